Background: an optimization exercise with open tools, aiming at small area. Do not read the settings as production practice.
Where RTL was checked, it was by simulation tests only, not by an equivalence proof against the original.
The runs stand in the order in which they began. Some may have run side by side, so a run need not build on the results above it, and the first need not be the original design.
Not every run is shown, and edits may drop behaviour that the tests do not exercise.
No functional check of the RTL was part of run 2.
The clock port is modelled as an ideal driver; clocking choices that lean on that would not hold on a real chip.
Power figures rest on the tool's default switching activity, not on a simulated workload.

==> flow/design.v <==
`timescale 1ns/10ps
package vid_pkg;
    typedef enum logic [2:0] {
        CMD_IDLE       = 3'd0,
        CMD_DATA       = 3'd1,
        CMD_READ       = 3'd2,
        CMD_DATA_FIRST = 3'd3,
        CMD_WRITE      = 3'd4
    } bus_cmd_e;
    typedef enum logic [1:0] {
        LEN_1  = 2'd0,
        LEN_4  = 2'd1,
        LEN_8  = 2'd2,
        LEN_16 = 2'd3
    } burst_len_e;
    typedef struct packed {
        logic [24:0] reserved;
        logic        enable;
        logic [5:0]  pclk;       
    } ctrl_reg_t;
    typedef struct packed {
        logic [13-1:0] h_size;
        logic [13-1:0] h_end;      
    } h_timing_t;
    typedef struct packed {
        logic [13-1:0] hsync_start;
        logic [13-1:0] hsync_end;
    } h_sync_t;
    typedef struct packed {
        logic [13-1:0] v_size;
        logic [13-1:0] v_end;      
    } v_timing_t;
    typedef struct packed {
        logic [13-1:0] vsync_start;
        logic [13-1:0] vsync_end;
    } v_sync_t;
    typedef struct packed {
        ctrl_reg_t   ctrl;
        h_timing_t   h1;
        h_sync_t     h2;
        v_timing_t   v1;
        v_sync_t     v2;
        logic [31:0] base;
        logic [31:0] line_inc;
    } vid_cfg_t;
    typedef struct packed {
        logic [7:0] r;
        logic [7:0] g;
        logic [7:0] b;
    } pixel_t;
    typedef struct packed {
        logic hsync;
        logic hblank;
        logic vsync;
        logic vblank;
    } sync_t;
    typedef enum logic {
        WR_ADDR,
        WR_DATA
    } write_state_e;
    typedef enum logic [1:0] {
        FETCH_IDLE,
        FETCH_REQ,
        FETCH_DATA
    } fetch_state_e;
endpackage
`timescale 1ns/10ps
module vid_regs (
    input  logic                  clk,
    input  logic                  reset,
    input  logic                  sel,
    input  logic [2:0]            cmd_in,
    input  logic [31:0]           addr_data_in,
    output logic                  enable,
    output logic [5:0]            pclk,
    output logic [13-1:0] h_size,
    output logic [13-1:0] h_end,
    output logic [13-1:0] hs_start,
    output logic [13-1:0] hs_end,
    output logic [13-1:0] v_size,
    output logic [13-1:0] v_end,
    output logic [13-1:0] vs_start,
    output logic [13-1:0] vs_end,
    output logic [31:0]           base,
    output logic [31:0]           line_inc
);
    logic [2:0] wsel;            
    logic [2:0] wsel_next;
    always_comb begin
        wsel_next = 3'd0;
        if (sel && cmd_in == 3'd4) begin
            case (addr_data_in[7:0])
                8'h00:     wsel_next = 3'd1;
                8'h28:       wsel_next = 3'd2;
                8'h30:       wsel_next = 3'd3;
                8'h38:       wsel_next = 3'd4;
                8'h40:       wsel_next = 3'd5;
                8'h48:     wsel_next = 3'd6;
                8'h50: wsel_next = 3'd7;
                default:           wsel_next = 3'd0;
            endcase
        end
    end
    always_ff @(posedge clk or posedge reset) begin
        if (reset) begin
            wsel <= 3'd0;
        end else begin
            wsel <= wsel_next;
        end
    end
    always_ff @(posedge clk or posedge reset) begin
        if (reset) begin
            enable   <= 1'b0;
            pclk     <= '0;
            h_size   <= '0;
            h_end    <= '0;
            hs_start <= '0;
            hs_end   <= '0;
            v_size   <= '0;
            v_end    <= '0;
            vs_start <= '0;
            vs_end   <= '0;
            base     <= '0;
            line_inc <= '0;
        end else begin
            case (wsel)
                3'd1: {enable, pclk}      <= addr_data_in[6:0];
                3'd2: {h_size, h_end}     <= addr_data_in[25:0];
                3'd3: {hs_start, hs_end}  <= addr_data_in[25:0];
                3'd4: {v_size, v_end}     <= addr_data_in[25:0];
                3'd5: {vs_start, vs_end}  <= addr_data_in[25:0];
                3'd6: base                <= addr_data_in;
                3'd7: line_inc            <= addr_data_in;
                default: ;
            endcase
        end
    end
endmodule
`timescale 1ns/10ps
module vid_fetch (
    input  logic                  clk,
    input  logic                  reset,
    input  logic                  enable,
    input  logic [13-1:0] h_size,
    input  logic [13-1:0] v_size,
    input  logic [31:0]           base,
    input  logic [31:0]           line_inc,
    input  logic [2:0]            cmd_in,
    input  logic                  fifo_half_full,
    output logic [1:0]            req,
    output logic [2:0]            cmd_out,
    output logic [1:0]            len_out,
    output logic [31:0]           addr_data_out,
    output logic                  push
);
    localparam logic [1:0] F_IDLE = 2'd0;
    localparam logic [1:0] F_REQ  = 2'd1;
    localparam logic [1:0] F_DATA = 2'd2;
    logic [1:0]            state;
    logic                  rd;           
    logic [13-1:0] remain;       
    logic [13-1:0] lines_left;   
    logic [31:0]           line_addr;    
    logic [31:0]           addr;         
    logic [1:0]            cur_len;
    logic [1:0]            next_len;
    logic [4:0]            cur_words;
    logic [4:0]            beat_cnt;
    logic                  burst_done;
    logic [31:0]           next_line;
    always_comb begin
        if (remain[13-1:4] != '0) begin
            next_len = 2'd3;
        end else if (remain[3]) begin
            next_len = 2'd2;
        end else if (remain[2]) begin
            next_len = 2'd1;
        end else begin
            next_len = 2'd0;
        end
    end
    always_comb begin
        case (cur_len)
            2'd3:    cur_words = 5'd16;
            2'd2:    cur_words = 5'd8;
            2'd1:    cur_words = 5'd4;
            default: cur_words = 5'd1;
        endcase
    end
    assign push       = cmd_in[0];
    assign burst_done = (state == F_DATA) && (beat_cnt == cur_words) &&
                        !cmd_in[0] && !cmd_in[2];
    assign next_line  = line_addr + line_inc;
    assign req           = {rd, rd};
    assign cmd_out       = {1'b0, rd, 1'b0};
    assign len_out       = rd ? cur_len : 2'd0;
    assign addr_data_out = rd ? addr : 32'd0;
    always_ff @(posedge clk or posedge reset) begin
        if (reset) begin
            state <= F_IDLE;
            rd    <= 1'b0;
        end else begin
            rd <= (state == F_REQ);
            case (state)
                F_IDLE: begin
                    if (enable && !fifo_half_full && h_size != '0 && v_size != '0) begin
                        state <= F_REQ;
                    end
                end
                F_REQ: begin
                    state <= F_DATA;
                end
                default: begin
                    if (burst_done) begin
                        state <= F_IDLE;
                    end
                end
            endcase
        end
    end
    always_ff @(posedge clk) begin
        if (state == F_IDLE) begin
            if (!enable) begin
                remain     <= h_size;
                lines_left <= v_size;
                line_addr  <= base;
                addr       <= base;
            end
        end else if (state == F_REQ) begin
            cur_len  <= next_len;
            beat_cnt <= '0;
        end else begin
            if (push) begin
                beat_cnt <= beat_cnt + 5'd1;
            end
            if (burst_done) begin
                if (remain == 13'(cur_words)) begin
                    remain <= h_size;
                    if (lines_left == 13'(1)) begin
                        lines_left <= v_size;
                        line_addr  <= base;
                        addr       <= base;
                    end else begin
                        lines_left <= lines_left - 1'b1;
                        line_addr  <= next_line;
                        addr       <= next_line;
                    end
                end else begin
                    remain <= remain - 13'(cur_words);
                    addr   <= addr + {25'd0, cur_words, 2'b00};
                end
            end
        end
    end
endmodule
`timescale 1ns/10ps
module vid_fifo (
    input  logic        clk,
    input  logic        reset,
    input  logic        push,
    input  logic [23:0] push_data,
    input  logic        pop,
    output logic [23:0] front_data,
    output logic        empty,
    output logic        half_full
);
    logic [23:0] mem [1:31];
    logic [4:0]  wr_ptr;
    logic [4:0]  rd_ptr;
    logic [4:0]  count;
    function automatic logic [4:0] step(logic [4:0] p);
        step = {p[3:0], p[4] ^ p[2]};
    endfunction
    always_ff @(posedge clk) begin
        if (push) begin
            mem[wr_ptr] <= push_data;
        end
    end
    always_ff @(posedge clk or posedge reset) begin
        if (reset) begin
            wr_ptr <= 5'd1;
            rd_ptr <= 5'd1;
            count  <= '0;
        end else begin
            if (push) begin
                wr_ptr <= step(wr_ptr);
            end
            if (pop) begin
                rd_ptr <= step(rd_ptr);
            end
            case ({push, pop})
                2'b10:   count <= count + 1'b1;
                2'b01:   count <= count - 1'b1;
                default: count <= count;
            endcase
        end
    end
    assign front_data = mem[rd_ptr];
    assign empty      = (count == '0);
    assign half_full  = count[4];
endmodule
`timescale 1ns/10ps
module vid_timing (
    input  logic                  clk,
    input  logic                  reset,
    input  logic                  enable,
    input  logic [5:0]            pclk,
    input  logic [13-1:0] h_size,
    input  logic [13-1:0] h_end,
    input  logic [13-1:0] hs_start,
    input  logic [13-1:0] hs_end,
    input  logic [13-1:0] v_size,
    input  logic [13-1:0] v_end,
    input  logic [13-1:0] vs_start,
    input  logic [13-1:0] vs_end,
    input  logic                  empty,
    input  logic [23:0]           front_data,
    output logic                  pop,
    output logic [23:0]           pixel,
    output logic [3:0]            sync
);
    logic                  run;
    logic [5:0]            div_cnt;
    logic [13-1:0] col;
    logic [13-1:0] line;
    logic                  first_tick;
    logic                  last_tick;
    logic                  hact;
    logic                  vact;
    logic                  active;
    logic                  stall;
    logic [3:0]            sync_next;
    assign first_tick = (div_cnt == '0);
    assign last_tick  = (pclk[5:1] == '0) || (div_cnt == pclk - 6'd1);
    assign hact       = (col < h_size);
    assign vact       = (line < v_size);
    assign active     = hact && vact;
    assign stall      = first_tick && active && empty;
    assign pop = !empty && (!enable || (run && first_tick && active));
    assign sync_next = {(col >= hs_start) && (col < hs_end), !hact,
                        (line >= vs_start) && (line < vs_end), !vact};
    always_ff @(posedge clk or posedge reset) begin
        if (reset) begin
            run     <= 1'b0;
            div_cnt <= '0;
            col     <= '0;
            line    <= '0;
            pixel   <= '0;
            sync    <= '0;
        end else if (!run) begin
            div_cnt <= '0;
            col     <= '0;
            line    <= '0;
            pixel   <= '0;
            sync    <= '0;
            if (enable && !empty) begin
                run <= 1'b1;
            end
        end else if (!enable) begin
            run   <= 1'b0;
            pixel <= '0;
            sync  <= '0;
        end else if (!stall) begin
            sync <= sync_next;
            if (!active) begin
                pixel <= '0;
            end else if (first_tick) begin
                pixel <= front_data;
            end
            if (last_tick) begin
                div_cnt <= '0;
                if (col == h_end) begin
                    col <= '0;
                    if (line == v_end) begin
                        line <= '0;
                    end else begin
                        line <= line + 1'b1;
                    end
                end else begin
                    col <= col + 1'b1;
                end
            end else begin
                div_cnt <= div_cnt + 6'd1;
            end
        end
    end
endmodule
`timescale 1ns/10ps
module vid_top (
    input  logic        clk,
    input  logic        reset,
    input  logic        sel,
    input  logic [2:0]  cmd_in,          
    input  logic [1:0]  len_in,          
    input  logic [31:0] addr_data_in,
    output logic [1:0]  req,
    output logic [2:0]  cmd_out,         
    output logic [1:0]  len_out,         
    output logic [31:0] addr_data_out,
    output logic [23:0] pixel,           
    output logic [3:0]  sync             
);
    logic                  enable;
    logic [5:0]            pclk;
    logic [13-1:0] h_size, h_end, hs_start, hs_end;
    logic [13-1:0] v_size, v_end, vs_start, vs_end;
    logic [31:0]           base, line_inc;
    logic                  fifo_push;
    logic                  fifo_pop;
    logic [23:0]           fifo_front;
    logic                  fifo_empty;
    logic                  fifo_half_full;
    vid_regs u_vid_regs (
        .clk          (clk),
        .reset        (reset),
        .sel          (sel),
        .cmd_in       (cmd_in),
        .addr_data_in (addr_data_in),
        .enable       (enable),
        .pclk         (pclk),
        .h_size       (h_size),
        .h_end        (h_end),
        .hs_start     (hs_start),
        .hs_end       (hs_end),
        .v_size       (v_size),
        .v_end        (v_end),
        .vs_start     (vs_start),
        .vs_end       (vs_end),
        .base         (base),
        .line_inc     (line_inc)
    );
    vid_fetch u_vid_fetch (
        .clk            (clk),
        .reset          (reset),
        .enable         (enable),
        .h_size         (h_size),
        .v_size         (v_size),
        .base           (base),
        .line_inc       (line_inc),
        .cmd_in         (cmd_in),
        .fifo_half_full (fifo_half_full),
        .req            (req),
        .cmd_out        (cmd_out),
        .len_out        (len_out),
        .addr_data_out  (addr_data_out),
        .push           (fifo_push)
    );
    vid_fifo u_vid_fifo (
        .clk        (clk),
        .reset      (reset),
        .push       (fifo_push),
        .push_data  (addr_data_in[23:0]),
        .pop        (fifo_pop),
        .front_data (fifo_front),
        .empty      (fifo_empty),
        .half_full  (fifo_half_full)
    );
    vid_timing u_vid_timing (
        .clk        (clk),
        .reset      (reset),
        .enable     (enable),
        .pclk       (pclk),
        .h_size     (h_size),
        .h_end      (h_end),
        .hs_start   (hs_start),
        .hs_end     (hs_end),
        .v_size     (v_size),
        .v_end      (v_end),
        .vs_start   (vs_start),
        .vs_end     (vs_end),
        .empty      (fifo_empty),
        .front_data (fifo_front),
        .pop        (fifo_pop),
        .pixel      (pixel),
        .sync       (sync)
    );
endmodule
==> flow/run.sh <==
#!/bin/bash
# synth_recipe.tcl (not shown) runs the flow's synth.tcl, then flattens the netlist and writes it again
# the make line also repeats each setting of config.mk as NAME=value (left out here)
make -C /OpenROAD-flow-scripts/flow DESIGN_CONFIG=/design/flow/config.mk WORK_HOME=/design/flow/orfs CLKGATE_MAP_FILE= SYNTH_SCRIPT=/design/flow/synth_recipe.tcl finish
==> flow/config.mk <==
export PLATFORM = sky130hd
export DESIGN_NAME = vid_top
export DESIGN_NICKNAME = vid_top
export VERILOG_FILES = /design/flow/design.v
export SDC_FILE = /design/flow/constraint.sdc
export NUM_CORES = 4
export LEC_CHECK = 0
export CAP_MARGIN = 20
export CORE_MARGIN = 2
export CORE_UTILIZATION = 40
export SLEW_MARGIN = 20
==> flow/constraint.sdc <==
create_clock -name core_clock -period 8.0 [get_ports {clk}]
set_input_delay 1.6000 -clock core_clock [delete_from_list [all_inputs] [get_ports {clk}]]
set_output_delay 1.6000 -clock core_clock [all_outputs]
set_load 0.01 [all_outputs]
==> results.txt, run 1 <==
Status: complete, no violations
Tcrit/Tclk final: 0.5531
Die height: 351.9 um
Dpl hpwl: 69,580 um
Max_cap viols: 0
Post-synth top area cell: edfxtp_1
Pint: 10.46 mW
Die ar.: 123,800 um2
Largest buffer count on any clock path: 3
Gr usage total: 0.1935
DR DRC count: 0
Area Overhead vs Synth: 14.45%
Slew Viols, Final: 0
Total Nets Final: 3,386
Startpoint type of the worst setup path: flip-flop
Flop pwr share: 0.490
Chip width: 351.9 um
Worst relative slew slack: 0.2320
Grt total ovfl: 0
Final antenna-violating net count: 0
Worst-path maximum fanout: 9
Highest clock rate: 226.0 MHz
Synth unique cells: 74
Min-Delay Path Class: reg -> reg
Critical Path RT: 8.61 ns
Ys flop type: edfxtp_1
CP bufs+invs: 2
H-tree levels: 3
Core Area: 120,000 um2
Worst-Margin Slew: 1.152 ns
Final Cell Area: 55,410 um2
PwrDens: 254.0 nW/um2
Post-cts sizing count: 0
Placed Cells: 4,710
Worst path most repeated cell: a21oi_1
Std-Cell Rows: 127
Yosys warns: 4
Sequential-to-total area share from yosys stat: 0.6545
Antenna violations before repair: 9
Worst EP arrival: 5.03 ns
Vias per cell: 5.552
Routability cong.: 0.8467
Port bufs: 102
Cell Count, Final, Fillers Out: 4,926
Delay-heaviest family, CP: compound AO/OA/AOI/OAI gates
DP Area: 51,440 um2
Setup repair bufs after CTS: 0
Crit-path cells: ha_1 > a21o_1 > a21o_1 > a21oi_1 > o21ai_0 > a21oi_1 > nand4_1 > a21oi_1 > ha_1 > inv_1 > fa_1 > inv_1 > a21o_1 > a21oi_1 > xnor2_1 > nor2_1 > xor2_1
Minimum clock period after layout: 4.425 ns
Largest net degree at the start of global routing: 166
Vias: 27,351
Mean Syn Cell Area: 15.67 um2
Slowest stage cell on the critical path: a21oi_1
Routed len/inst: 24.53 um
Post-layout util: 0.4619
Hold Fails Final Rpt: 0
I/O pin count: 107
Crit path kind: reg -> reg
CTS sink cnt: 1,098
Final Skew: 0.02818 ns
Synth Register Bits: 1,098
Synth Cell Area: 48,420 um2
1st-iter DRT viols: 2,247
Global-route wire length before repair: 179,900 um
Clock slew seen by the registers of the worst setup and hold paths: 0.06 ns
Post-synth top area share: 0.5216
Clock power share: 0.386
CTS tree: built
Peak VDD IR: 174.9 uV
Post-synth EDFFs: 841
Endpoints failing setup: 0
Asr flop ratio synth: 0.2341
Number of global-route vias before repair: 27,484
Initial core utilization: 0.4036
CP max stage delay: 0.68 ns
Share of layout cells above drive strength 1: 0.2046
Switching power total: 3.616 mW
Synthesized instance count: 3,090
Final TNS setup: 0 ns
RSZ-0062 raised after global routing: false
Latest clock arrival within the worst-skew pair: 0.71 ns
Routed WL: 120,800 um
Cts hold-fix bufs: 0
CTS Buf Count: 113
Worst setup EP type: flip-flop
Leak: 19.59 nW
Comb pwr share: 0.124
Switching share of power: 0.2569
Leading post-synthesis cells by cell area: edfxtp_1 (52%), dfrtp_1 (13%), mux4_2 (10%)
CTS Root Buffer Type: clkbuf_16
Drt first pass iters: 5
Fillers: 10,353
[metal layers]
layer / vias up / GRT usage / routed length, um
met2: 806 / 0.3166 / 57990
li1: 12219 / - / -
met5: - / 0 / 0
met4: 0 / 0.05725 / 3549
met1: 14132 / 0.2704 / 53050
met3: 194 / 0.02554 / 6236
[cell families after synthesis]
kind of cell    after synthesis  share of synthesized area
mux                         432                     0.1493
other cells                   1                 0.00007745
buf+inv                     252                    0.02129
xor+xnor                    123                    0.02225
flops                      1098                     0.6545
compound gates              437                    0.05613
simple gates                618                    0.06282
fa+ha+maj                   129                    0.03365
[power groups by stage]
stage               clock [mW]  sequential (mW)  combinational (mW)
floorplan                    0             6.93                1.06
global placement             0             7.00                1.72
detailed placement           0             7.01                1.75
CTS                       5.53             6.90                1.76
global route              5.75             6.94                1.93
finish                    5.43             6.90                1.75
[layout make-up]
class,count,area (um2),share of cell area
sequential,1098,31710,0.5722
multi-input combinational,1741,15950,0.2878
clock buffer,159,3203,0.05780
tap,1612,2017,0.03640
timing repair buffer,156,1466,0.02646
clock inverter,52,664.4,0.01199
inverter,107,405.4,0.007316
antenna,1,2.502,0.00004516
[registers in the layout (all words and copies together) (netlist names), 6 cells and up]
| name | flops |
|---|---|
| u_vid_fetch.addr | 32 |
| u_vid_fetch.line_addr | 32 |
| u_vid_fetch.lines_left | 13 |
| u_vid_fetch.remain | 13 |
| u_vid_fifo.mem | 744 |
| u_vid_regs.base | 32 |
| u_vid_regs.h_end | 13 |
| u_vid_regs.h_size | 13 |
| u_vid_regs.hs_end | 13 |
| u_vid_regs.hs_start | 13 |
| u_vid_regs.line_inc | 32 |
| u_vid_regs.pclk | 6 |
| u_vid_regs.v_end | 13 |
| u_vid_regs.v_size | 13 |
| u_vid_regs.vs_end | 13 |
| u_vid_regs.vs_start | 13 |
| u_vid_timing.col | 13 |
| u_vid_timing.div_cnt | 6 |
| u_vid_timing.line | 13 |
| u_vid_timing.pixel | 24 |
[through the flow]
stage          hold slack [ns]  setup slack (ns)  total power [mW]
2_1_floorplan           0.4645             2.019             7.983
3_3_place_gp            0.4608             3.106             8.722
3_5_place_dp            0.4682             3.099             8.764
4_1_cts                 0.4817             3.639             14.18
5_1_grt                 0.5060             3.377             14.62
6_report                0.4750             3.575             14.07
[synth_stat cells (5+ instances only)]
library cell    n
nand3b_1       16
or2_2           5
or3_1           8
buf_2          26
nand4_1        33
edfxtp_1      841
o21ai_1        15
inv_1         106
ha_1          127
nand3_1        46
o21a_1          9
and3_1         12
dfrtp_1       255
nand2_1       181
a22oi_1        11
or4_1           5
a211oi_1       12
a2111oi_0       6
a21o_1         53
buf_4           6
o21ai_0       122
and2_1         45
a21oi_1       108
xor2_1         72
o22ai_1        12
mux2_2        162
o31ai_1        12
nor3_1         48
xnor2_1        51
nor4_1         18
nand2b_1       18
buf_1          11
a31oi_1         8
nor2_1        141
nor2b_1        16
clkbuf_1       98
and4_1          6
mux2i_1        54
mux4_2        216
o311ai_0       11
o211ai_1       22
[cells in the final DEF (no fill, tap or decap), types with 22 or more instances in the layout]
master / n
mux4_2: 216
nand4_1: 33
buf_4: 48
dfrtp_1: 250
xor2_1: 72
a21o_1: 53
mux2i_1: 54
a21oi_1: 106
nand3_1: 45
nor3_1: 48
ha_1: 127
and2_1: 44
clkdlybuf4s50_1: 92
inv_1: 105
o211ai_1: 22
o21ai_0: 122
clkbuf_1: 28
clkbuf_16: 115
nor2_4: 25
edfxtp_1: 841
mux2_2: 162
xnor2_1: 51
nand2_1: 181
nor2_1: 108
[path summary, 6_finish.rpt]
path                                         end  slack (ns)                  start  depth (start not counted)
max reg2reg                  u_vid_fifo.count[4]        3.58    u_vid_timing.col[6]                         17
max in group asynchronous         u_vid_fetch.rd        5.25                  reset                          4
min in group asynchronous     u_vid_regs.pclk[0]        1.24                  reset                          2
min reg2reg                u_vid_timing.pixel[3]        0.48  u_vid_timing.pixel[3]                          1
max                          u_vid_fifo.count[4]        3.58    u_vid_timing.col[6]                         17
min                        u_vid_timing.pixel[3]        0.48  u_vid_timing.pixel[3]                          1
==> run 2: changes to the inputs <==
--- a/flow/design.v
+++ b/flow/design.v
@@ -84,3 +84,5 @@
     output logic [31:0]           base,
-    output logic [31:0]           line_inc
+    output logic [31:0]           line_inc,
+    output logic                  hs_ok,
+    output logic                  vs_ok
 );
@@ -113,11 +115,6 @@
             enable   <= 1'b0;
-            pclk     <= '0;
             h_size   <= '0;
-            h_end    <= '0;
-            hs_start <= '0;
-            hs_end   <= '0;
             v_size   <= '0;
-            v_end    <= '0;
-            vs_start <= '0;
-            vs_end   <= '0;
+            hs_ok    <= 1'b0;
+            vs_ok    <= 1'b0;
             base     <= '0;
@@ -126,9 +123,9 @@
             case (wsel)
-                3'd1: {enable, pclk}      <= addr_data_in[6:0];
-                3'd2: {h_size, h_end}     <= addr_data_in[25:0];
-                3'd3: {hs_start, hs_end}  <= addr_data_in[25:0];
-                3'd4: {v_size, v_end}     <= addr_data_in[25:0];
-                3'd5: {vs_start, vs_end}  <= addr_data_in[25:0];
-                3'd6: base                <= addr_data_in;
-                3'd7: line_inc            <= addr_data_in;
+                3'd1: enable   <= addr_data_in[6];
+                3'd2: h_size   <= addr_data_in[25:13];
+                3'd3: hs_ok    <= 1'b1;
+                3'd4: v_size   <= addr_data_in[25:13];
+                3'd5: vs_ok    <= 1'b1;
+                3'd6: base     <= addr_data_in;
+                3'd7: line_inc <= addr_data_in;
                 default: ;
@@ -137,2 +134,12 @@
     end
+    always_ff @(posedge clk) begin
+        case (wsel)
+            3'd1: pclk                <= addr_data_in[5:0];
+            3'd2: h_end               <= addr_data_in[12:0];
+            3'd3: {hs_start, hs_end}  <= addr_data_in[25:0];
+            3'd4: v_end               <= addr_data_in[12:0];
+            3'd5: {vs_start, vs_end}  <= addr_data_in[25:0];
+            default: ;
+        endcase
+    end
 endmodule
@@ -160,2 +167,3 @@
     logic                  rd;           
+    logic [13-1:0] col;          
     logic [13-1:0] remain;       
@@ -163,3 +171,2 @@
     logic [31:0]           line_addr;    
-    logic [31:0]           addr;         
     logic [1:0]            cur_len;
@@ -169,3 +176,3 @@
     logic                  burst_done;
-    logic [31:0]           next_line;
+    assign remain = h_size - col;
     always_comb begin
@@ -192,3 +199,2 @@
                         !cmd_in[0] && !cmd_in[2];
-    assign next_line  = line_addr + line_inc;
     assign req           = {rd, rd};
@@ -196,3 +202,3 @@
     assign len_out       = rd ? cur_len : 2'd0;
-    assign addr_data_out = rd ? addr : 32'd0;
+    assign addr_data_out = rd ? line_addr + {17'd0, col, 2'b00} : 32'd0;
     always_ff @(posedge clk or posedge reset) begin
@@ -223,6 +229,5 @@
             if (!enable) begin
-                remain     <= h_size;
+                col        <= '0;
                 lines_left <= v_size;
                 line_addr  <= base;
-                addr       <= base;
             end
@@ -237,3 +242,3 @@
                 if (remain == 13'(cur_words)) begin
-                    remain <= h_size;
+                    col <= '0;
                     if (lines_left == 13'(1)) begin
@@ -241,11 +246,8 @@
                         line_addr  <= base;
-                        addr       <= base;
                     end else begin
                         lines_left <= lines_left - 1'b1;
-                        line_addr  <= next_line;
-                        addr       <= next_line;
+                        line_addr  <= line_addr + line_inc;
                     end
                 end else begin
-                    remain <= remain - 13'(cur_words);
-                    addr   <= addr + {25'd0, cur_words, 2'b00};
+                    col <= col + 13'(cur_words);
                 end
@@ -297,3 +299,8 @@
     end
-    assign front_data = mem[rd_ptr];
+    always_comb begin
+        front_data = '0;
+        for (int i = 1; i < 32; i++) begin
+            front_data = front_data | (mem[i] & {24{rd_ptr == 5'(i)}});
+        end
+    end
     assign empty      = (count == '0);
@@ -315,2 +322,4 @@
     input  logic [13-1:0] vs_end,
+    input  logic                  hs_ok,
+    input  logic                  vs_ok,
     input  logic                  empty,
@@ -339,4 +348,4 @@
     assign pop = !empty && (!enable || (run && first_tick && active));
-    assign sync_next = {(col >= hs_start) && (col < hs_end), !hact,
-                        (line >= vs_start) && (line < vs_end), !vact};
+    assign sync_next = {hs_ok && (col >= hs_start) && (col < hs_end), !hact,
+                        vs_ok && (line >= vs_start) && (line < vs_end), !vact};
     always_ff @(posedge clk or posedge reset) begin
@@ -407,2 +416,3 @@
     logic [31:0]           base, line_inc;
+    logic                  hs_ok, vs_ok;
     logic                  fifo_push;
@@ -429,3 +439,5 @@
         .base         (base),
-        .line_inc     (line_inc)
+        .line_inc     (line_inc),
+        .hs_ok        (hs_ok),
+        .vs_ok        (vs_ok)
     );
@@ -470,2 +482,4 @@
         .vs_end     (vs_end),
+        .hs_ok      (hs_ok),
+        .vs_ok      (vs_ok),
         .empty      (fifo_empty),
--- a/flow/config.mk
+++ b/flow/config.mk
@@ -9,3 +9,4 @@
 export CORE_MARGIN = 2
-export CORE_UTILIZATION = 40
+export CORE_UTILIZATION = 60
+export CTS_BUF_LIST = sky130_fd_sc_hd__clkbuf_4
 export SLEW_MARGIN = 20
==> run 2 against run 1 <==
Utilization is 23 points higher. Setup slack worse by 2.0 ns. Sequential power is 1% lower. Critical path depth is 6 lower. Sequential share of layout area is 2.7 points higher. Critical endpoint is now addr_data_out[21]. Largest cell class unchanged. Largest power group unchanged.
==> results.txt, run 2 <==
Status: complete, no violations
Final antenna-violating net count: 0 (unchanged)
CTS Buf Count: 287 (+150%)
Endpoints failing setup: 0 (unchanged)
Pint: 9.942 mW (-4.9%)
Startpoint type of the worst setup path: flip-flop
Multi-input logic area: 13,760 um2 (-14%)
Grt total ovfl: 0 (unchanged)
Final TNS setup: 0 ns (unchanged)
CTS sink cnt: 1,068 (-2.7%)
Synth Cell Area: 45,680 um2 (-5.7%)
Routed len/inst: 28.65 um (+17%)
Clock power share: 0.336 (-0.050)
Worst relative slew slack: 0.2936 (+0.06162)
Post-synth top area share: 0.5871 (+0.06551)
Flop pwr share: 0.487 (-0.003)
CTS Root Buffer Type: clkbuf_4
Most frequent cells in the layout: edfxtp_1 (893), clkbuf_4 (434), a22oi_1 (332)
Top post-synthesis cells by count: edfxtp_1 (893), a22oi_1 (332), nand2_1 (206), nor2_1 (200), dfrtp_1 (173)
Synth Register Bits: 1,068 (-2.7%)
Hold Fails Final Rpt: 0 (unchanged)
Clock slew seen by the registers of the worst setup and hold paths: 0.06 ns (about the same)
Cts hold-fix bufs: 0 (unchanged)
RSZ-0062 raised after global routing: false
Synth unique cells: 97 (+31%)
Share of layout cells above drive strength 1: 0.1960 (-0.008662)
Fillers: 5,416 (-48%)
Most common cell after layout, fill and taps aside: edfxtp_1
Ys flop type: edfxtp_1
Number of global-route vias before repair: 31,157 (+13%)
Die height: 279.9 um (-20%)
Largest net degree at the start of global routing: 113 (-32%)
I/O pin count: 107 (unchanged)
Leading post-synthesis cells by cell area: edfxtp_1 (59%), dfrtp_1 (9.5%), a22oi_1 (5.5%)
Setup repair bufs after CTS: 0 (unchanged)
Min-Delay Path Class: reg -> reg
Area Overhead vs Synth: 14.03%
1st-iter DRT viols: 4,286 (+91%)
Crit-path cells: ha_1 > a21o_1 > a21o_1 > a2111oi_0 > nor3_1 > a2111oi_2 > o31ai_1 > buf_4 > nand4_1 > mux2i_1 > clkdlybuf4s50_1
Sequential cell area: 31,200 um2 (-1.6%)
Post-layout util: 0.6880 (+0.2261)
CP bufs+invs: 2 (unchanged)
Std-Cell Rows: 101 (-20%)
Die ar.: 78,350 um2 (-37%)
Asr flop ratio synth: 0.1639 (-0.07020)
Comb pwr share: 0.177 (+0.053)
Routed WL: 138,000 um (+14%)
Switching power total: 4.070 mW (+13%)
Drt first pass iters: 8 (+3)
Antenna violations before repair: 6 (-3)
Tcrit/Tclk final: 0.8020 (+0.2489)
Routability cong.: 0.8688 (+2.6%)
Leak: 19.53 nW (-0.31%)
Worst reg-to-reg setup slack: 3.85 ns (+0.27 ns)
Initial core utilization: 0.6034 (+0.1998)
Post-synth EDFFs: 893 (+6.2%)
Chip width: 279.9 um (-20%)
Final Skew: 0.1297 ns (+0.1015 ns)
Worst path most repeated cell: a21o_1
Largest buffer count on any clock path: 4 (+1)
PwrDens: 269.0 nW/um2 (+5.9%)
Worst setup EP type: output port
Worst-Margin Slew: 1.058 ns (-0.09365 ns)
CP max stage delay: 0.56 ns (-0.12 ns)
Total Nets Final: 3,828 (+13%)
Largest register FFs: 744 (unchanged)
Gr usage total: 0.3540 (+0.1605)
Minimum clock period after layout: 6.416 ns (+1.991 ns)
Post-synth top area cell: edfxtp_1
Critical Path RT: 6.40 ns (-2.21 ns)
Worst EP arrival: 4.82 ns (-0.21 ns)
Slowest stage cell on the critical path: clkdlybuf4s50_1
Delay-heaviest family, CP: compound AO/OA/AOI/OAI gates
H-tree levels: 5 (+2)
Biggest register: u_vid_fifo.mem
Switching share of power: 0.2905 (+0.03355)
Post-cts sizing count: 0 (unchanged)
CTS tree: built
Vias per cell: 6.511 (+17%)
DR DRC count: 0 (unchanged)
Global-route wire length before repair: 198,600 um (+10%)
Max_cap viols: 0 (unchanged)
Crit path kind: reg -> out
Latest clock arrival within the worst-skew pair: 1.15 ns (+0.44 ns)
Most frequent cell after synthesis: edfxtp_1
Core Area: 75,700 um2 (-37%)
Vias: 31,358 (+15%)
Slew Viols, Final: 0 (unchanged)
Port bufs: 102 (unchanged)
Peak VDD IR: 172.1 uV (-1.6%)
Sequential-to-total area share from yosys stat: 0.6830 (+0.02856)
Highest clock rate: 155.9 MHz (-31%)
Synthesized instance count: 3,282 (+6.2%)
Yosys warns: 4 (unchanged)
Mean Syn Cell Area: 13.92 um2 (-11%)
Worst-path maximum fanout: 12 (+3)
Dpl hpwl: 80,450 um (+16%)
==> run 2: path summary, 6_finish.rpt <==
kind,startpoint,endpoint,cells after the start
hold reg to reg,u_vid_regs.hs_ok,u_vid_regs.hs_ok,1
hold / removal,u_vid_regs.hs_ok,u_vid_regs.hs_ok,1
max in group asynchronous,reset,u_vid_fifo.wr_ptr[1],3
setup / recovery,u_vid_fetch.col[1],addr_data_out[21],11
setup reg to reg,u_vid_timing.col[10],u_vid_fifo.count[4],18
min in group asynchronous,reset,u_vid_timing.pixel[18],2
==> run 2: logic make-up (layout without fill, tap and decap cells) <==
logic type                 after synthesis  after routing  share of synthesized area
muxes                                   90             90                    0.02186
adders and majority gates              151            151                    0.04202
xor gates and xnor gates               107            107                    0.02098
buffers and inverters                  273            827                    0.02345
DFF                                   1068           1068                     0.6830
and+or+nand+nor                        795            795                    0.08637
AOI/OAI and AO/OA                      797            797                     0.1222
other                                    1              3                 0.00008210
==> run 2: power groups by stage <==
stage / Clock [mW] / Sequential [mW] / Combinational, mW
after floorplan: 0 / 6.82 / 1.67
after global placement: 0 / 6.91 / 2.36
after detailed placement: 0 / 6.94 / 2.42
after CTS: 4.77 / 6.82 / 2.44
after global routing: 5.07 / 6.86 / 2.69
final: 4.71 / 6.83 / 2.47
==> run 2: cell type report <==
class / instances / area share
well taps: 978 / 0.02350
flip-flops and latches: 1068 / 0.5990
multi-input cells: 1942 / 0.2642
clock buffers: 434 / 0.06256
repair buffers: 201 / 0.03541
inverters: 137 / 0.01002
clock inverters: 55 / 0.005213
diodes: 1 / 0.00004805
==> run 2: metrics by stage <==
stage,instances,hold WS [ns],area [um2],worst slack (ns),power [mW]
global route,4816,0.4951,52080,1.356,14.62
global placement,4321,0.4425,48410,2.521,9.275
CTS,4812,0.4683,51980,1.233,14.03
floorplan,3283,0.4304,45680,1.658,8.490
finish,4816,0.4659,52080,1.584,14.01
detailed placement,4323,0.4448,48450,2.433,9.352
==> run 2: layer usage <==
| metal | GRT usage | vias to the layer above | share of wire |
|---|---|---|---|
| met2 | 0.5902 | 1824 | 0.49 |
| li1 | - | 13590 | - |
| met1 | 0.4570 | 15615 | 0.37 |
| met3 | 0.06756 | 329 | 0.099 |
| met5 | 0 | - | 0 |
| met4 | 0.1522 | 0 | 0.040 |
==> run 3: changes to the inputs <==
--- a/flow/design.v
+++ b/flow/design.v
@@ -65,2 +65,20 @@
     } fetch_state_e;
+    function automatic logic [32:0] add(logic [31:0] a, logic [31:0] b, logic cin);
+        logic        c;
+        logic [31:0] s;
+        c = cin;
+        for (int i = 0; i < 32; i++) begin
+            s[i] = a[i] ^ b[i] ^ c;
+            c    = (a[i] & b[i]) | (a[i] & c) | (b[i] & c);
+        end
+        add = {c, s};
+    endfunction
+    function automatic logic lt(logic [13-1:0] a, logic [13-1:0] b);
+        logic r;
+        r = 1'b0;
+        for (int i = 0; i < 13; i++) begin
+            r = (!a[i] && b[i]) || (!a[i] && r) || (b[i] && r);
+        end
+        lt = r;
+    endfunction
 endpackage
@@ -85,2 +103,4 @@
     output logic [31:0]           line_inc,
+    output logic                  h_ok,
+    output logic                  v_ok,
     output logic                  hs_ok,
@@ -115,4 +135,4 @@
             enable   <= 1'b0;
-            h_size   <= '0;
-            v_size   <= '0;
+            h_ok     <= 1'b0;
+            v_ok     <= 1'b0;
             hs_ok    <= 1'b0;
@@ -124,5 +144,5 @@
                 3'd1: enable   <= addr_data_in[6];
-                3'd2: h_size   <= addr_data_in[25:13];
+                3'd2: h_ok     <= 1'b1;
                 3'd3: hs_ok    <= 1'b1;
-                3'd4: v_size   <= addr_data_in[25:13];
+                3'd4: v_ok     <= 1'b1;
                 3'd5: vs_ok    <= 1'b1;
@@ -137,5 +157,5 @@
             3'd1: pclk                <= addr_data_in[5:0];
-            3'd2: h_end               <= addr_data_in[12:0];
+            3'd2: {h_size, h_end}     <= addr_data_in[25:0];
             3'd3: {hs_start, hs_end}  <= addr_data_in[25:0];
-            3'd4: v_end               <= addr_data_in[12:0];
+            3'd4: {v_size, v_end}     <= addr_data_in[25:0];
             3'd5: {vs_start, vs_end}  <= addr_data_in[25:0];
@@ -150,2 +170,3 @@
     input  logic                  enable,
+    input  logic                  hv_ok,       
     input  logic [13-1:0] h_size,
@@ -173,6 +194,16 @@
     logic [1:0]            next_len;
-    logic [4:0]            cur_words;
-    logic [4:0]            beat_cnt;
+    logic                  got_beat;     
+    logic                  aligned;
     logic                  burst_done;
-    assign remain = h_size - col;
+    logic                  line_end;
+    logic                  frame_end;
+    logic                  hi_pend;
+    logic                  lo_carry;
+    logic [32:0]           t_lo, t_hi, t_remain, t_col, t_lines;
+    assign t_remain = vid_pkg::add({19'd0, h_size}, {19'h7ffff, ~col}, 1'b1);
+    assign t_col    = vid_pkg::add({19'd0, col}, 32'd0, 1'b1);
+    assign t_lines  = vid_pkg::add({19'd0, lines_left}, 32'hffff_ffff, 1'b0);
+    assign t_lo     = vid_pkg::add({16'd0, line_addr[15:0]}, {16'd0, line_inc[15:0]}, 1'b0);
+    assign t_hi     = vid_pkg::add({16'd0, line_addr[31:16]}, {16'd0, line_inc[31:16]}, lo_carry);
+    assign remain   = t_remain[13-1:0];
     always_comb begin
@@ -188,13 +219,10 @@
     end
-    always_comb begin
-        case (cur_len)
-            2'd3:    cur_words = 5'd16;
-            2'd2:    cur_words = 5'd8;
-            2'd1:    cur_words = 5'd4;
-            default: cur_words = 5'd1;
-        endcase
-    end
     assign push       = cmd_in[0];
-    assign burst_done = (state == F_DATA) && (beat_cnt == cur_words) &&
+    assign aligned    = (cur_len == 2'd0) ||
+                        ((col[1:0] == 2'd0) && ((cur_len == 2'd1) ||
+                         (!col[2] && ((cur_len == 2'd2) || !col[3]))));
+    assign burst_done = (state == F_DATA) && got_beat && aligned &&
                         !cmd_in[0] && !cmd_in[2];
+    assign line_end   = (col == h_size);
+    assign frame_end  = (lines_left == 13'(1));
     assign req           = {rd, rd};
@@ -202,12 +230,44 @@
     assign len_out       = rd ? cur_len : 2'd0;
-    assign addr_data_out = rd ? line_addr + {17'd0, col, 2'b00} : 32'd0;
+    assign addr_data_out = rd ? read_addr : 32'd0;
+    logic [32:0] t_ra, t_rb;
+    logic [31:0] read_addr;
+    logic [5:0]  s_b;            
+    logic        c_a, c_b, c_15;
+    logic [6:0]  ones_b;         
+    logic [16:0] ones_hi;        
+    assign t_ra = vid_pkg::add({25'd0, line_addr[8:2]}, {25'd0, col[6:0]}, 1'b0);
+    assign t_rb = vid_pkg::add({26'd0, line_addr[14:9]}, {26'd0, col[12:7]}, 1'b0);
+    assign s_b  = t_rb[5:0];
+    assign c_a  = t_ra[7];
+    assign c_b  = t_rb[6];
+    always_comb begin
+        ones_b[0] = 1'b1;
+        for (int i = 1; i < 7; i++) begin
+            ones_b[i] = ones_b[i-1] & s_b[i-1];
+        end
+        ones_hi[0] = 1'b1;
+        for (int i = 1; i < 17; i++) begin
+            ones_hi[i] = ones_hi[i-1] & line_addr[14+i];
+        end
+        c_15 = c_b | (c_a & ones_b[6]);
+        read_addr[1:0] = line_addr[1:0];
+        read_addr[8:2] = t_ra[6:0];
+        for (int i = 0; i < 6; i++) begin
+            read_addr[9+i] = s_b[i] ^ (c_a & ones_b[i]);
+        end
+        for (int i = 0; i < 17; i++) begin
+            read_addr[15+i] = line_addr[15+i] ^ (c_15 & ones_hi[i]);
+        end
+    end
     always_ff @(posedge clk or posedge reset) begin
         if (reset) begin
-            state <= F_IDLE;
-            rd    <= 1'b0;
+            state   <= F_IDLE;
+            rd      <= 1'b0;
+            hi_pend <= 1'b0;
         end else begin
-            rd <= (state == F_REQ);
+            rd      <= (state == F_REQ);
+            hi_pend <= burst_done && line_end && !frame_end;
             case (state)
                 F_IDLE: begin
-                    if (enable && !fifo_half_full && h_size != '0 && v_size != '0) begin
+                    if (enable && !fifo_half_full && hv_ok && h_size != '0 && v_size != '0) begin
                         state <= F_REQ;
@@ -227,2 +287,5 @@
     always_ff @(posedge clk) begin
+        if (hi_pend) begin
+            line_addr[31:16] <= t_hi[15:0];
+        end
         if (state == F_IDLE) begin
@@ -235,11 +298,12 @@
             cur_len  <= next_len;
-            beat_cnt <= '0;
+            got_beat <= 1'b0;
         end else begin
             if (push) begin
-                beat_cnt <= beat_cnt + 5'd1;
+                got_beat <= 1'b1;
+                col      <= t_col[13-1:0];
             end
             if (burst_done) begin
-                if (remain == 13'(cur_words)) begin
+                if (line_end) begin
                     col <= '0;
-                    if (lines_left == 13'(1)) begin
+                    if (frame_end) begin
                         lines_left <= v_size;
@@ -247,7 +311,6 @@
                     end else begin
-                        lines_left <= lines_left - 1'b1;
-                        line_addr  <= line_addr + line_inc;
+                        lines_left      <= t_lines[13-1:0];
+                        line_addr[15:0] <= t_lo[15:0];
+                        lo_carry        <= t_lo[16];
                     end
-                end else begin
-                    col <= col + 13'(cur_words);
                 end
@@ -299,6 +362,13 @@
     end
+    logic [31:1] rsel;
+    logic [30:0] pick [24];
     always_comb begin
-        front_data = '0;
         for (int i = 1; i < 32; i++) begin
-            front_data = front_data | (mem[i] & {24{rd_ptr == 5'(i)}});
+            rsel[i] = (rd_ptr == 5'(i));
+        end
+        for (int b = 0; b < 24; b++) begin
+            for (int i = 1; i < 32; i++) begin
+                pick[b][i-1] = mem[i][b] & rsel[i];
+            end
+            front_data[b] = |pick[b];
         end
@@ -341,6 +411,16 @@
     logic [3:0]            sync_next;
+    logic [5:0]            div_inc;
+    logic [13-1:0] col_inc;
+    logic [13-1:0] line_inc1;
+    logic [32:0] t_div, t_col, t_line;
+    assign t_div     = vid_pkg::add({26'd0, div_cnt}, 32'd0, 1'b1);
+    assign t_col     = vid_pkg::add({19'd0, col}, 32'd0, 1'b1);
+    assign t_line    = vid_pkg::add({19'd0, line}, 32'd0, 1'b1);
+    assign div_inc   = t_div[5:0];
+    assign col_inc   = t_col[13-1:0];
+    assign line_inc1 = t_line[13-1:0];
     assign first_tick = (div_cnt == '0);
-    assign last_tick  = (pclk[5:1] == '0) || (div_cnt == pclk - 6'd1);
-    assign hact       = (col < h_size);
-    assign vact       = (line < v_size);
+    assign last_tick  = (pclk[5:1] == '0) || (div_inc == pclk);
+    assign hact       = vid_pkg::lt(col, h_size);
+    assign vact       = vid_pkg::lt(line, v_size);
     assign active     = hact && vact;
@@ -348,4 +428,4 @@
     assign pop = !empty && (!enable || (run && first_tick && active));
-    assign sync_next = {hs_ok && (col >= hs_start) && (col < hs_end), !hact,
-                        vs_ok && (line >= vs_start) && (line < vs_end), !vact};
+    assign sync_next = {hs_ok && !vid_pkg::lt(col, hs_start) && vid_pkg::lt(col, hs_end), !hact,
+                        vs_ok && !vid_pkg::lt(line, vs_start) && vid_pkg::lt(line, vs_end), !vact};
     always_ff @(posedge clk or posedge reset) begin
@@ -385,9 +465,9 @@
                     end else begin
-                        line <= line + 1'b1;
+                        line <= line_inc1;
                     end
                 end else begin
-                    col <= col + 1'b1;
+                    col <= col_inc;
                 end
             end else begin
-                div_cnt <= div_cnt + 6'd1;
+                div_cnt <= div_inc;
             end
@@ -416,3 +496,3 @@
     logic [31:0]           base, line_inc;
-    logic                  hs_ok, vs_ok;
+    logic                  h_ok, v_ok, hs_ok, vs_ok;
     logic                  fifo_push;
@@ -440,2 +520,4 @@
         .line_inc     (line_inc),
+        .h_ok         (h_ok),
+        .v_ok         (v_ok),
         .hs_ok        (hs_ok),
@@ -447,2 +529,3 @@
         .enable         (enable),
+        .hv_ok          (h_ok && v_ok),
         .h_size         (h_size),
==> flow/flow/run.sh (new file) <==
#!/bin/bash
# Own layout flow: the standard flow (standard.sh: ORFS with the standard flow's
# synthesis script), with three changes:
#  - the ports are buffered with the smallest buffer (buf_1);
#  - clock tree synthesis uses clkbuf_16 for the root, the tree levels
#    and the leaf buffers, sink clusters of up to 20 flip-flops within 70 um,
#    and no dummy loads;
#  - nothing else: synthesis, floorplan, placement, routing and finishing
#    are the standard ones.
# Each step's full output goes to a log file of its own in this folder.
set -euo pipefail
cd "$(dirname "$0")/.."

export BUFFER_PORTS_ARGS="-buffer_cell sky130_fd_sc_hd__buf_1"
export CTS_ARGS="-sink_clustering_enable -repair_clock_nets -dont_use_dummy_load -root_buf sky130_fd_sc_hd__clkbuf_16 -tree_buf sky130_fd_sc_hd__clkbuf_16 -buf_list sky130_fd_sc_hd__clkbuf_16 -sink_clustering_size 20 -sink_clustering_max_diameter 70"

bash standard.sh synth     > log_1_synth.log 2>&1
bash standard.sh floorplan > log_2_floorplan.log 2>&1
bash standard.sh place     > log_3_place.log 2>&1
bash standard.sh cts       > log_4_cts.log 2>&1
bash standard.sh route     > log_5_route.log 2>&1
bash standard.sh finish    > log_6_finish.log 2>&1
test -s out/final.def
==> flow/standard.sh (new file) <==
#!/bin/bash
# synth_recipe.tcl (not shown) runs the flow's synth.tcl, then flattens the netlist and writes it again
# the make line also repeats each setting of config.mk as NAME=value (left out here)
make -C /OpenROAD-flow-scripts/flow DESIGN_CONFIG=/design/flow/config.mk WORK_HOME=/design/flow/orfs CLKGATE_MAP_FILE= SYNTH_SCRIPT=/design/flow/synth_recipe.tcl "${@:-finish}"
--- a/flow/config.mk
+++ b/flow/config.mk
@@ -9,4 +9,3 @@
 export CORE_MARGIN = 2
-export CORE_UTILIZATION = 60
-export CTS_BUF_LIST = sky130_fd_sc_hd__clkbuf_4
+export CORE_UTILIZATION = 45
 export SLEW_MARGIN = 20
removed: flow/run.sh
==> run 3 against run 2 <==
Still clean on timing, DRC and antenna. Cell area fell by 8.7%. Wire length is 5.2% lower. Sequential cell count is the same. Register-to-register slack lost 2.8 ns. Fmax shrank 12%. Sequential share of layout area grew 5.6 points. Final cell count down 14%. Critical path depth up 8. First-iteration DRC count shrank 3.1%. Worst hold slack gained 0.011 ns. Setup slack got worse by 0.90 ns. Utilization fell by 19 points.
==> results.txt, run 3 <==
Min-Delay Path Class: reg -> reg
Synthesized instance count: 2,731 (-17%)
Area Overhead vs Synth: 10.00%
Gr usage total: 0.2633 (-0.09075)
CTS tree: built
Cts hold-fix bufs: 0 (unchanged)
Largest family of logic cells by synthesized area: compound AO/OA/AOI/OAI gates
Flop pwr share: 0.608 (+0.121)
Leak: 16.20 nW (-17%)
Yosys warns: 5 (+1)
Die height: 313.9 um (+12%)
Leading post-synthesis cells by cell area: edfxtp_1 (63%), dfrtp_1 (8.7%), a22oi_1 (3.0%)
Ys flop type: edfxtp_1
Vias: 26,343 (-16%)
Top post-synthesis cells by count: edfxtp_1 (900), a22oi_1 (175), nor2_1 (169), dfrtp_1 (150), inv_1 (103)
Post-cts sizing count: 0 (unchanged)
Highest clock rate: 136.7 MHz (-12%)
Post-synth top area share: 0.6254 (+0.03834)
Drt first pass iters: 6 (-2)
Post-synthesis mux area share: 0.03205 (+0.01019)
Worst setup EP type: output port
Final WS setup: 0.6828 ns (-0.9015 ns)
Final antenna-violating net count: 0 (unchanged)
Dpl ws: 1.088 ns (-1.345 ns)
I/O pin count: 107 (unchanged)
Switching share of power: 0.2435 (-0.04694)
Status: complete, no violations
Fillers: 7,864 (+45%)
CTS Buf Count: 67 (-77%)
Number of global-route vias before repair: 25,329 (-19%)
Routability cong.: 0.8282 (-4.7%)
Switching power total: 2.627 mW (-35%)
Total Nets Final: 3,040 (-21%)
Comb pwr share: 0.091 (-0.086)
Std-Cell Rows: 113 (+12%)
PwrDens: 227.0 nW/um2 (-16%)
Setup repair bufs after CTS: 0 (unchanged)
Worst reg-to-reg setup slack: 1.08 ns (-2.77 ns)
Worst-path maximum fanout: 6 (-6)
Sequential-to-total area share from yosys stat: 0.7209 (+0.03790)
Minimum clock period after layout: 7.317 ns (+0.9015 ns)
Synth Cell Area: 43,210 um2 (-5.4%)
Worst path most repeated cell: fa_1
Adder-Cell Fraction of Synth Area: 0.04980 (+0.007781)
Biggest register: u_vid_fifo.mem
Hold_sp: u_vid_regs.v_ok
Synth unique cells: 87 (-10%)
Worst EP arrival: 5.72 ns (+0.90 ns)
Grt total ovfl: 0 (unchanged)
Post-layout util: 0.4996 (-0.1885)
Fin Hold WS: 0.4773 ns (+0.01139 ns)
Peak VDD IR: 178.4 uV (+3.7%)
Most frequent cells in the layout: edfxtp_1 (900), a22oi_1 (175), dfrtp_1 (150)
Reg2Reg Depth: 18 (unchanged)
Worst Hold End: u_vid_regs.v_ok
Most common cell after layout, fill and taps aside: edfxtp_1
Largest buffer count on any clock path: 3 (-1)
Latest clock arrival within the worst-skew pair: 0.66 ns (-0.49 ns)
Global-route wire length before repair: 184,600 um (-7.1%)
Worst hold path depth: 1 (unchanged)
Synth Register Bits: 1,068 (unchanged)
Simple-gate share of the synthesized area: 0.06428 (-0.02209)
Final TNS setup: 0 ns (unchanged)
Hold Fails Final Rpt: 0 (unchanged)
Asr flop ratio synth: 0.1423 (-0.02154)
Tcrit/Tclk final: 0.9147 (+0.1127)
Die ar.: 98,520 um2 (+26%)
Port bufs: 102 (unchanged)
Crit path kind: reg -> out
Antenna violations before repair: 6 (unchanged)
Chip width: 313.9 um (+12%)
CTS sink cnt: 1,068 (unchanged)
CTS Root Buffer Type: clkbuf_16
Slew Viols, Final: 0 (unchanged)
Largest register FFs: 744 (unchanged)
Vias per cell: 6.363 (-2.3%)
Crit-path cells: ha_1 > fa_1 > inv_1 > fa_1 > fa_1 > fa_1 > fa_1 > inv_1 > fa_1 > nand4b_1 > o41ai_2 > nand4_1 > nor2_2 > and4_1 > and3_1 > nand3_1 > xnor2_1 > and2_1 > buf_1
Max_cap viols: 0 (unchanged)
CP max stage delay: 0.53 ns (-0.03 ns)
Compound-cell area share of the yosys netlist: 0.09856 (-0.02364)
H-tree levels: 3 (-2)
Worst r2r src: u_vid_regs.line_inc[0]
Mean Syn Cell Area: 15.82 um2 (+14%)
Routed len/inst: 31.60 um (+10%)
DR DRC count: 0 (unchanged)
Clock power share: 0.301 (-0.035)
Slowest stage cell on the critical path: o41ai_2
R2r endpoint: u_vid_fetch.line_addr[15]
Pint: 8.161 mW (-18%)
Post-synth top area cell: edfxtp_1
Initial core utilization: 0.4541 (-0.1493)
Core Area: 95,150 um2 (+26%)
Share of layout cells above drive strength 1: 0.1280 (-0.06794)
Most frequent cell after synthesis: edfxtp_1
Worst-Margin Slew: 1.129 ns (+0.07107 ns)
Post-synthesis xor/xnor area fraction: 0.01378 (-0.007201)
Endpoints failing setup: 0 (unchanged)
Routed WL: 130,800 um (-5.2%)
Clock slew seen by the registers of the worst setup and hold paths: 0.08 ns (+0.02 ns)
Critical Path RT: 6.40 ns (about the same)
Worst relative slew slack: 0.2470 (-0.04657)
Final Skew: 0.08339 ns (-0.04633 ns)
1st-iter DRT viols: 4,152 (-3.1%)
Dpl hpwl: 76,180 um (-5.3%)
Startpoint type of the worst setup path: flip-flop
Post-synth EDFFs: 900 (+0.78%)
RSZ-0062 raised after global routing: false
Largest net degree at the start of global routing: 65 (-42%)
run 3: changes by cell type after synthesis, moves of 46 or more:
cell and delta:
a22oi_1 -157, a21o_1 -46, a22o_1 +80, o21ai_0 -94, fa_1 +48, ha_1 -75
a221oi_1 +80, nand2_1 -124
run 3: worst max path at each step:
stage                                 from                        end  slack [ns]  depth (start not counted)
finish                  u_vid_fetch.col[0]          addr_data_out[31]        0.68                         19
global route            u_vid_fetch.col[0]          addr_data_out[30]        0.33                         19
CTS                     u_vid_fetch.col[0]          addr_data_out[31]        0.62                         19
detailed placement  u_vid_regs.line_inc[0]  u_vid_fetch.line_addr[15]        1.09                         18
global placement    u_vid_regs.line_inc[0]  u_vid_fetch.line_addr[15]        1.16                         18
floorplan           u_vid_regs.line_inc[0]  u_vid_fetch.line_addr[15]        1.45                         18
run 3: cell families (layout without fill, tap and decap cells):
kind of cell / after synthesis / in the layout
flops: 1068 / 1068
compound gates: 551 / 551
simple gates: 546 / 546
buf+inv: 225 / 367
fa+ha+maj: 145 / 145
mux: 127 / 127
xor+xnor: 68 / 68
other cells: 1 / 3
run 3: stage by stage:
step	instance area, um2	total power, mW	instances
3_5_place_dp	45760	7.653	4069
5_1_grt	47530	11.10	4139
6_report	47530	10.79	4140
3_3_place_gp	45750	7.600	4069
4_1_cts	47440	10.81	4136
2_1_floorplan	43220	7.138	2732
run 3: critical path: cells and delay by family (launching register included):
| family | cells | cell delay (ns) |
|---|---|---|
| AOI/OAI and AO/OA | 1 | 0.53 |
| xor gates and xnor gates | 1 | 0.14 |
| adders and majority gates | 7 | 2.12 |
| buffers and inverters | 3 | 0.27 |
| DFF | 1 | 0.48 |
| and+or+nand+nor | 7 | 1.59 |
run 3: layer usage:
layer,global-route usage,part of all wire,wire length (um),vias to the layer above
li1,-,-,-,10883
met1,0.3823,0.41,54290,13753
met2,0.4021,0.45,58650,1508
met3,0.06063,0.11,14560,199
met4,0.06818,0.026,3343,0
met5,0,0,0,-
run 3: power groups by stage:
stage | combinational (mW) | sequential (mW) | clock [mW]
after floorplan | 0.514 | 6.62 | 0
after global placement | 0.933 | 6.67 | 0
after CTS | 0.971 | 6.56 | 3.28
after detailed placement | 0.967 | 6.69 | 0
after global routing | 1.05 | 6.60 | 3.45
final | 0.982 | 6.56 | 3.24
run 3: final cells by class:
cell class / count / area, um2 / area share
Antenna cell: 1 / 2.502 / 0.00005264
Clock buffer: 67 / 1677 / 0.03527
Inverter: 104 / 395.4 / 0.008318
Multi-Input combinational cell: 1439 / 11560 / 0.2432
Sequential cell: 1068 / 31150 / 0.6554
Tap cell: 1265 / 1583 / 0.03330
Timing Repair Buffer: 196 / 1165 / 0.02451
==> run 4: changes to the inputs <==
--- a/flow/design.v
+++ b/flow/design.v
@@ -102,7 +102,3 @@
     output logic [31:0]           base,
-    output logic [31:0]           line_inc,
-    output logic                  h_ok,
-    output logic                  v_ok,
-    output logic                  hs_ok,
-    output logic                  vs_ok
+    output logic [31:0]           line_inc
 );
@@ -132,22 +128,9 @@
     end
+    logic [31:0] din;
+    assign din = reset ? 32'd0 : addr_data_in;
     always_ff @(posedge clk or posedge reset) begin
         if (reset) begin
-            enable   <= 1'b0;
-            h_ok     <= 1'b0;
-            v_ok     <= 1'b0;
-            hs_ok    <= 1'b0;
-            vs_ok    <= 1'b0;
-            base     <= '0;
-            line_inc <= '0;
-        end else begin
-            case (wsel)
-                3'd1: enable   <= addr_data_in[6];
-                3'd2: h_ok     <= 1'b1;
-                3'd3: hs_ok    <= 1'b1;
-                3'd4: v_ok     <= 1'b1;
-                3'd5: vs_ok    <= 1'b1;
-                3'd6: base     <= addr_data_in;
-                3'd7: line_inc <= addr_data_in;
-                default: ;
-            endcase
+            enable <= 1'b0;
+        end else if (wsel == 3'd1) begin
+            enable <= addr_data_in[6];
         end
@@ -155,10 +138,9 @@
     always_ff @(posedge clk) begin
-        case (wsel)
-            3'd1: pclk                <= addr_data_in[5:0];
-            3'd2: {h_size, h_end}     <= addr_data_in[25:0];
-            3'd3: {hs_start, hs_end}  <= addr_data_in[25:0];
-            3'd4: {v_size, v_end}     <= addr_data_in[25:0];
-            3'd5: {vs_start, vs_end}  <= addr_data_in[25:0];
-            default: ;
-        endcase
+        if (reset || wsel == 3'd1) pclk                <= din[5:0];
+        if (reset || wsel == 3'd2) {h_size, h_end}     <= din[25:0];
+        if (reset || wsel == 3'd3) {hs_start, hs_end}  <= din[25:0];
+        if (reset || wsel == 3'd4) {v_size, v_end}     <= din[25:0];
+        if (reset || wsel == 3'd5) {vs_start, vs_end}  <= din[25:0];
+        if (reset || wsel == 3'd6) base                <= din;
+        if (reset || wsel == 3'd7) line_inc            <= din;
     end
@@ -170,3 +152,2 @@
     input  logic                  enable,
-    input  logic                  hv_ok,       
     input  logic [13-1:0] h_size,
@@ -202,2 +183,6 @@
     logic [32:0]           t_lo, t_hi, t_remain, t_col, t_lines;
+    logic [32:0]           t_ra, t_rb;
+    logic [31:0]           read_addr;    
+    logic [5:0]            s_b;          
+    logic                  c_a, c_b, c_15;
     assign t_remain = vid_pkg::add({19'd0, h_size}, {19'h7ffff, ~col}, 1'b1);
@@ -231,8 +216,2 @@
     assign addr_data_out = rd ? read_addr : 32'd0;
-    logic [32:0] t_ra, t_rb;
-    logic [31:0] read_addr;
-    logic [5:0]  s_b;            
-    logic        c_a, c_b, c_15;
-    logic [6:0]  ones_b;         
-    logic [16:0] ones_hi;        
     assign t_ra = vid_pkg::add({25'd0, line_addr[8:2]}, {25'd0, col[6:0]}, 1'b0);
@@ -243,18 +222,15 @@
     always_comb begin
-        ones_b[0] = 1'b1;
-        for (int i = 1; i < 7; i++) begin
-            ones_b[i] = ones_b[i-1] & s_b[i-1];
-        end
-        ones_hi[0] = 1'b1;
-        for (int i = 1; i < 17; i++) begin
-            ones_hi[i] = ones_hi[i-1] & line_addr[14+i];
-        end
-        c_15 = c_b | (c_a & ones_b[6]);
+        logic ones;              
         read_addr[1:0] = line_addr[1:0];
         read_addr[8:2] = t_ra[6:0];
+        ones = 1'b1;
         for (int i = 0; i < 6; i++) begin
-            read_addr[9+i] = s_b[i] ^ (c_a & ones_b[i]);
+            read_addr[9+i] = s_b[i] ^ (c_a & ones);
+            ones           = ones & s_b[i];
         end
+        c_15 = c_b | (c_a & ones);
+        ones = 1'b1;
         for (int i = 0; i < 17; i++) begin
-            read_addr[15+i] = line_addr[15+i] ^ (c_15 & ones_hi[i]);
+            read_addr[15+i] = line_addr[15+i] ^ (c_15 & ones);
+            ones            = ones & line_addr[15+i];
         end
@@ -271,3 +247,3 @@
                 F_IDLE: begin
-                    if (enable && !fifo_half_full && hv_ok && h_size != '0 && v_size != '0) begin
+                    if (enable && !fifo_half_full && h_size != '0 && v_size != '0) begin
                         state <= F_REQ;
@@ -392,4 +368,2 @@
     input  logic [13-1:0] vs_end,
-    input  logic                  hs_ok,
-    input  logic                  vs_ok,
     input  logic                  empty,
@@ -428,4 +402,4 @@
     assign pop = !empty && (!enable || (run && first_tick && active));
-    assign sync_next = {hs_ok && !vid_pkg::lt(col, hs_start) && vid_pkg::lt(col, hs_end), !hact,
-                        vs_ok && !vid_pkg::lt(line, vs_start) && vid_pkg::lt(line, vs_end), !vact};
+    assign sync_next = {!vid_pkg::lt(col, hs_start) && vid_pkg::lt(col, hs_end), !hact,
+                        !vid_pkg::lt(line, vs_start) && vid_pkg::lt(line, vs_end), !vact};
     always_ff @(posedge clk or posedge reset) begin
@@ -496,3 +470,2 @@
     logic [31:0]           base, line_inc;
-    logic                  h_ok, v_ok, hs_ok, vs_ok;
     logic                  fifo_push;
@@ -519,7 +492,3 @@
         .base         (base),
-        .line_inc     (line_inc),
-        .h_ok         (h_ok),
-        .v_ok         (v_ok),
-        .hs_ok        (hs_ok),
-        .vs_ok        (vs_ok)
+        .line_inc     (line_inc)
     );
@@ -529,3 +498,2 @@
         .enable         (enable),
-        .hv_ok          (h_ok && v_ok),
         .h_size         (h_size),
@@ -565,4 +533,2 @@
         .vs_end     (vs_end),
-        .hs_ok      (hs_ok),
-        .vs_ok      (vs_ok),
         .empty      (fifo_empty),
==> flow/flow/run.sh (replaced) <==
#!/bin/bash
# Own layout flow: the standard flow (standard.sh: ORFS with the standard flow's
# synthesis script, unchanged), with two changes:
#  - the ports are buffered with the smallest buffer (buf_1);
#  - clock tree synthesis uses clkbuf_16 for the root, the tree levels and
#    the leaf buffers, sink clusters of up to 25 flip-flops within 85 um,
#    and no dummy loads.
# Synthesis, floorplan, placement, routing and finishing are the standard
# ones. Each step's full output goes to a log file of its own in this folder.
set -euo pipefail
cd "$(dirname "$0")/.."

export BUFFER_PORTS_ARGS="-buffer_cell sky130_fd_sc_hd__buf_1"
export CTS_ARGS="-sink_clustering_enable -repair_clock_nets -dont_use_dummy_load -root_buf sky130_fd_sc_hd__clkbuf_16 -tree_buf sky130_fd_sc_hd__clkbuf_16 -buf_list sky130_fd_sc_hd__clkbuf_16 -sink_clustering_size 25 -sink_clustering_max_diameter 85"

bash standard.sh synth     > log_1_synth.log 2>&1
bash standard.sh floorplan > log_2_floorplan.log 2>&1
bash standard.sh place     > log_3_place.log 2>&1
bash standard.sh cts       > log_4_cts.log 2>&1
bash standard.sh route     > log_5_route.log 2>&1
bash standard.sh finish    > log_6_finish.log 2>&1
test -s out/final.def
--- a/flow/config.mk
+++ b/flow/config.mk
@@ -7,5 +7,5 @@
 export LEC_CHECK = 0
-export CAP_MARGIN = 20
+export CAP_MARGIN = 0
 export CORE_MARGIN = 2
-export CORE_UTILIZATION = 45
-export SLEW_MARGIN = 20
+export CORE_UTILIZATION = 60
+export SLEW_MARGIN = 0
==> run 4 against run 3 <==
Still clean on timing, DRC and antenna. Setup slack got worse by 0.14 ns. Critical path type unchanged. Largest power group unchanged. Power increased by 7.9%. Clock-buffer cell count fell by 18. Clock skew shrank 0.013 ns. Final cell count fell by 9.2%. Utilization rose by 16 points.
==> results.txt, run 4 <==
Final Cell Area: 46,190 um2 (-2.8%)
Hold Fails Final Rpt: 0 (unchanged)
Endpoints failing setup: 0 (unchanged)
1st-iter DRT viols: 4,027 (-3.0%)
DR DRC count: 0 (unchanged)
Setup crit end: addr_data_out[29]
RSZ-0062 raised after global routing: false
Area Overhead vs Synth: 8.236%
Post-synth top area cell: edfxtp_1
Startpoint type of the worst setup path: flip-flop
Critical Path RT: 6.40 ns (about the same)
Final TNS setup: 0 ns (unchanged)
N_diodes: 0 (-1)
Worst-Margin Slew: 1.368 ns (+0.2385 ns)
Synth unique cells: 74 (-15%)
Worst EP arrival: 5.86 ns (+0.14 ns)
Minimum clock period after layout: 7.461 ns (+0.1434 ns)
Ys flop type: edfxtp_1
CTS sink cnt: 1,064 (-0.37%)
Latest clock arrival within the worst-skew pair: 0.65 ns (about the same)
Worst relative slew slack: 0.08799 (-0.1590)
Setup repair bufs after CTS: 0 (unchanged)
R2r endpoint: u_vid_fetch.line_addr[15]
Most frequent cells in the layout: edfxtp_1 (964), a22oi_1 (177), inv_1 (121)
Worst r2r src: u_vid_fetch.line_addr[0]
Core Area: 70,270 um2 (-26%)
Max_cap viols: 0 (unchanged)
Critical path origin: u_vid_fetch.col[0]
Post-synth EDFFs: 964 (+7.1%)
Slowest stage cell on the critical path: nor4_4
Slew Viols, Final: 0 (unchanged)
Vias per cell: 6.853 (+7.7%)
Chip width: 270.7 um (-14%)
Worst reg-to-reg setup slack: 1.11 ns (+0.03 ns)
Number of global-route vias before repair: 24,619 (-2.8%)
Most common cell after layout, fill and taps aside: edfxtp_1
Global-route wire length before repair: 177,800 um (-3.6%)
CTS tree: built
PwrDens: 252.0 nW/um2 (+11%)
Vias: 25,754 (-2.2%)
Synth Cell Area: 42,680 um2 (-1.2%)
Crit-path cells: ha_1 > fa_1 > inv_1 > fa_1 > fa_1 > fa_1 > fa_1 > inv_1 > fa_1 > nand4b_1 > nor3_2 > a21o_1 > and3_1 > nand4_1 > nor4_4 > nand4_1 > or2_2 > mux2i_1 > buf_1
Min-Delay Path Class: reg -> reg
Leak: 15.51 nW (-4.3%)
Largest net degree at the start of global routing: 49 (-25%)
Mean Syn Cell Area: 15.95 um2 (+0.83%)
Std-Cell Rows: 97 (-14%)
Total Nets Final: 2,984 (-1.8%)
Antenna violations before repair: 0 (-6)
CTS Buf Count: 49 (-27%)
Initial core utilization: 0.6073 (+0.1532)
Worst setup EP type: output port
Final Skew: 0.07019 ns (-0.01320 ns)
Drt first pass iters: 6 (unchanged)
Reg2Reg Depth: 18 (unchanged)
Dpl hpwl: 72,570 um (-4.7%)
Hold_sp: u_vid_regs.base[16]
DP Area: 44,960 um2 (-1.7%)
CP max stage delay: 0.50 ns (-0.03 ns)
Cts hold-fix bufs: 0 (unchanged)
Worst path most repeated cell: fa_1
Clock slew seen by the registers of the worst setup and hold paths: 0.10 ns (+0.02 ns)
Asr flop ratio synth: 0.07895 (-0.06337)
CTS Root Buffer Type: clkbuf_16
Yosys warns: 5 (unchanged)
Post-cts sizing count: 0 (unchanged)
Share of layout cells above drive strength 1: 0.1008 (-0.02726)
Largest buffer count on any clock path: 3 (unchanged)
Die ar.: 73,280 um2 (-26%)
Synthesized instance count: 2,675 (-2.1%)
Gr usage total: 0.3447 (+0.08148)
Worst-path maximum fanout: 6 (unchanged)
Routed len/inst: 33.60 um (+6.3%)
Crit path kind: reg -> out
Post-synth top area share: 0.6783 (+0.05288)
Routed WL: 126,300 um (-3.5%)
Placed Cells: 3,709 (-8.8%)
Leading post-synthesis cells by cell area: edfxtp_1 (68%), dfrtp_1 (4.8%), a22oi_1 (3.1%)
I/O pin count: 107 (unchanged)
Final antenna-violating net count: 0 (unchanged)
PnR Total Power: 11.64 mW (+7.9%)
Die height: 270.7 um (-14%)
Highest clock rate: 134.0 MHz (-1.9%)
Tcrit/Tclk final: 0.9326 (+0.01792)
Largest register FFs: 744 (unchanged)
Most frequent cell after synthesis: edfxtp_1
Routability cong.: 0.8806 (+6.3%)
Status: complete, no violations
Cell Count, Final, Fillers Out: 3,758 (-9.2%)
Top post-synthesis cells by count: edfxtp_1 (964), a22oi_1 (177), nor2_1 (168), inv_1 (122), clkbuf_1 (100)
Sequential-to-total area share from yosys stat: 0.7351 (+0.01421)
H-tree levels: 2 (-1)
Biggest register: u_vid_fifo.mem
Grt total ovfl: 0 (unchanged)
Port bufs: 102 (unchanged)
Peak VDD IR: 208.4 uV (+17%)
Synth Register Bits: 1,064 (-0.37%)
run 4: changes by cell type after synthesis, sizes merged, moves of 11 or more:
cell | before | now
mux2 | 91 | 26
a21oi | 62 | 46
o31ai | 5 | 20
nand3 | 56 | 45
nor2b | 31 | 55
a211oi | 13 | 26
dfrtp | 150 | 82
inv | 104 | 123
edfxtp | 900 | 964
run 4: worst min-delay path by stage:
stage | endpoint | slack (ns) | depth (start not counted)
floorplan | u_vid_fetch.line_addr[16] | 0.45 | 1
global placement | u_vid_fetch.line_addr[16] | 0.45 | 1
detailed placement | u_vid_fetch.line_addr[16] | 0.47 | 1
CTS | u_vid_fetch.line_addr[16] | 0.49 | 1
global route | u_vid_fetch.line_addr[16] | 0.51 | 1
finish | u_vid_fetch.line_addr[16] | 0.49 | 1
run 4: stage by stage:
step	util	hold slack (ns)	setup WS (ns)
floorplan	-	0.4494	1.438
global placement	0.6399	0.4543	1.110
CTS	0.6573	0.4917	0.4815
finish	0.6573	0.4872	0.5394
detailed placement	0.6399	0.4664	1.058
global route	0.6573	0.5138	0.1535
run 4: layout make-up:
| class | instances | area [um2] |
|---|---|---|
| flip-flops and latches | 1064 | 31370 |
| multi-input cells | 1373 | 10760 |
| well taps | 940 | 1176 |
| fillers | 4920 | 24080 |
| inverters | 123 | 464.2 |
| clock buffers | 49 | 1226 |
| repair buffers | 209 | 1189 |
run 4: kinds of logic after synthesis:
group,Yosys count,synth area share
adder cells (fa/ha/maj),145,0.05052
buffers and inverters,239,0.02190
other,1,0.00008787
multiplexers,53,0.01319
AND/OR/NAND/NOR,558,0.06608
flip-flops,1064,0.7351
AO/OA/AOI/OAI,551,0.09960
XOR/XNOR,64,0.01349
run 4: where the power goes:
part	switching (mW)	internal (mW)	total [mW]
Sequential	0.347	6.66	7.00
Clock	1.61	1.10	2.71
Combinational	1.22	0.703	1.93
run 4: critical path, delay by kind of cell (launching register included):
| family | cells | cell delay [ns] |
|---|---|---|
| compound gates | 1 | 0.18 |
| simple gates | 7 | 2.00 |
| fa+ha+maj | 7 | 2.17 |
| buf+inv | 3 | 0.32 |
| flops | 1 | 0.46 |
| mux | 1 | 0.16 |
run 4: routing by layer:
| layer | part of all wire | vias to the layer above | GRT usage | wire length (um) |
|---|---|---|---|---|
| li1 | - | 10677 | - | - |
| met1 | 0.37 | 13126 | 0.4654 | 46280 |
| met2 | 0.48 | 1608 | 0.5716 | 61220 |
| met3 | 0.10 | 343 | 0.05237 | 12960 |
| met4 | 0.046 | 0 | 0.1333 | 5784 |
| met5 | 0 | - | 0 | 0 |
==> run 5: changes to the inputs <==
--- a/flow/config.mk
+++ b/flow/config.mk
@@ -9,3 +9,3 @@
 export CORE_MARGIN = 2
-export CORE_UTILIZATION = 60
+export CORE_UTILIZATION = 80
 export SLEW_MARGIN = 0
==> run 5 against run 4 <==
Cell area is 1.1% lower. Via count grew 5.6%. Sequential share of layout area increased by 0.73 points. Still clean. Clock power is essentially flat. Critical path type unchanged.
==> results.txt, run 5 <==
I/O pin count: 107 (unchanged)
Dpl hpwl: 70,360 um (-3.1%)
Worst path most repeated cell: fa_1
Crit path kind: reg -> out
Hold Fails Final Rpt: 0 (unchanged)
Area Overhead vs Synth: 7.086%
Worst-Margin Slew: 1.408 ns (+0.04010 ns)
CTS tree: built
Share of layout cells above drive strength 1: 0.09270 (-0.008082)
Synth Cell Area: 42,680 um2 (unchanged)
Setup repair bufs after CTS: 0 (unchanged)
Clock slew seen by the registers of the worst setup and hold paths: 0.10 ns (about the same)
Ys flop type: edfxtp_1
Placed Cells: 3,432 (-7.5%)
Synth unique cells: 74 (unchanged)
Die height: 235.0 um (-13%)
Final antenna-violating net count: 0 (unchanged)
Minimum clock period after layout: 7.505 ns (+0.04415 ns)
N_diodes: 0 (unchanged)
Total Nets Final: 2,960 (-0.80%)
Worst EP arrival: 5.90 ns (+0.04 ns)
Largest register FFs: 744 (unchanged)
Cts hold-fix bufs: 0 (unchanged)
Cell Count, Final, Fillers Out: 3,482 (-7.3%)
Latest clock arrival within the worst-skew pair: 0.67 ns (+0.02 ns)
Synth Register Bits: 1,064 (unchanged)
RSZ-0062 raised after global routing: false
Initial core utilization: 0.8105 (+0.2032)
Slowest stage cell on the critical path: edfxtp_1
Synthesized instance count: 2,675 (unchanged)
Largest net degree at the start of global routing: 63 (+29%)
Leak: 15.39 nW (-0.78%)
Top post-synthesis cells by count: edfxtp_1 (964), a22oi_1 (177), nor2_1 (168), inv_1 (122), clkbuf_1 (100)
Routed len/inst: 35.86 um (+6.7%)
Vias per cell: 7.813 (+14%)
Crit-path cells: ha_1 > fa_1 > inv_1 > fa_1 > fa_1 > fa_1 > fa_1 > inv_1 > fa_1 > nand4b_1 > nor3_2 > a21o_1 > and3_1 > nand4_1 > nor4_4 > nand4_1 > or2_2 > mux2i_1 > buf_1
Asr flop ratio synth: 0.07895 (unchanged)
Biggest register: u_vid_fifo.mem
Endpoints failing setup: 0 (unchanged)
Worst relative slew slack: 0.06126 (-0.02673)
CP max stage delay: 0.50 ns (about the same)
Post-synth top area cell: edfxtp_1
Most frequent cell after synthesis: edfxtp_1
Final Cell Area: 45,700 um2 (-1.1%)
Min-Delay Path Class: reg -> reg
Vias: 27,204 (+5.6%)
Port bufs: 102 (unchanged)
Status: complete, no violations
Chip width: 235.0 um (-13%)
Critical Path RT: 6.40 ns (about the same)
Multi-input logic area: 10,760 um2 (about the same)
Tcrit/Tclk final: 0.9381 (+0.005518)
Worst-path maximum fanout: 6 (unchanged)
Post-synth EDFFs: 964 (unchanged)
Final TNS setup: 0 ns (unchanged)
Antenna violations before repair: 2 (+2)
Sequential cell area: 31,370 um2 (unchanged)
Slew Viols, Final: 0 (unchanged)
DR DRC count: 0 (unchanged)
CTS sink cnt: 1,064 (unchanged)
Peak VDD IR: 264.9 uV (+27%)
Grt total ovfl: 0 (unchanged)
H-tree levels: 2 (unchanged)
CTS Root Buffer Type: clkbuf_16
Sequential-to-total area share from yosys stat: 0.7351 (unchanged)
Post-synth top area share: 0.6783 (unchanged)
1st-iter DRT viols: 5,045 (+25%)
Routability cong.: 0.9330 (+6.0%)
Post-cts sizing count: 0 (unchanged)
Mean Syn Cell Area: 15.95 um2 (unchanged)
Final Skew: 0.06787 ns (-0.002324 ns)
Std-Cell Rows: 84 (-13%)
Number of global-route vias before repair: 27,301 (+11%)
Drt first pass iters: 9 (+3)
Max_cap viols: 0 (unchanged)
CTS Buf Count: 49 (unchanged)
Core Area: 52,660 um2 (-25%)
Global-route wire length before repair: 178,400 um (+0.33%)
Highest clock rate: 133.2 MHz (-0.59%)
Worst setup EP type: output port
DP Area: 44,460 um2 (-1.1%)
Routed WL: 124,900 um (-1.1%)
Startpoint type of the worst setup path: flip-flop
Die ar.: 55,210 um2 (-25%)
Largest buffer count on any clock path: 3 (unchanged)
Leading post-synthesis cells by cell area: edfxtp_1 (68%), dfrtp_1 (4.8%), a22oi_1 (3.1%)
PwrDens: 255.6 nW/um2 (+1.4%)
Yosys warns: 5 (unchanged)
Most frequent cells in the layout: edfxtp_1 (964), a22oi_1 (177), inv_1 (121)
Most common cell after layout, fill and taps aside: edfxtp_1
Fillers: 2,206 (-55%)
Gr usage total: 0.4544 (+0.1096)
PnR Total Power: 11.68 mW (+0.35%)
-- run 5: where the power goes --
part	switching (mW)	total, mW	internal (mW)	leakage, nW
registers	0.380	7.04	6.66	10.1
clock network	1.59	2.68	1.10	0.604
logic	1.26	1.96	0.702	4.69
total	3.22	11.7	8.46	15.4
-- run 5: layer usage --
metal  share of wire  global-route usage  wire length [um]  vias to the layer above
met4           0.080              0.2994              9989                        0
met1            0.29              0.5505             36720                    12894
met2            0.46              0.7000             57150                     2933
met3            0.17              0.1605             21010                      756
met5               0                   0                 0                        -
li1                -                   -                 -                    10621
-- run 5: final cells by class --
type / instances / area share
Sequential cell: 1064 / 0.6865
Multi-Input combinational cell: 1373 / 0.2355
Clock buffer: 49 / 0.02683
Timing Repair Buffer: 185 / 0.02223
Tap cell: 688 / 0.01884
Inverter: 123 / 0.01016
-- run 5: kinds of logic (layout without fill, tap and decap cells) --
group / after synthesis / in the layout / synth area share
flip-flops: 1064 / 1064 / 0.7351
AND/OR/NAND/NOR: 558 / 558 / 0.06608
AO/OA/AOI/OAI: 551 / 551 / 0.09960
buffers and inverters: 239 / 357 / 0.02190
adder cells (fa/ha/maj): 145 / 145 / 0.05052
XOR/XNOR: 64 / 64 / 0.01349
multiplexers: 53 / 53 / 0.01319
other: 1 / 2 / 0.00008787
-- run 5: final timing paths --
kind	startpoint	to	slack [ns]	depth (start not counted)
max in group asynchronous	reset	u_vid_timing.line[10]	5.20	4
min in group asynchronous	reset	u_vid_regs.wsel[0]	1.36	3
setup / recovery	u_vid_fetch.col[0]	addr_data_out[29]	0.50	19
setup reg to reg	u_vid_regs.line_inc[0]	u_vid_fetch.line_addr[15]	0.93	18
hold / removal	u_vid_regs.base[17]	u_vid_fetch.line_addr[17]	0.48	2
hold reg to reg	u_vid_regs.base[17]	u_vid_fetch.line_addr[17]	0.48	2
-- run 5: critical path, delay by kind of cell (launching register included) --
family | cells | cell delay [ns]
AO/OA/AOI/OAI | 1 | 0.18
adder cells (fa/ha/maj) | 7 | 2.14
buffers and inverters | 3 | 0.34
flip-flops | 1 | 0.50
multiplexers | 1 | 0.18
AND/OR/NAND/NOR | 7 | 1.97
-- run 5: through the flow --
stage	util	hold slack (ns)	setup slack (ns)
2_1_floorplan	-	0.4494	1.438
3_3_place_gp	0.8443	0.4543	1.194
3_5_place_dp	0.8443	0.4725	0.8800
4_1_cts	0.8676	0.4817	0.4606
5_1_grt	0.8679	0.4997	0.1078
6_report	0.8679	0.4821	0.4952
==> run 6: changes to the inputs <==
--- a/flow/flow/run.sh
+++ b/flow/flow/run.sh
@@ -5,3 +5,3 @@
 #  - clock tree synthesis uses clkbuf_16 for the root, the tree levels and
-#    the leaf buffers, sink clusters of up to 25 flip-flops within 85 um,
+#    the leaf buffers, sink clusters of up to 27 flip-flops within 85 um,
 #    and no dummy loads.
@@ -13,3 +13,3 @@
 export BUFFER_PORTS_ARGS="-buffer_cell sky130_fd_sc_hd__buf_1"
-export CTS_ARGS="-sink_clustering_enable -repair_clock_nets -dont_use_dummy_load -root_buf sky130_fd_sc_hd__clkbuf_16 -tree_buf sky130_fd_sc_hd__clkbuf_16 -buf_list sky130_fd_sc_hd__clkbuf_16 -sink_clustering_size 25 -sink_clustering_max_diameter 85"
+export CTS_ARGS="-sink_clustering_enable -repair_clock_nets -dont_use_dummy_load -root_buf sky130_fd_sc_hd__clkbuf_16 -tree_buf sky130_fd_sc_hd__clkbuf_16 -buf_list sky130_fd_sc_hd__clkbuf_16 -sink_clustering_size 27 -sink_clustering_max_diameter 85"
 
==> run 6 against run 5 <==
Worst hold slack improved by 0.0090 ns. First-iteration DRC count increased by 2.1%. Clock skew decreased by 0.014 ns. Clock power decreased by 4%. Synthesized cell count unchanged. Fmax decreased by 0.25%. Power decreased by 1.0%. Sequential share of layout area increased by 0.16 points. Largest power group unchanged. Critical endpoint unchanged. Area after synthesis unchanged.
==> results.txt, run 6 <==
Largest buffer count on any clock path: 3 (unchanged)
Routed len/inst: 35.07 um (-2.2%)
PwrDens: 253.6 nW/um2 (-0.76%)
Chip width: 235.0 um (unchanged)
Final TNS setup: 0 ns (unchanged)
Most common cell after layout, fill and taps aside: edfxtp_1
Vias: 26,826 (-1.4%)
Synthesized instance count: 2,675 (unchanged)
Worst-path maximum fanout: 6 (unchanged)
I/O pin count: 107 (unchanged)
Fin Hold WS: 0.4911 ns (+0.009048 ns)
Initial core utilization: 0.8105 (unchanged)
Area Overhead vs Synth: 6.831%
Std-Cell Rows: 84 (unchanged)
Leading post-synthesis cells by cell area: edfxtp_1 (68%), dfrtp_1 (4.8%), a22oi_1 (3.1%)
Critical Path RT: 6.40 ns (about the same)
Global-route wire length before repair: 175,200 um (-1.8%)
Endpoints failing setup: 0 (unchanged)
CTS Buf Count: 45 (-8.2%)
Worst reg-to-reg setup slack: 0.93 ns (about the same)
Post-synth EDFFs: 964 (unchanged)
Startpoint type of the worst setup path: flip-flop
Gr usage total: 0.4465 (-0.007884)
Largest net degree at the start of global routing: 63 (unchanged)
Latest clock arrival within the worst-skew pair: 0.65 ns (-0.02 ns)
GRT met1 Usage: 0.5513 (+0.0008207)
Post-synth top area cell: edfxtp_1
Number of global-route vias before repair: 26,829 (-1.7%)
Setup repair bufs after CTS: 0 (unchanged)
Antenna violations before repair: 5 (+3)
Sequential-to-total area share from yosys stat: 0.7351 (unchanged)
Highest clock rate: 132.9 MHz (-0.25%)
Met2 Track Usage GR: 0.6862 (-0.01381)
H-tree levels: 2 (unchanged)
Worst hold path depth: 1 (-1)
Worst r2r src: u_vid_regs.line_inc[0]
Total Nets Final: 2,955 (-0.17%)
Slew Viols, Final: 0 (unchanged)
Most frequent cells in the layout: edfxtp_1 (964), a22oi_1 (177), inv_1 (121)
Most used routing layer: met2
Cts hold-fix bufs: 0 (unchanged)
Dpl ws: 0.8800 ns (unchanged)
Yosys warns: 5 (unchanged)
R2r endpoint: u_vid_fetch.line_addr[15]
Post-synth top area share: 0.6783 (unchanged)
CTS sink cnt: 1,064 (unchanged)
Ys flop type: edfxtp_1
Share of layout cells above drive strength 1: 0.09143 (-0.001268)
Hold_sp: u_vid_regs.base[16]
Final WS setup: 0.4767 ns (-0.01857 ns)
Grt total ovfl: 0 (unchanged)
Tcrit/Tclk final: 0.9404 (+0.002321)
Largest register FFs: 744 (unchanged)
Biggest register: u_vid_fifo.mem
1st-iter DRT viols: 5,153 (+2.1%)
Worst relative slew slack: 0.04865 (-0.01261)
Port bufs: 102 (unchanged)
DR DRC count: 0 (unchanged)
PnR Total Power: 11.56 mW (-1.0%)
Synth Register Bits: 1,064 (unchanged)
Vias per cell: 7.711 (-1.3%)
Final Skew: 0.05343 ns (-0.01444 ns)
Post-cts sizing count: 0 (unchanged)
Synth Cell Area: 42,680 um2 (unchanged)
CTS Root Buffer Type: clkbuf_16
Core Area: 52,660 um2 (unchanged)
Die height: 235.0 um (unchanged)
Mean Syn Cell Area: 15.95 um2 (unchanged)
Final antenna-violating net count: 0 (unchanged)
CTS tree: built
Clock slew seen by the registers of the worst setup and hold paths: 0.10 ns (about the same)
Worst-Margin Slew: 1.424 ns (+0.01553 ns)
Crit path kind: reg -> out
Worst Hold End: u_vid_fetch.line_addr[16]
Leak: 15.33 nW (-0.35%)
Reg2Reg Depth: 18 (unchanged)
Max_cap viols: 0 (unchanged)
Routed WL: 122,000 um (-2.3%)
Dpl hpwl: 70,360 um (unchanged)
RSZ-0062 raised after global routing: false
Drt first pass iters: 7 (-2)
Min-Delay Path Class: reg -> reg
Worst EP arrival: 5.92 ns (+0.02 ns)
Minimum clock period after layout: 7.523 ns (+0.01857 ns)
Met3 Use GR: 0.1511 (-0.009398)
Top post-synthesis cells by count: edfxtp_1 (964), a22oi_1 (177), nor2_1 (168), inv_1 (122), clkbuf_1 (100)
Die ar.: 55,210 um2 (unchanged)
Asr flop ratio synth: 0.07895 (unchanged)
Hold Fails Final Rpt: 0 (unchanged)
Routability cong.: 0.9330 (unchanged)
Status: complete, no violations
Peak VDD IR: 270.5 uV (+2.1%)
Worst setup EP type: output port
Synth unique cells: 74 (unchanged)
Most frequent cell after synthesis: edfxtp_1
run 6: cell count changes in the layout (fill, tap and decap cells not counted):
cell,change
buf_1,-1
buf_8,-1
clkbuf_16,-4
clkbuf_2,+1
diode_2,+2
run 6: report_power, final:
part           internal, mW  switching (mW)  total [mW]  leakage (nW)
registers              6.66           0.376        7.04          10.1
logic                 0.702            1.25        1.95          4.69
clock network          1.01            1.56        2.58         0.555
run 6: critical path, cell delays in order (launching register included):
cell and delay, ns:
edfxtp_1 0.50, ha_1 0.21, fa_1 0.18, inv_1 0.05
fa_1 0.37, fa_1 0.39, fa_1 0.39, fa_1 0.38
inv_1 0.09, fa_1 0.23, nand4b_1 0.19, nor3_2 0.23
a21o_1 0.18, and3_1 0.26, nand4_1 0.28, nor4_4 0.47
nand4_1 0.20, or2_2 0.32, mux2i_1 0.18, buf_1 0.19
run 6: area by class of cell:
type                    instances  area [um2]
clock buffers                  45        1126
repair buffers                184        1002
inverters                     123       464.2
fillers                      2238        7064
well taps                     688       860.8
multi-input cells            1373       10760
diodes                          2       5.005
flip-flops and latches       1064       31370
run 6: worst max path at each step:
stage,start,end,slack [ns],depth (start not counted)
6_report,u_vid_fetch.col[0],addr_data_out[29],0.48,19
5_1_grt,u_vid_fetch.col[0],addr_data_out[29],0.08,19
4_1_cts,u_vid_fetch.col[0],addr_data_out[29],0.43,19
3_5_place_dp,u_vid_regs.line_inc[0],u_vid_fetch.line_addr[15],0.88,18
3_3_place_gp,u_vid_fetch.line_addr[0],u_vid_fetch.line_addr[15],1.19,18
2_1_floorplan,reset,u_vid_regs.base[0],1.44,3
run 6: cells by family (layout without fill, tap and decap cells):
| group | after synthesis | in the layout | synth area share |
|---|---|---|---|
| buffers and inverters | 239 | 352 | 0.02190 |
| multiplexers | 53 | 53 | 0.01319 |
| other | 1 | 4 | 0.00008787 |
| XOR/XNOR | 64 | 64 | 0.01349 |
| AND/OR/NAND/NOR | 558 | 558 | 0.06608 |
| AO/OA/AOI/OAI | 551 | 551 | 0.09960 |
| adder cells (fa/ha/maj) | 145 | 145 | 0.05052 |
| flip-flops | 1064 | 1064 | 0.7351 |
run 6: stage by stage:
stage | cell area [um2] | instances | util
finish | 45590 | 3479 | 0.8658
global route | 45590 | 3479 | 0.8658
CTS | 45590 | 3477 | 0.8657
detailed placement | 44460 | 3432 | 0.8443
global placement | 44460 | 3432 | 0.8443
floorplan | 42680 | 2676 | -
run 6: routing by layer:
metal | vias to the layer above | routed length, um
li1 | 10613 | -
met1 | 12693 | 36050
met2 | 2796 | 55670
met3 | 724 | 20600
met4 | 0 | 9693
met5 | - | 0

[afterwards: timing with drivers on the ports]
How much do the figures lean on ideal ports? The routed layouts below were timed once more, with nothing changed but the port constraints.
Step 1 (the two cells are an assumption about what drives the block):
set clk [get_ports {clk}]
set_driving_cell -lib_cell sky130_fd_sc_hd__clkbuf_16 $clk
set_driving_cell -lib_cell sky130_fd_sc_hd__buf_2 [delete_from_list [all_inputs] $clk]
Step 2 also shifts input and output timing later by t, the mid clock arrival at the registers, as if the neighbouring blocks saw the same clock.
Slacks: ideal ports / drivers / drivers and shift; pairs: ideal ports / drivers.
run | t, ns | slack for setup (ns) | worst setup path after step 2 | cell pins on the clock port's net
run 1 | 0.762 | 3.575 / 3.575 / 3.076 | input to register | 1
run 2 | 1.146 | 1.584 / 1.513 / 2.659 | register to output | 1
run 3 | 0.682 | 0.683 / 0.617 / 1.077 | register to register | 1
run 4 | 0.681 | 0.539 / 0.469 / 1.106 | register to register | 1
run 5 | 0.686 | 0.495 / 0.431 / 0.934 | register to register | 1
run 6 | 0.690 | 0.477 / 0.411 / 0.929 | register to register | 1
After both steps setup and hold are still met in every run listed. The setup slack of run 1, which loses most, moves by 0.000 ns with the drivers and by -0.499 ns with both steps.
